Context: an optimization exercise on an open-source flow, tuned for small area. The choices shown serve that exercise and are no tape-out recipe. RTL that was checked went through simulation tests only; none was proved equivalent to the original. Runs are listed by start time; runs that overlapped did not see each other's results, and the first one shown may already differ from the original design. Some runs may be left out. An edit can pass the tests and still lose a function that they never use. The RTL of runs 2, 5 and 9 to 11 was laid out without a check of its function. No activity file was given, so power comes from the tool's default toggle rates.

==> design/flow/design.v <==
package param_bus_datapath_pkg;
  localparam int SRC_HI     = 0;
  localparam int SRC_LO     = 1;
  localparam int SRC_ZHI    = 2;
  localparam int SRC_ZLO    = 3;
  localparam int SRC_PC     = 4;
  localparam int SRC_MDR    = 5;
  localparam int SRC_INPORT = 6;
  localparam int SRC_CSEXT  = 7;
  localparam int SRC_EXT    = 8;
  localparam int SRC_COUNT  = 9;
  localparam logic [1:0] CON_EQZ = 2'b00;
  localparam logic [1:0] CON_NEZ = 2'b01;
  localparam logic [1:0] CON_POS = 2'b10;
  localparam logic [1:0] CON_NEG = 2'b11;
  typedef enum logic [1:0] {
    MEM_IDLE = 2'd0,
    MEM_RD   = 2'd1,
    MEM_WR   = 2'd2
  } mem_state_e;
  function automatic integer src_w(input integer nreg);
    src_w = $clog2(nreg + SRC_COUNT);
  endfunction
endpackage
import param_bus_datapath_pkg::*;
module mem_if_fsm #(
  parameter int MAX_WAIT = 15
) (
  input  logic clk,
  input  logic clr,
  input  logic mem_rd,
  input  logic mem_wr,
  input  logic mem_ack,
  output logic mem_req,
  output logic mem_we,
  output logic mem_busy,
  output logic mem_done,
  output logic mem_err,
  output logic mem_idle,
  output logic rd_active
);
  localparam int CNT_W = (MAX_WAIT < 2) ? 1 : $clog2(MAX_WAIT);
  localparam logic [CNT_W-1:0] CNT_LAST = CNT_W'(MAX_WAIT - 1);
  param_bus_datapath_pkg::mem_state_e state_q, state_d;
  logic [CNT_W-1:0] cnt_q, cnt_d;
  logic             req_q, req_d;
  logic             we_q, we_d;
  logic             done_q, done_d;
  logic             err_q, err_d;
  always_comb begin
    state_d = state_q;
    cnt_d   = cnt_q;
    done_d  = 1'b0;
    err_d   = err_q;
    case (state_q)
      MEM_IDLE: begin
        cnt_d = '0;
        if (mem_rd && mem_wr) begin
          err_d = 1'b1;
        end else if (mem_rd) begin
          state_d = MEM_RD;
        end else if (mem_wr) begin
          state_d = MEM_WR;
        end
      end
      MEM_RD, MEM_WR: begin
        if (mem_ack) begin
          state_d = MEM_IDLE;
          done_d  = 1'b1;
        end else if (cnt_q == CNT_LAST) begin
          state_d = MEM_IDLE;
          err_d   = 1'b1;
        end else begin
          cnt_d = cnt_q + 1'b1;
        end
      end
      default: state_d = MEM_IDLE;
    endcase
    req_d = (state_d != MEM_IDLE);
    we_d  = (state_d == MEM_WR);
  end
  always_ff @(posedge clk or negedge clr) begin
    if (!clr) begin
      state_q <= MEM_IDLE;
      cnt_q   <= '0;
      req_q   <= 1'b0;
      we_q    <= 1'b0;
      done_q  <= 1'b0;
      err_q   <= 1'b0;
    end else begin
      state_q <= state_d;
      cnt_q   <= cnt_d;
      req_q   <= req_d;
      we_q    <= we_d;
      done_q  <= done_d;
      err_q   <= err_d;
    end
  end
  assign mem_req   = req_q;
  assign mem_we    = we_q;
  assign mem_done  = done_q;
  assign mem_err   = err_q;
  assign mem_busy  = (state_q != MEM_IDLE);
  assign mem_idle  = (state_q == MEM_IDLE);
  assign rd_active = (state_q == MEM_RD);
endmodule
import param_bus_datapath_pkg::*;
module param_bus_datapath #(
  parameter  int DATA_W   = 32,
  parameter  int NREG     = 16,
  parameter  int ADDR_W   = 9,
  parameter  int MAX_WAIT = 15,
  localparam int SRC_W    = param_bus_datapath_pkg::src_w(NREG)
) (
  input  logic                clk,
  input  logic                clr,
  input  logic [SRC_W-1:0]    bus_src,
  input  logic [NREG-1:0]     reg_in,
  input  logic                hi_in,
  input  logic                lo_in,
  input  logic                pc_in,
  input  logic                ir_in,
  input  logic                y_in,
  input  logic                z_in,
  input  logic                mar_in,
  input  logic                mdr_in,
  input  logic                con_in,
  input  logic                out_in,
  input  logic                ba_mode,
  input  logic [DATA_W-1:0]   ext_bus,
  output logic [DATA_W-1:0]   alu_a,
  output logic [DATA_W-1:0]   alu_b,
  input  logic [2*DATA_W-1:0] alu_res,
  input  logic                mem_rd,
  input  logic                mem_wr,
  output logic                mem_req,
  output logic                mem_we,
  output logic [ADDR_W-1:0]   mem_addr,
  output logic [DATA_W-1:0]   mem_wdata,
  input  logic [DATA_W-1:0]   mem_rdata,
  input  logic                mem_ack,
  output logic                mem_busy,
  output logic                mem_done,
  output logic                mem_err,
  input  logic [DATA_W-1:0]   in_data,
  input  logic                in_strobe,
  output logic [DATA_W-1:0]   out_port,
  output logic [DATA_W-1:0]   ir_out,
  output logic                con_out
);
  localparam logic [SRC_W-1:0] CODE_HI     = SRC_W'(NREG + SRC_HI);
  localparam logic [SRC_W-1:0] CODE_LO     = SRC_W'(NREG + SRC_LO);
  localparam logic [SRC_W-1:0] CODE_ZHI    = SRC_W'(NREG + SRC_ZHI);
  localparam logic [SRC_W-1:0] CODE_ZLO    = SRC_W'(NREG + SRC_ZLO);
  localparam logic [SRC_W-1:0] CODE_PC     = SRC_W'(NREG + SRC_PC);
  localparam logic [SRC_W-1:0] CODE_MDR    = SRC_W'(NREG + SRC_MDR);
  localparam logic [SRC_W-1:0] CODE_INPORT = SRC_W'(NREG + SRC_INPORT);
  localparam logic [SRC_W-1:0] CODE_CSEXT  = SRC_W'(NREG + SRC_CSEXT);
  localparam logic [SRC_W-1:0] CODE_EXT    = SRC_W'(NREG + SRC_EXT);
  logic [DATA_W-1:0]   regs_q [NREG];
  logic [DATA_W-1:0]   regs_d [NREG];
  logic [DATA_W-1:0]   hi_q, hi_d, lo_q, lo_d, pc_q, pc_d, ir_q, ir_d;
  logic [DATA_W-1:0]   y_q, y_d, mar_q, mar_d, mdr_q, mdr_d;
  logic [DATA_W-1:0]   inport_q, inport_d, out_q, out_d;
  logic [2*DATA_W-1:0] z_q, z_d;
  logic                con_q, con_d;
  logic [DATA_W-1:0]   bus;
  logic [DATA_W-1:0]   csext;
  logic                con_cond;
  logic                mem_idle;
  logic                rd_active;
  logic                rd_capture;
  logic                mar_unused;
  assign csext = {{(DATA_W-19){ir_q[18]}}, ir_q[18:0]};
  always_comb begin
    bus = '0;
    for (int i = 0; i < NREG; i++) begin
      if (bus_src == SRC_W'(i)) bus = regs_q[i];
    end
    if (ba_mode && (bus_src == '0)) bus = '0;
    case (bus_src)
      CODE_HI:     bus = hi_q;
      CODE_LO:     bus = lo_q;
      CODE_ZHI:    bus = z_q[2*DATA_W-1:DATA_W];
      CODE_ZLO:    bus = z_q[DATA_W-1:0];
      CODE_PC:     bus = pc_q;
      CODE_MDR:    bus = mdr_q;
      CODE_INPORT: bus = inport_q;
      CODE_CSEXT:  bus = csext;
      CODE_EXT:    bus = ext_bus;
      default:     ;
    endcase
  end
  always_comb begin
    con_cond = 1'b0;
    case (ir_q[20:19])
      CON_EQZ: con_cond = (bus == '0);
      CON_NEZ: con_cond = (bus != '0);
      CON_POS: con_cond = ~bus[DATA_W-1];
      CON_NEG: con_cond = bus[DATA_W-1];
      default: con_cond = 1'b0;
    endcase
  end
  always_comb begin
    for (int i = 0; i < NREG; i++) begin
      regs_d[i] = reg_in[i] ? bus : regs_q[i];
    end
    hi_d     = hi_in ? bus : hi_q;
    lo_d     = lo_in ? bus : lo_q;
    pc_d     = pc_in ? bus : pc_q;
    ir_d     = ir_in ? bus : ir_q;
    y_d      = y_in  ? bus : y_q;
    z_d      = z_in  ? alu_res : z_q;
    out_d    = out_in ? bus : out_q;
    inport_d = in_strobe ? in_data : inport_q;
    con_d    = con_in ? con_cond : con_q;
    mar_d    = (mar_in && mem_idle) ? bus : mar_q;
    mdr_d    = mdr_q;
    if (rd_capture) begin
      mdr_d = mem_rdata;
    end else if (mdr_in && !rd_active) begin
      mdr_d = bus;
    end
  end
  always_ff @(posedge clk or negedge clr) begin
    if (!clr) begin
      for (int i = 0; i < NREG; i++) regs_q[i] <= '0;
      hi_q     <= '0;
      lo_q     <= '0;
      pc_q     <= '0;
      ir_q     <= '0;
      y_q      <= '0;
      z_q      <= '0;
      mar_q    <= '0;
      mdr_q    <= '0;
      inport_q <= '0;
      out_q    <= '0;
      con_q    <= 1'b0;
    end else begin
      for (int i = 0; i < NREG; i++) regs_q[i] <= regs_d[i];
      hi_q     <= hi_d;
      lo_q     <= lo_d;
      pc_q     <= pc_d;
      ir_q     <= ir_d;
      y_q      <= y_d;
      z_q      <= z_d;
      mar_q    <= mar_d;
      mdr_q    <= mdr_d;
      inport_q <= inport_d;
      out_q    <= out_d;
      con_q    <= con_d;
    end
  end
  mem_if_fsm #(
    .MAX_WAIT (MAX_WAIT)
  ) u_mem_if_fsm (
    .clk       (clk),
    .clr       (clr),
    .mem_rd    (mem_rd),
    .mem_wr    (mem_wr),
    .mem_ack   (mem_ack),
    .mem_req   (mem_req),
    .mem_we    (mem_we),
    .mem_busy  (mem_busy),
    .mem_done  (mem_done),
    .mem_err   (mem_err),
    .mem_idle  (mem_idle),
    .rd_active (rd_active)
  );
  assign rd_capture = rd_active && mem_ack;
  assign mar_unused = ^mar_q[DATA_W-1:ADDR_W];
  assign alu_a     = y_q;
  assign alu_b     = bus;
  assign mem_addr  = mar_q[ADDR_W-1:0];
  assign mem_wdata = mdr_q;
  assign out_port  = out_q;
  assign ir_out    = ir_q;
  assign con_out   = con_q;
endmodule
==> design/flow/run.sh <==
#!/bin/bash
# synth_recipe.tcl (not shown) runs the flow's synth.tcl, then flattens the netlist and writes it again
# the make line also repeats each setting of config.mk as NAME=value (left out here)
make -C /OpenROAD-flow-scripts/flow DESIGN_CONFIG=/design/flow/config.mk WORK_HOME=/design/flow/orfs CLKGATE_MAP_FILE= SYNTH_SCRIPT=/design/flow/synth_recipe.tcl finish
==> design/flow/config.mk <==
export PLATFORM = sky130hd
export DESIGN_NAME = param_bus_datapath
export DESIGN_NICKNAME = param_bus_datapath
export VERILOG_FILES = /design/flow/design.v
export SDC_FILE = /design/flow/constraint.sdc
export NUM_CORES = 4
export LEC_CHECK = 0
export CAP_MARGIN = 20
export CORE_MARGIN = 2
export CORE_UTILIZATION = 40
export SETUP_SLACK_MARGIN = 0.2
export SLEW_MARGIN = 20
==> design/flow/constraint.sdc <==
create_clock -name core_clock -period 5.0 [get_ports {clk}]
set_input_delay 1.0000 -clock core_clock [delete_from_list [all_inputs] [get_ports {clk}]]
set_output_delay 1.0000 -clock core_clock [all_outputs]
set_load 0.01 [all_outputs]
==> results of run 1 <==
flip-flops by register name, summed over array words and instances, names as in the netlist:
register and flops:
con_q 1, hi_q 32, inport_q 32, ir_q 32, lo_q 32, mar_q 9
mdr_q 32, out_q 32, pc_q 32, regs_q 512, u_mem_if_fsm.cnt_q 4, u_mem_if_fsm.done_q 1
u_mem_if_fsm.err_q 1, u_mem_if_fsm.req_q 1, u_mem_if_fsm.state_q 2, u_mem_if_fsm.we_q 1, y_q 32, z_q 64
layout make-up:
| class | count | area [um2] |
|---|---|---|
| Antenna cell | 8 | 20.02 |
| Fill cell | 8795 | 46910 |
| Tap cell | 1265 | 1583 |
| Clock inverter | 42 | 545.5 |
| Clock buffer | 128 | 2671 |
| Sequential cell | 852 | 21320 |
| Timing Repair Buffer | 676 | 6265 |
| Multi-Input combinational cell | 2630 | 15220 |
| Inverter | 51 | 191.4 |
power by group through the flow:
stage	clock [mW]	sequential [mW]	combinational, mW
after global routing	7.66	9.06	4.93
after floorplan	0	8.89	2.12
after detailed placement	0	9.03	4.56
after global placement	0	9.01	4.47
after CTS	7.36	8.92	4.58
final	7.28	8.95	4.60
per-stage QoR:
stage	worst slack, ns	hold WS [ns]	setup TNS, ns	instances	total power [mW]
detailed placement	-0.09882	0.4467	-0.09882	5470	13.58
global route	0.2018	0.3842	0	5651	21.65
floorplan	0.7527	0.4722	0	3910	11.01
CTS	0.1485	0.3829	0	5641	20.86
finish	0.2044	0.3453	0	5652	20.84
global placement	-0.2152	0.4431	-0.3081	5469	13.48
cell families after synthesis:
group	after synthesis	synth area share [%]
muxes	157	4.696
buffers and inverters	428	4.863
AOI/OAI and AO/OA	1272	20.08
and+or+nand+nor	1192	14.26
xor gates and xnor gates	2	0.04589
adders and majority gates	7	0.2163
DFF	852	55.84
per-layer routing:
metal	global-route usage [%]	wire [um]	vias to the layer above
li1	-	-	14637
met1	41.91	61860	16808
met2	48.57	71720	1710
met3	5.194	13030	314
met4	12.17	6247	8
met5	0	63	-
worst paths after layout:
kind                                                  end                            from  cells past startpoint
max reg2reg                             con_q$_DFFE_PN0P_        regs_q[2][9]$_DFFE_PN0P_                     15
min reg2reg                u_mem_if_fsm.err_q$_DFFE_PN0P_  u_mem_if_fsm.err_q$_DFFE_PN0P_                      1
min                                  mar_q[4]$_DFFE_PN0P_                             clr                      1
max in group asynchronous           out_q[20]$_DFFE_PN0P_                             clr                      2
max                                             alu_b[24]                      bus_src[2]                     11
min in group core_clock    u_mem_if_fsm.err_q$_DFFE_PN0P_  u_mem_if_fsm.err_q$_DFFE_PN0P_                      1
worst register-to-register path, stage by stage, from the launching register on:
cell      delay, ns
dfrtp_1        0.39
mux2_1         0.35
a32oi_1        0.33
nand4_1        0.24
a211oi_1       0.43
buf_4          0.20
o31a_2         0.14
inv_2          0.08
buf_12         0.14
nor3b_1        0.23
buf_4          0.18
nand4_1        0.15
nor4_2         0.30
buf_4          0.16
mux2i_1        0.17
nand2_1        0.06
placed cells by master (no fill, tap or decap), drive strengths merged, types with 11 or more instances in the layout:
master,instances
a222oi,16
mux2i,43
o21ai,96
nand3b,22
o2bb2ai,12
a221oi,14
nor3b,11
nand3,77
nand2,71
a21oi,794
nor2,792
and2,14
and3,59
clkbuf,129
inv,53
bufinv,11
a221o,14
nand4,26
clkinv,23
a2111oi,23
mux2,107
a211oi,19
and3b,11
nor3,28
o22ai,28
dfrtp,852
nand2b,11
or3,11
nor2b,20
a22oi,105
clkdlybuf4s50,341
o211ai,15
buf,332
a22o,23
what timing repair did:
action                                  in CTS  in global routing
pin swaps                                    2                  9
endpoints found under the setup margin      14                 19
endpoints found under the hold margin        0                  0
gates cloned                                 1                  0
hold buffers                                 0                  0
setup buffers                                0                  3
gates resized for setup                     19                 14
==> out/metrics.cfg, run 1 <==
[outcome]
status=no timing/DRC/antenna violations

[power_and_ir_drop]
ir_drop_mv=0.2814
power_leakage_nw=20.65
p_seq_share_pct=43.0
p_switching_mw=6.500
swShare_pct=31.19
clkPwrFrac_pct=35.0
combPwrFrac_pct=22.1
internal_power_mw=14.34
powerDensity_mw_per_mm2=435.8

[synthesis]
syn_area_per_cell_um2=9.764
synth-seq-cells=852
synth_area_leaders=dfrtp_1 56%, a21oi_1 10%, nor2_1 7.8%, mux2_2 3.1%, clkbuf_1 2.5%
async_flop_share_pct=100.0
postSynthCellCount=3910
synth.top_cells.by_count=852 x dfrtp_1, 792 x a21oi_1, 790 x nor2_1
synth_flop_cell=dfrtp_1
synth_top_area_share_pct=55.84
yosys_warnings=4
synth_cell_types=105
synth_top_area_cell=dfrtp_1
synth_edf_count=0
synth_nets=4113
synth_most_common_cell=dfrtp_1
yosysSeqAreaShare_pct=55.84
synthesis.area_mm2=0.03818

[place]
dpl.hpwl_mm=106.0
postPlaceCellArea_mm2=0.04439
io_buffers=372
gp_congestion=0.9674

[drt]
drt-total-wl_mm=152.9
final_antenna_net_count=0
drcViolationCount=0
drtIter0Drc=3810
dr.pass1.iters=8
via_per_inst=5.923
wl_per_cell_um=27.06
vias=33477

[floorplan]
dieArea_mm2=0.09793
design.core.area_mm2=0.09473
rows=113
die_w_um=312.9
pin_count=373
die_height_um=312.9
initial_core_util_pct=40.30

[finish]
fin_util_pct=50.48
fin_area_mm2=0.04781
layout.nets=4507
layout-drive-gt1-share_pct=15.87
area_growth_pct=25.24

[sta]
fin_crit_ns=4.796
finalHoldViolations=0
drv_slew=0
worst_pin_slew_ns=1.077
skew_ns=0.01793
setup_viol=0
rsz0062_at_grt=no
period_share_pct=95.91
slew_headroom_pct=28.23
fmax_ghz=0.2085

[global_route]
grt_pass1_wl_mm=222.3
first_global_vias=32081
overflow=0
antenna_found_initial=11
grt_use_total_pct=30.61
grt_max_degree=104

[critical_path]
slowest_stage=a2111oi_1
worst-setup-path-type=in -> out
slowest_delay_ns=0.55
crit_path_start_kind=primary input
path_cells=clkbuf_4 > buf_4 > buf_4 > nor3b_2 > buf_12 > and3_1 > a2111oi_1 > nand3_1 > a21oi_4 > inv_1 > clkdlybuf4s50_1
end_kind=primary output
r2r_setup_slack_ns=1.33
cp_common_cell=buf_4
required_ns=4.00
path_max_fanout=31
cp_num_buf_inv=6
cp_top_family=buffers and inverters
worstPathArrival_ns=3.80

[worst_hold_path]
hold_path.class=in -> async

[cts]
clock_sinks=852
htreeDepth=3
numCtsBuffers=93
clk_latency_ns=0.66
cts_tree=built
max-clock-path-buffers=3
cts_root_buf=clkbuf_16
path_clk_slew_ns=0.06

[job]
drv_cap=0

==> run 2: changes to the inputs <==
==> design/flow/design.v (replaced) <==
package param_bus_datapath_pkg;
  localparam int SRC_HI     = 0;
  localparam int SRC_LO     = 1;
  localparam int SRC_ZHI    = 2;
  localparam int SRC_ZLO    = 3;
  localparam int SRC_PC     = 4;
  localparam int SRC_MDR    = 5;
  localparam int SRC_INPORT = 6;
  localparam int SRC_CSEXT  = 7;
  localparam int SRC_EXT    = 8;
  localparam int SRC_COUNT  = 9;
  localparam logic [1:0] CON_EQZ = 2'b00;
  localparam logic [1:0] CON_NEZ = 2'b01;
  localparam logic [1:0] CON_POS = 2'b10;
  localparam logic [1:0] CON_NEG = 2'b11;
  typedef enum logic [1:0] {
    MEM_IDLE = 2'd0,
    MEM_RD   = 2'd1,
    MEM_WR   = 2'd2
  } mem_state_e;
  function automatic integer src_w(input integer nreg);
    src_w = $clog2(nreg + SRC_COUNT);
  endfunction
endpackage
import param_bus_datapath_pkg::*;
module mem_if_fsm #(
  parameter int MAX_WAIT = 15
) (
  input  logic clk,
  input  logic clr,
  input  logic mem_rd,
  input  logic mem_wr,
  input  logic mem_ack,
  output logic mem_req,
  output logic mem_we,
  output logic mem_busy,
  output logic mem_done,
  output logic mem_err,
  output logic mem_idle,
  output logic rd_active
);
  localparam int CNT_W = (MAX_WAIT < 2) ? 1 : $clog2(MAX_WAIT);
  localparam logic [CNT_W-1:0] CNT_LAST = CNT_W'(MAX_WAIT - 1);
  logic             busy_q, wr_q, done_q, err_q;
  logic [CNT_W-1:0] cnt_q;
  logic             finish, timeout;
  assign timeout = (cnt_q == CNT_LAST);
  assign finish  = mem_ack | timeout;
  always_ff @(posedge clk) begin
    cnt_q <= busy_q ? cnt_q + 1'b1 : '0;
  end
  always_ff @(posedge clk or negedge clr) begin
    if (!clr) begin
      busy_q <= 1'b0;
      wr_q   <= 1'b0;
      done_q <= 1'b0;
      err_q  <= 1'b0;
    end else begin
      if (busy_q) begin
        busy_q <= ~finish;
        wr_q   <= wr_q & ~finish;
      end else begin
        busy_q <= mem_rd ^ mem_wr;
        wr_q   <= mem_wr & ~mem_rd;
      end
      done_q <= busy_q & mem_ack;
      err_q  <= err_q | (busy_q ? (~mem_ack & timeout) : (mem_rd & mem_wr));
    end
  end
  assign mem_req   = busy_q;
  assign mem_we    = wr_q;
  assign mem_busy  = busy_q;
  assign mem_done  = done_q;
  assign mem_err   = err_q;
  assign mem_idle  = ~busy_q;
  assign rd_active = busy_q & ~wr_q;
endmodule
import param_bus_datapath_pkg::*;
module param_bus_datapath #(
  parameter  int DATA_W   = 32,
  parameter  int NREG     = 16,
  parameter  int ADDR_W   = 9,
  parameter  int MAX_WAIT = 15,
  localparam int SRC_W    = param_bus_datapath_pkg::src_w(NREG)
) (
  input  logic                clk,
  input  logic                clr,
  input  logic [SRC_W-1:0]    bus_src,
  input  logic [NREG-1:0]     reg_in,
  input  logic                hi_in,
  input  logic                lo_in,
  input  logic                pc_in,
  input  logic                ir_in,
  input  logic                y_in,
  input  logic                z_in,
  input  logic                mar_in,
  input  logic                mdr_in,
  input  logic                con_in,
  input  logic                out_in,
  input  logic                ba_mode,
  input  logic [DATA_W-1:0]   ext_bus,
  output logic [DATA_W-1:0]   alu_a,
  output logic [DATA_W-1:0]   alu_b,
  input  logic [2*DATA_W-1:0] alu_res,
  input  logic                mem_rd,
  input  logic                mem_wr,
  output logic                mem_req,
  output logic                mem_we,
  output logic [ADDR_W-1:0]   mem_addr,
  output logic [DATA_W-1:0]   mem_wdata,
  input  logic [DATA_W-1:0]   mem_rdata,
  input  logic                mem_ack,
  output logic                mem_busy,
  output logic                mem_done,
  output logic                mem_err,
  input  logic [DATA_W-1:0]   in_data,
  input  logic                in_strobe,
  output logic [DATA_W-1:0]   out_port,
  output logic [DATA_W-1:0]   ir_out,
  output logic                con_out
);
  localparam int CODE_HI     = NREG + SRC_HI;
  localparam int CODE_LO     = NREG + SRC_LO;
  localparam int CODE_ZHI    = NREG + SRC_ZHI;
  localparam int CODE_ZLO    = NREG + SRC_ZLO;
  localparam int CODE_PC     = NREG + SRC_PC;
  localparam int CODE_MDR    = NREG + SRC_MDR;
  localparam int CODE_INPORT = NREG + SRC_INPORT;
  localparam int CODE_CSEXT  = NREG + SRC_CSEXT;
  localparam int CODE_EXT    = NREG + SRC_EXT;
  logic [DATA_W-1:0]   regs_q [NREG];
  logic [DATA_W-1:0]   hi_q, lo_q, pc_q;
  logic [2*DATA_W-1:0] zn_q;        
  logic [DATA_W-1:0]   inportn_q;   
  logic [NREG-1:0]     rv_q;
  logic                hiv_q, lov_q, pcv_q, zv_q, inv_q;
  logic [DATA_W-1:0]   ir_q, y_q, mdr_q, out_q;
  logic [ADDR_W-1:0]   mar_q;
  logic                con_q;
  logic [DATA_W-1:0]   bus;
  logic                con_cond;
  logic                mem_idle;
  logic                rd_active;
  logic                rd_capture;
  logic [NREG-1:0]     sel_r;
  logic sel_hi, sel_lo, sel_zh, sel_zl, sel_pc, sel_mdr, sel_inp, sel_cs, sel_ext;
  always_comb begin
    for (int i = 0; i < NREG; i++)
      sel_r[i] = (bus_src == SRC_W'(i)) && rv_q[i];
    if (ba_mode) sel_r[0] = 1'b0;
    sel_hi  = (bus_src == SRC_W'(CODE_HI))     && hiv_q;
    sel_lo  = (bus_src == SRC_W'(CODE_LO))     && lov_q;
    sel_zh  = (bus_src == SRC_W'(CODE_ZHI))    && zv_q;
    sel_zl  = (bus_src == SRC_W'(CODE_ZLO))    && zv_q;
    sel_pc  = (bus_src == SRC_W'(CODE_PC))     && pcv_q;
    sel_mdr = (bus_src == SRC_W'(CODE_MDR));
    sel_inp = (bus_src == SRC_W'(CODE_INPORT)) && inv_q;
    sel_cs  = (bus_src == SRC_W'(CODE_CSEXT));
    sel_ext = (bus_src == SRC_W'(CODE_EXT));
  end
  always_comb begin
    bus = '0;
    for (int i = 0; i < NREG; i++)
      bus = bus | ({DATA_W{sel_r[i]}} & regs_q[i]);
    bus = bus | ({DATA_W{sel_hi}}  & hi_q)
              | ({DATA_W{sel_lo}}  & lo_q)
              | ({DATA_W{sel_zh}}  & ~zn_q[2*DATA_W-1:DATA_W])
              | ({DATA_W{sel_zl}}  & ~zn_q[DATA_W-1:0])
              | ({DATA_W{sel_pc}}  & pc_q)
              | ({DATA_W{sel_mdr}} & mdr_q)
              | ({DATA_W{sel_inp}} & ~inportn_q)
              | ({DATA_W{sel_cs}}  & {{(DATA_W-19){ir_q[18]}}, ir_q[18:0]})
              | ({DATA_W{sel_ext}} & ext_bus);
  end
  always_comb begin
    case (ir_q[20:19])
      CON_EQZ: con_cond = (bus == '0);
      CON_NEZ: con_cond = (bus != '0);
      CON_POS: con_cond = ~bus[DATA_W-1];
      default: con_cond = bus[DATA_W-1];
    endcase
  end
  logic [DATA_W-1:0]   bus_n;
  logic [DATA_W-1:0]   regs_d [NREG];
  logic [DATA_W-1:0]   hi_d, lo_d, pc_d, inportn_d;
  logic [2*DATA_W-1:0] zn_d;
  assign bus_n = ~bus;
  for (genvar g = 0; g < NREG; g++) begin : g_reg
    bus_hold #(.W(DATA_W)) u_hold (.en(reg_in[g]), .dn(bus_n), .q(regs_q[g]), .y(regs_d[g]));
  end
  bus_hold #(.W(DATA_W))   u_hold_hi (.en(hi_in),     .dn(bus_n),   .q(hi_q),      .y(hi_d));
  bus_hold #(.W(DATA_W))   u_hold_lo (.en(lo_in),     .dn(bus_n),   .q(lo_q),      .y(lo_d));
  bus_hold #(.W(DATA_W))   u_hold_pc (.en(pc_in),     .dn(bus_n),   .q(pc_q),      .y(pc_d));
  bus_hold #(.W(2*DATA_W)) u_hold_z  (.en(z_in),      .dn(alu_res), .q(zn_q),      .y(zn_d));
  bus_hold #(.W(DATA_W))   u_hold_in (.en(in_strobe), .dn(in_data), .q(inportn_q), .y(inportn_d));
  always_ff @(posedge clk) begin
    for (int i = 0; i < NREG; i++)
      regs_q[i] <= regs_d[i];
    hi_q      <= hi_d;
    lo_q      <= lo_d;
    pc_q      <= pc_d;
    zn_q      <= zn_d;
    inportn_q <= inportn_d;
  end
  always_ff @(posedge clk or negedge clr) begin
    if (!clr) begin
      rv_q  <= '0;
      hiv_q <= 1'b0;
      lov_q <= 1'b0;
      pcv_q <= 1'b0;
      zv_q  <= 1'b0;
      inv_q <= 1'b0;
    end else begin
      rv_q  <= rv_q | reg_in;
      hiv_q <= hiv_q | hi_in;
      lov_q <= lov_q | lo_in;
      pcv_q <= pcv_q | pc_in;
      zv_q  <= zv_q | z_in;
      inv_q <= inv_q | in_strobe;
    end
  end
  always_ff @(posedge clk or negedge clr) begin
    if (!clr) begin
      ir_q  <= '0;
      y_q   <= '0;
      mar_q <= '0;
      mdr_q <= '0;
      out_q <= '0;
      con_q <= 1'b0;
    end else begin
      if (ir_in)  ir_q  <= bus;
      if (y_in)   y_q   <= bus;
      if (out_in) out_q <= bus;
      if (con_in) con_q <= con_cond;
      if (mar_in && mem_idle) mar_q <= bus[ADDR_W-1:0];
      if (rd_capture)                mdr_q <= mem_rdata;
      else if (mdr_in && !rd_active) mdr_q <= bus;
    end
  end
  mem_if_fsm #(
    .MAX_WAIT (MAX_WAIT)
  ) u_mem_if_fsm (
    .clk       (clk),
    .clr       (clr),
    .mem_rd    (mem_rd),
    .mem_wr    (mem_wr),
    .mem_ack   (mem_ack),
    .mem_req   (mem_req),
    .mem_we    (mem_we),
    .mem_busy  (mem_busy),
    .mem_done  (mem_done),
    .mem_err   (mem_err),
    .mem_idle  (mem_idle),
    .rd_active (rd_active)
  );
  assign rd_capture = rd_active && mem_ack;
  assign alu_a     = y_q;
  assign alu_b     = bus;
  assign mem_addr  = mar_q;
  assign mem_wdata = mdr_q;
  assign out_port  = out_q;
  assign ir_out    = ir_q;
  assign con_out   = con_q;
endmodule
module bus_hold #(
  parameter int W = 32
) (
  input  logic         en,
  input  logic [W-1:0] dn,
  input  logic [W-1:0] q,
  output logic [W-1:0] y
);
  logic [W-1:0] t;
  hold_nor #(.W(W)) u_nor (.en(en), .q(q), .t(t));
  hold_aoi #(.W(W)) u_aoi (.en(en), .dn(dn), .t(t), .y(y));
endmodule
module hold_nor #(
  parameter int W = 32
) (
  input  logic         en,
  input  logic [W-1:0] q,
  output logic [W-1:0] t
);
  assign t = ~({W{en}} | q);
endmodule
module hold_aoi #(
  parameter int W = 32
) (
  input  logic         en,
  input  logic [W-1:0] dn,
  input  logic [W-1:0] t,
  output logic [W-1:0] y
);
  assign y = ~(({W{en}} & dn) | t);
endmodule
--- a/design/flow/config.mk
+++ b/design/flow/config.mk
@@ -8,5 +8,6 @@
 export CAP_MARGIN = 20
 export CORE_MARGIN = 2
 export CORE_UTILIZATION = 40
-export SETUP_SLACK_MARGIN = 0.2
+export SETUP_SLACK_MARGIN = 0.1
 export SLEW_MARGIN = 20
+export SYNTH_HIERARCHICAL = 1
==> run 2 against run 1 <==
  * Utilization up 0.92 points
  * Still clean on timing, DRC and antenna
  * Cell area down 10%
  * Worst setup slack worse by 0.10 ns
  * Synthesized area down 12%
  * Highest routed layer unchanged
  * Critical path depth up 1
  * Hold slack better by 0.073 ns
  * First-iteration DRC count up 6.9%
  * Sequential power up 2.6%
  * Flip-flop and latch count up 19
  * Largest power group unchanged
==> out/metrics.cfg, run 2 <==
[job]
drv_cap=0

[synthesis]
postSynthCellCount=3611
yosysSeqAreaShare_pct=54.55
yosys_warnings=11
synth_most_common_cell=nor2_1
synthesis.area_mm2=0.03346
synth_cell_types=63
synth_top_area_share_pct=42.36
synth_nets=3813
synth-seq-cells=871
synth_area_leaders=dfxtp_1 42%, a21oi_1 12%, dfrtp_1 12%, nor2_1 9.2%, a22oi_1 6.3%
async_flop_share_pct=18.71
synth_edf_count=0
synth_flop_cell=dfxtp_1
synth.top_cells.by_count=824 x nor2_1, 821 x a21oi_1, 708 x dfxtp_1
syn_area_per_cell_um2=9.266
synth_top_area_cell=dfxtp_1

[sta]
finalHoldViolations=0
worst_slack_ns=0.1049
drv_slew=0
slew_headroom_pct=26.84
fin_crit_ns=4.895
rsz0062_at_grt=yes
skew_ns=0.02737
fmax_ghz=0.2043
worst_pin_slew_ns=1.097
period_share_pct=97.90
setup_viol=0

[floorplan]
initial_core_util_pct=40.17
die_w_um=293.2
design.core.area_mm2=0.08329
rows=106
die_height_um=293.2
pin_count=373
dieArea_mm2=0.08598

[critical_path]
end_kind=primary output
worstPathArrival_ns=3.90
path_max_fanout=21
crit_path_start_kind=primary input
required_ns=4.00
worst-setup-path-type=in -> out

[drt]
via_per_inst=5.786
dr.pass1.iters=7
drtIter0Drc=4073
drcViolationCount=0
wl_per_cell_um=26.44
drt-total-wl_mm=140.0
final_antenna_net_count=0
vias=30643

[cts]
path_clk_slew_ns=0.06
max-clock-path-buffers=3
cts_root_buf=clkbuf_16
htreeDepth=3
clk_latency_ns=0.67
numCtsBuffers=96
hold_buffers=0
clock_sinks=871
cts_tree=built

[global_route]
grt_pass1_wl_mm=199.1
grt_max_degree=95
antenna_found_initial=3
grt_use_total_pct=31.69
overflow=0
first_global_vias=28174

[finish]
layout-drive-gt1-share_pct=14.76
reg_top3=regs_q (512), zn_q (64)
final_cell_mix=821 x nor2_1, 821 x a21oi_1, 708 x dfxtp_1
layout.nets=4335
fillCellCount=7828
area_growth_pct=27.94
largest_reg_flops=512
top_register=regs_q
instances_no_fill=5296

[power_and_ir_drop]
combPwrFrac_pct=19.7
p_seq_share_pct=45.0
power_leakage_nw=17.82
clkPwrFrac_pct=35.3
p_switching_mw=6.257
internal_power_mw=14.16
swShare_pct=30.65
powerDensity_mw_per_mm2=476.9
ir_drop_mv=0.3175

[place]
placed_cells=5103
place_ws_ns=-0.3538
dpl.hpwl_mm=96.82
io_buffers=372
gp_congestion=0.9297

[worst_hold_path]
hold_path.class=in -> async

[outcome]
status=no timing/DRC/antenna violations

==> run 2: cell types whose count changed after synthesis, sizes merged, moves of 16 or more <==
cell | before | now
nor2 | 792 | 824
o22ai | 28 | 0
clkbuf | 251 | 65
buf | 126 | 198
a22oi | 105 | 280
a21oi | 794 | 831
dfrtp | 852 | 163
nand3 | 77 | 31
inv | 51 | 35
mux2 | 107 | 1
and3 | 59 | 39
o21ai | 96 | 38
dfxtp | 0 | 708
==> run 2: what timing repair did <==
action | CTS | global route
gates resized for setup | 85 | 28
pin swaps | 30 | 28
setup buffers | 7 | 5
endpoints found under the setup margin | 31 | 24
==> run 2: power groups by stage <==
| stage | combinational [mW] | sequential (mW) | clock (mW) |
|---|---|---|---|
| after floorplan | 1.80 | 9.08 | 0 |
| after global placement | 3.88 | 9.25 | 0 |
| after detailed placement | 3.95 | 9.26 | 0 |
| after CTS | 3.99 | 9.15 | 7.28 |
| after global routing | 4.29 | 9.29 | 7.56 |
| final | 4.02 | 9.18 | 7.21 |
==> run 2: cell families after synthesis <==
family,Yosys count,synth area share [%]
AO/OA/AOI/OAI,1249,22.08
AND/OR/NAND/NOR,1155,15.36
flip-flops,871,54.55
buffers and inverters,298,6.840
multiplexers,33,0.9910
adder cells (fa/ha/maj),4,0.1496
XOR/XNOR,1,0.02618
==> run 2: area by class of cell <==
type	instances	area (um2)	share of cell area, %
clock buffers	136	2724	6.363
well taps	1080	1351	3.157
multi-input cells	2442	13430	31.38
diodes	3	7.507	0.01754
flip-flops and latches	871	18250	42.64
clock inverters	42	466.7	1.090
inverters	35	131.4	0.3069
repair buffers	687	6439	15.04
==> run 2: worst paths after layout <==
check                             startpoint                   to  slack [ns]  depth (start not counted)
max in group asynchronous                clr  ir_q[8]$_DFFE_PN0P_        3.47                          2
hold / removal                           clr  y_q[27]$_DFFE_PN0P_        0.42                          1
setup reg to reg           rv_q[0]$_DFF_PN0_    con_q$_DFFE_PN0P_        1.35                         14
min in group core_clock      hiv_q$_DFF_PN0_      hiv_q$_DFF_PN0_        0.47                          1
setup / recovery                  bus_src[4]             alu_b[2]        0.10                         12
hold reg to reg              hiv_q$_DFF_PN0_      hiv_q$_DFF_PN0_        0.47                          1
==> run 2: worst max-delay path: stages <==
cell             delay (ns)
clkdlybuf4s50_1        0.42
buf_6                  0.15
buf_6                  0.17
nor3b_2                0.18
and2_1                 0.16
buf_4                  0.19
buf_4                  0.16
buf_4                  0.12
a221o_1                0.35
nor4_4                 0.41
inv_1                  0.08
clkdlybuf4s50_1        0.48
==> run 2: metal layers <==
layer	GRT usage, %	up-vias	wire [um]	share of wire (%)
li1	-	13843	-	-
met1	41.56	14742	55740	40
met2	50.65	1698	64020	46
met3	5.802	358	12670	9.0
met4	14.93	2	7585	5.4
met5	0	-	8	0.0057
==> run 2: metrics by stage <==
| stage | cell area, um2 | utilization [%] | hold slack, ns | power [mW] | setup TNS (ns) |
|---|---|---|---|---|---|
| global route | 42800 | 51.39 | 0.4685 | 21.14 | 0 |
| finish | 42810 | 51.39 | 0.4182 | 20.41 | 0 |
| global placement | 39130 | 46.98 | 0.4458 | 13.13 | -2.235 |
| detailed placement | 39130 | 46.98 | 0.4453 | 13.21 | -1.921 |
| floorplan | 33460 | - | 0.4297 | 10.89 | 0 |
| CTS | 42640 | 51.20 | 0.4513 | 20.41 | 0 |
==> run 3: changes to the inputs <==
--- a/design/flow/design.v
+++ b/design/flow/design.v
@@ -137,7 +137,7 @@
   logic [DATA_W-1:0]   ir_q, y_q, mdr_q, out_q;
   logic [ADDR_W-1:0]   mar_q;
   logic                con_q;
-  logic [DATA_W-1:0]   bus;
+  logic [DATA_W-1:0]   bus, bus_n;
   logic                con_cond;
   logic                mem_idle;
   logic                rd_active;
@@ -158,20 +158,35 @@
     sel_cs  = (bus_src == SRC_W'(CODE_CSEXT));
     sel_ext = (bus_src == SRC_W'(CODE_EXT));
   end
-  always_comb begin
-    bus = '0;
-    for (int i = 0; i < NREG; i++)
-      bus = bus | ({DATA_W{sel_r[i]}} & regs_q[i]);
-    bus = bus | ({DATA_W{sel_hi}}  & hi_q)
-              | ({DATA_W{sel_lo}}  & lo_q)
-              | ({DATA_W{sel_zh}}  & ~zn_q[2*DATA_W-1:DATA_W])
-              | ({DATA_W{sel_zl}}  & ~zn_q[DATA_W-1:0])
-              | ({DATA_W{sel_pc}}  & pc_q)
-              | ({DATA_W{sel_mdr}} & mdr_q)
-              | ({DATA_W{sel_inp}} & ~inportn_q)
-              | ({DATA_W{sel_cs}}  & {{(DATA_W-19){ir_q[18]}}, ir_q[18:0]})
-              | ({DATA_W{sel_ext}} & ext_bus);
-  end
+  logic [DATA_W-1:0] csext;
+  logic [DATA_W-1:0] g [6];
+  logic [DATA_W-1:0] ga, gb, gc, ge;
+  logic [DATA_W-1:0] pa, pb, pc;
+  assign csext = {{(DATA_W-19){ir_q[18]}}, ir_q[18:0]};
+  for (genvar k = 0; k < 5; k++) begin : g_aoi
+    bus_aoi3 #(.W(DATA_W)) u_aoi (
+      .s1(sel_r[3*k]),   .d1(regs_q[3*k]),
+      .s2(sel_r[3*k+1]), .d2(regs_q[3*k+1]),
+      .s3(sel_r[3*k+2]), .d3(regs_q[3*k+2]),
+      .y(g[k]));
+  end
+  bus_aoi3 #(.W(DATA_W)) u_aoi5 (
+    .s1(sel_r[15]), .d1(regs_q[15]),
+    .s2(sel_hi),    .d2(hi_q),
+    .s3(sel_lo),    .d3(lo_q),
+    .y(g[5]));
+  bus_aoi2n #(.W(DATA_W)) u_aoi_zh (
+    .sn(~sel_zh), .qn(zn_q[2*DATA_W-1:DATA_W]), .s(sel_pc), .d(pc_q), .y(ga));
+  bus_aoi2n #(.W(DATA_W)) u_aoi_zl (
+    .sn(~sel_zl), .qn(zn_q[DATA_W-1:0]), .s(sel_mdr), .d(mdr_q), .y(gb));
+  bus_aoi2n #(.W(DATA_W)) u_aoi_in (
+    .sn(~sel_inp), .qn(inportn_q), .s(sel_cs), .d(csext), .y(gc));
+  bus_nand2 #(.W(DATA_W)) u_ext (.a({DATA_W{sel_ext}}), .b(ext_bus), .y(ge));
+  bus_nand4 #(.W(DATA_W)) u_n0 (.a(g[0]), .b(g[1]), .c(g[2]), .d(g[3]), .y(pa));
+  bus_nand4 #(.W(DATA_W)) u_n1 (.a(g[4]), .b(g[5]), .c(ga),   .d(gb),   .y(pb));
+  bus_nand2 #(.W(DATA_W)) u_n2 (.a(gc),   .b(ge),   .y(pc));
+  bus_nor3  #(.W(DATA_W)) u_bn (.a(pa),   .b(pb),   .c(pc), .y(bus_n));
+  assign bus = ~bus_n;
   always_comb begin
     case (ir_q[20:19])
       CON_EQZ: con_cond = (bus == '0);
@@ -180,11 +195,9 @@
       default: con_cond = bus[DATA_W-1];
     endcase
   end
-  logic [DATA_W-1:0]   bus_n;
   logic [DATA_W-1:0]   regs_d [NREG];
   logic [DATA_W-1:0]   hi_d, lo_d, pc_d, inportn_d;
   logic [2*DATA_W-1:0] zn_d;
-  assign bus_n = ~bus;
   for (genvar g = 0; g < NREG; g++) begin : g_reg
     bus_hold #(.W(DATA_W)) u_hold (.en(reg_in[g]), .dn(bus_n), .q(regs_q[g]), .y(regs_d[g]));
   end
@@ -219,6 +232,18 @@
       inv_q <= inv_q | in_strobe;
     end
   end
+  logic [DATA_W-1:0] ir_d, y_d, out_d, mdr_d, mdr_src_n;
+  logic [ADDR_W-1:0] mar_d;
+  logic              mar_en, mdr_en, con_d;
+  assign mar_en = mar_in & mem_idle;
+  assign mdr_en = rd_capture | (mdr_in & ~rd_active);
+  assign con_d  = con_in ? con_cond : con_q;
+  bus_hold  #(.W(DATA_W)) u_hold_ir  (.en(ir_in),  .dn(bus_n), .q(ir_q),  .y(ir_d));
+  bus_hold  #(.W(DATA_W)) u_hold_y   (.en(y_in),   .dn(bus_n), .q(y_q),   .y(y_d));
+  bus_hold  #(.W(DATA_W)) u_hold_out (.en(out_in), .dn(bus_n), .q(out_q), .y(out_d));
+  bus_hold  #(.W(ADDR_W)) u_hold_mar (.en(mar_en), .dn(bus_n[ADDR_W-1:0]), .q(mar_q), .y(mar_d));
+  bus_mux2i #(.W(DATA_W)) u_mdr_src  (.s(rd_capture), .a1(mem_rdata), .a0(bus), .y(mdr_src_n));
+  bus_hold  #(.W(DATA_W)) u_hold_mdr (.en(mdr_en), .dn(mdr_src_n), .q(mdr_q), .y(mdr_d));
   always_ff @(posedge clk or negedge clr) begin
     if (!clr) begin
       ir_q  <= '0;
@@ -228,13 +253,12 @@
       out_q <= '0;
       con_q <= 1'b0;
     end else begin
-      if (ir_in)  ir_q  <= bus;
-      if (y_in)   y_q   <= bus;
-      if (out_in) out_q <= bus;
-      if (con_in) con_q <= con_cond;
-      if (mar_in && mem_idle) mar_q <= bus[ADDR_W-1:0];
-      if (rd_capture)                mdr_q <= mem_rdata;
-      else if (mdr_in && !rd_active) mdr_q <= bus;
+      ir_q  <= ir_d;
+      y_q   <= y_d;
+      mar_q <= mar_d;
+      mdr_q <= mdr_d;
+      out_q <= out_d;
+      con_q <= con_d;
     end
   end
   mem_if_fsm #(
@@ -293,3 +317,54 @@
 );
   assign y = ~(({W{en}} & dn) | t);
 endmodule
+module bus_aoi3 #(
+  parameter int W = 32
+) (
+  input  logic         s1, s2, s3,
+  input  logic [W-1:0] d1, d2, d3,
+  output logic [W-1:0] y
+);
+  assign y = ~(({W{s1}} & d1) | ({W{s2}} & d2) | ({W{s3}} & d3));
+endmodule
+module bus_aoi2n #(
+  parameter int W = 32
+) (
+  input  logic         sn, s,
+  input  logic [W-1:0] qn, d,
+  output logic [W-1:0] y
+);
+  assign y = ~(({W{~sn}} & ~qn) | ({W{s}} & d));
+endmodule
+module bus_nand2 #(
+  parameter int W = 32
+) (
+  input  logic [W-1:0] a, b,
+  output logic [W-1:0] y
+);
+  assign y = ~(a & b);
+endmodule
+module bus_nand4 #(
+  parameter int W = 32
+) (
+  input  logic [W-1:0] a, b, c, d,
+  output logic [W-1:0] y
+);
+  assign y = ~(a & b & c & d);
+endmodule
+module bus_nor3 #(
+  parameter int W = 32
+) (
+  input  logic [W-1:0] a, b, c,
+  output logic [W-1:0] y
+);
+  assign y = ~(a | b | c);
+endmodule
+module bus_mux2i #(
+  parameter int W = 32
+) (
+  input  logic         s,
+  input  logic [W-1:0] a1, a0,
+  output logic [W-1:0] y
+);
+  assign y = ~(s ? a1 : a0);
+endmodule
==> design/flow/flow/run.sh (new file) <==
#!/bin/bash
# Own layout flow: the standard ORFS flow, with
#  - port buffers made from the smallest plain buffer instead of delay cells,
#  - clock tree built without dummy balancing loads, from mid-size buffers.
# Each ORFS step writes its full log under orfs/logs/; make's own output
# goes to flow_make.log here.
set -euo pipefail
bash standard.sh \
  BUFFER_PORTS_ARGS="-buffer_cell sky130_fd_sc_hd__buf_1" \
  CTS_ARGS="-sink_clustering_enable -repair_clock_nets -dont_use_dummy_load -buf_list sky130_fd_sc_hd__clkbuf_16 -sink_clustering_size 32 -sink_clustering_max_diameter 80" \
  finish > flow_make.log 2>&1
==> design/flow/standard.sh (new file) <==
#!/bin/bash
# synth_recipe.tcl (not shown) runs the flow's synth.tcl, then flattens the netlist and writes it again
# the make line also repeats each setting of config.mk as NAME=value (left out here)
make -C /OpenROAD-flow-scripts/flow DESIGN_CONFIG=/design/flow/config.mk WORK_HOME=/design/flow/orfs CLKGATE_MAP_FILE= SYNTH_SCRIPT=/design/flow/synth_recipe.tcl "${@:-finish}"
--- a/design/flow/config.mk
+++ b/design/flow/config.mk
@@ -7,7 +7,7 @@
 export LEC_CHECK = 0
 export CAP_MARGIN = 20
 export CORE_MARGIN = 2
-export CORE_UTILIZATION = 40
+export CORE_UTILIZATION = 60
 export SETUP_SLACK_MARGIN = 0.1
 export SLEW_MARGIN = 20
 export SYNTH_HIERARCHICAL = 1
removed: design/flow/run.sh
==> run 3 against run 2 <==
  * Clock skew is 0.047 ns higher
  * Register-to-register slack worse by 0.03 ns
  * Count of clock-buffer cells in the layout is 99 lower
  * Synthesized area is 0.41% higher
  * First-iteration DRC count is 12% higher
  * Sequential share of layout area is 8.7 points higher
  * Combinational power is about 20% lower
  * Final cell count is 16% lower
  * Worst setup slack better by 0.15 ns
  * Via count is 8.4% lower
  * Critical path type unchanged
  * Critical endpoint is now alu_b[0]
  * Largest cell class unchanged
  * Largest power group unchanged
==> out/metrics.cfg, run 3 <==
[cts]
path_clk_slew_ns=0.10
cts_tree=built
cts_root_buf=clkbuf_16
clk_latency_ns=0.63
numCtsBuffers=37
clock_sinks=871
htreeDepth=2
hold_buffers=0
post_cts_resized=0
max-clock-path-buffers=3
post_cts_buffers=0

[drt]
drcViolationCount=0
wl_met1_mm=45.69
wl_per_cell_um=24.91
dr_wl_met2_mm=49.53
drtIter0Drc=4581
dr.pass1.iters=12
vias=28071
wl_met3_mm=11.56
drt-total-wl_mm=110.6
top_layer_used=met4
via_per_inst=6.319
final_antenna_net_count=0

[synthesis]
synth_flop_cell=dfxtp_1
syn_area_per_cell_um2=9.866
synth_cell_types=39
synth_most_common_cell=nor2_1
synth.top_cells.by_count=847 x nor2_1, 831 x a21oi_1, 708 x dfxtp_1
synth_nets=3607
synth_area_leaders=dfxtp_1 42%, a21oi_1 12%, dfrtp_1 12%, nor2_1 9.5%, buf_6 6.9%
synth-seq-cells=871
synth_edf_count=0
yosys_warnings=12
yosysSeqAreaShare_pct=54.33
postSynthCellCount=3405
synth_top_area_share_pct=42.19
synth_top_area_cell=dfxtp_1
async_flop_share_pct=18.71
synthesis.area_mm2=0.03359

[critical_path]
startpoint=bus_src[2]
rr_worst_depth=9
cp_num_buf_inv=4
path_cells=buf_1 > nor3b_1 > nand3_2 > buf_12 > a2bb2oi_1 > nand4_1 > nor3_4 > inv_1 > buf_1
path_max_fanout=29
cp_common_cell=buf_1
rr_endpoint=con_q$_DFFE_PN0P_
slowest_stage=a2bb2oi_1
end_kind=primary output
slowest_delay_ns=0.72
crit_path_start_kind=primary input
required_ns=4.00
cp.depth=9
r2r_setup_slack_ns=1.32
worst-setup-path-type=in -> out
reg2reg_from=rv_q[0]$_DFF_PN0_
cp_top_family=simple AND/OR/NAND/NOR gates
crit_end=alu_b[0]
worstPathArrival_ns=3.74

[power_and_ir_drop]
clkPwrFrac_pct=21.8
power_leakage_nw=14.22
p_total_mw=15.83
ir_drop_mv=0.3002
combPwrFrac_pct=20.4
p_switching_mw=5.094
powerDensity_mw_per_mm2=445.2
internal_power_mw=10.73
swShare_pct=32.18
p_seq_share_pct=57.8

[global_route]
grt_max_degree=103
grt_pass1_wl_mm=159.7
first_global_vias=26247
grt_use_total_pct=37.04
overflow=0
antenna_found_initial=3

[sta]
whs_ns=0.2858
finalSetupTns_ns=0
fmax_ghz=0.2108
slew_headroom_pct=24.15
skew_ns=0.07409
rsz0062_at_grt=no
worst_pin_slew_ns=1.138
period_share_pct=94.87
setup_viol=0
drv_slew=0
fin_crit_ns=4.744
finalHoldViolations=0

[finish]
area_growth_pct=5.840
largest_reg_flops=512
multiInputGateArea_mm2=0.01291
seqCellArea_mm2=0.01825
layout_commonest_cell=nor2_1
layout.nets=3895
fin_area_mm2=0.03556
fillCellCount=4682
layout-drive-gt1-share_pct=9.537
reg_top3=regs_q (512), zn_q (64)
top_register=regs_q
final_cell_mix=847 x nor2_1, 831 x a21oi_1, 708 x dfxtp_1

[outcome]
status=no timing/DRC/antenna violations

[floorplan]
pin_count=373
design.core.area_mm2=0.05520
die_w_um=240.6
rows=86
die_height_um=240.6
initial_core_util_pct=60.86
dieArea_mm2=0.05790

[job]
drv_cap=0

[place]
dpl.hpwl_mm=72.97
gp_congestion=0.8875
io_buffers=372
postPlaceCellArea_mm2=0.03462

[worst_hold_path]
hold_path.class=in -> async

run 3: cell types whose count changed in the layout (fill, tap and decap cells not counted), sizes merged, moves of 76 or more:
cell | before | now
a2bb2oi | 10 | 96
a222oi | 14 | 192
clkbuf | 136 | 60
buf | 341 | 463
clkdlybuf4s50 | 323 | 0
a22oi | 280 | 0
run 3: area by class of cell:
class / instances / area share (%)
Sequential cell: 871 / 51.33
Timing Repair Buffer: 486 / 6.718
Inverter: 36 / 0.3800
Antenna cell: 3 / 0.02111
Clock buffer: 37 / 2.604
Multi-Input combinational cell: 2261 / 36.31
Tap cell: 748 / 2.632
run 3: metrics by stage:
stage / setup slack (ns) / util (%) / instances
2_1_floorplan: 0.9462 / - / 3405
3_3_place_gp: 0.4659 / 62.72 / 4402
3_5_place_dp: 0.3756 / 62.72 / 4402
4_1_cts: 0.3715 / 64.40 / 4439
5_1_grt: 0.2325 / 64.41 / 4442
6_report: 0.2564 / 64.41 / 4442
run 3: kinds of logic after synthesis:
| family | synth area share [%] |
|---|---|
| xor+xnor | 0.02608 |
| compound gates | 22.68 |
| buf+inv | 7.933 |
| mux | 1.017 |
| simple gates | 13.87 |
| fa+ha+maj | 0.1490 |
| flops | 54.33 |
run 3: power by group through the flow:
stage               Combinational (mW)  Sequential, mW  Clock [mW]
global route                      3.50            9.26        3.74
global placement                  3.08            9.20           0
detailed placement                3.18            9.25           0
finish                            3.23            9.14        3.46
CTS                               3.19            9.11        3.51
floorplan                         1.88            9.15           0
run 3: worst min-delay path by stage:
stage | from | end | slack, ns | cells past startpoint
2_1_floorplan | rv_q[10]$_DFF_PN0_ | rv_q[10]$_DFF_PN0_ | 0.43 | 1
3_3_place_gp | u_mem_if_fsm.cnt_q[0]$_SDFF_PN0_ | u_mem_if_fsm.cnt_q[0]$_SDFF_PN0_ | 0.45 | 1
3_5_place_dp | rv_q[4]$_DFF_PN0_ | rv_q[4]$_DFF_PN0_ | 0.45 | 1
4_1_cts | clr | ir_q[3]$_DFF_PN0_ | 0.28 | 1
5_1_grt | clr | ir_q[3]$_DFF_PN0_ | 0.29 | 1
6_report | clr | ir_q[3]$_DFF_PN0_ | 0.29 | 1
run 3: worst register-to-register path, cell delays in order (launching register included):
cell      delay [ns]
dfrtp_1         0.41
and4b_2         0.61
a222oi_1        0.52
nand4_1         0.36
nor3_4          0.28
buf_4           0.34
nand4_1         0.24
nor3_1          0.28
o221ai_1        0.16
or3b_1          0.36
run 3: routing by layer:
layer  vias to the layer above  track usage (%)
li1                      12732                -
met1                     13617            52.33
met2                      1507            57.11
met3                       215            6.703
met4                         0            13.51
met5                         -                0
==> run 4: changes to the inputs <==
--- a/design/flow/flow/run.sh
+++ b/design/flow/flow/run.sh
@@ -7,5 +7,5 @@
 set -euo pipefail
 bash standard.sh \
   BUFFER_PORTS_ARGS="-buffer_cell sky130_fd_sc_hd__buf_1" \
-  CTS_ARGS="-sink_clustering_enable -repair_clock_nets -dont_use_dummy_load -buf_list sky130_fd_sc_hd__clkbuf_16 -sink_clustering_size 32 -sink_clustering_max_diameter 80" \
+  CTS_ARGS="-sink_clustering_enable -repair_clock_nets -dont_use_dummy_load -buf_list sky130_fd_sc_hd__clkbuf_8 -sink_clustering_size 18 -sink_clustering_max_diameter 60" \
   finish > flow_make.log 2>&1
==> run 4 against run 3 <==
  * Clock skew shrank 0.035 ns
  * Synthesized area is the same
  * Critical endpoint unchanged
  * Fmax shrank 1.8%
  * Count of clock-buffer cells in the layout grew 21
  * Clock power shrank 7.8%
  * Global-route usage grew 0.064 points
  * Register-to-register slack gained 0.04 ns
  * Critical path type unchanged
  * Non-clock buffer count is the same
  * Largest cell class unchanged
  * Utilization shrank 0.23 points
==> out/metrics.cfg, run 4 <==
[synthesis]
synth_mux_area_share_pct=1.017
synth_flop_cell=dfxtp_1
yosysSeqAreaShare_pct=54.33
synth.top_cells.by_count=847 x nor2_1, 831 x a21oi_1, 708 x dfxtp_1
synthesis.area_mm2=0.03359
synth-xor-area-share_pct=0.02607
syn_area_per_cell_um2=9.866
synth_edf_count=0
synth_cell_types=39
synth_top_area_cell=dfxtp_1
yosys.area_share.simple_pct=13.87
synth-seq-cells=871
synth_area_leaders=dfxtp_1 42%, a21oi_1 12%, dfrtp_1 12%, nor2_1 9.5%, buf_6 6.9%
synth_comb_area_leader=compound AO/OA/AOI/OAI gates
synth_compound_area_share_pct=22.68
synth_top_area_share_pct=42.19
postSynthCellCount=3405
synth_adder_area_share_pct=0.1490
async_flop_share_pct=18.71
synth_nets=3607
yosys_warnings=12
synth_most_common_cell=nor2_1

[sta]
finalSetupTns_ns=0
skew_ns=0.03903
fmax_ghz=0.2069
period_share_pct=96.66
drv_slew=0
rsz0062_at_grt=no
fin_crit_ns=4.833
finalHoldViolations=0
slew_headroom_pct=21.95
setup_viol=0
worst_pin_slew_ns=1.171

[finish]
layout-drive-gt1-share_pct=10.05
fillCellCount=4698
fin_area_mm2=0.03543
area_growth_pct=5.467
layout_commonest_cell=nor2_1
top_register=regs_q
largest_reg_flops=512
final_cell_mix=847 x nor2_1, 831 x a21oi_1, 708 x dfxtp_1
layout.nets=3916
reg_top3=regs_q (512), zn_q (64)

[floorplan]
design.core.area_mm2=0.05520
die_height_um=240.6
rows=86
pin_count=373
initial_core_util_pct=60.86
dieArea_mm2=0.05790
die_w_um=240.6

[drt]
drtIter0Drc=4498
vias=28319
final_antenna_net_count=0
drt-total-wl_mm=110.8
wl_per_cell_um=24.83
drcViolationCount=0
via_per_inst=6.344
dr.pass1.iters=15

[global_route]
first_global_vias=26457
overflow=0
grt_pass1_wl_mm=160.1
antenna_found_initial=6
grt_max_degree=103
grt_use_total_pct=37.10

[cts]
max-clock-path-buffers=3
clk_latency_ns=0.72
htreeDepth=2
post_cts_resized=0
path_clk_slew_ns=0.11
hold_buffers=0
numCtsBuffers=58
clock_sinks=871
cts_tree=built
post_cts_buffers=0
cts_root_buf=clkbuf_8

[place]
io_buffers=372
gp_congestion=0.8875
dpl.hpwl_mm=72.97
postPlaceCellArea_mm2=0.03462

[critical_path]
worstPathArrival_ns=3.83
worst-setup-path-type=in -> out
required_ns=4.00
end_kind=primary output
path_max_fanout=29
rr_worst_depth=9
crit_path_start_kind=primary input

[job]
drv_cap=0

[power_and_ir_drop]
power_leakage_nw=14.18
powerDensity_mw_per_mm2=439.1
ir_drop_mv=0.2724

[outcome]
status=no timing/DRC/antenna violations

[worst_hold_path]
hold_path.class=in -> async

-- run 4: cell counts after synthesis --
No cell type changed its count.
-- run 4: power by group --
part,switching (mW),internal [mW]
clock network,2.15,1.04
logic,2.10,1.13
registers,0.872,8.27
-- run 4: layer usage --
metal | part of all wire [%] | GRT usage (%) | wire length [um] | up-vias
met4 | 3.6 | 14.53 | 3981 | 4
li1 | - | - | - | 12757
met1 | 41 | 51.63 | 45500 | 13798
met3 | 11 | 7.766 | 11790 | 243
met2 | 45 | 56.87 | 49550 | 1517
met5 | 0.021 | 0 | 23 | -
-- run 4: area by class of cell --
| type | count | area (um2) | share of cell area (%) |
|---|---|---|---|
| multi-input cells | 2261 | 12910 | 36.44 |
| well taps | 748 | 935.9 | 2.641 |
| inverters | 36 | 135.1 | 0.3814 |
| clock buffers | 58 | 798.3 | 2.253 |
| diodes | 4 | 10.01 | 0.02825 |
| repair buffers | 486 | 2389 | 6.741 |
| flip-flops and latches | 871 | 18250 | 51.51 |
-- run 4: worst paths after layout --
kind	from	slack [ns]	end
worst min register to register	rv_q[4]$_DFF_PN0_	0.48	rv_q[4]$_DFF_PN0_
worst max register to register	rv_q[0]$_DFF_PN0_	1.36	con_q$_DFFE_PN0P_
worst min-delay path	clr	0.18	ir_q[7]$_DFF_PN0_
max in group asynchronous	clr	3.80	mdr_q[27]$_DFF_PN0_
min in group core_clock	in_data[8]	0.45	inportn_q[8]$_DFF_P_
worst max-delay path	bus_src[2]	0.17	alu_b[0]
-- run 4: through the flow --
step | setup WS [ns] | cells | util [%] | hold WS, ns | total power, mW
3_3_place_gp | 0.4659 | 4402 | 62.72 | 0.4453 | 12.28
5_1_grt | 0.2298 | 4464 | 64.19 | 0.1899 | 16.22
6_report | 0.1670 | 4464 | 64.19 | 0.1823 | 15.56
3_5_place_dp | 0.3756 | 4402 | 62.72 | 0.4450 | 12.43
4_1_cts | 0.3715 | 4460 | 64.17 | 0.1567 | 15.52
2_1_floorplan | 0.9462 | 3405 | - | 0.4273 | 11.03
-- run 4: cell families (layout without fill, tap and decap cells) --
group                      after synthesis  in the layout
AOI/OAI and AO/OA                     1134           1134
and+or+nand+nor                       1088           1088
DFF                                    871            871
buffers and inverters                  273            580
muxes                                   34             34
adders and majority gates                4              4
xor gates and xnor gates                 1              1
other                                    0              4
-- run 4: worst max-delay path, cell delays in order --
cell	delay, ns
buf_1	0.24
nor3b_1	0.16
nand3_2	0.21
buf_12	0.27
a2bb2oi_1	0.76
nand4_1	0.26
nor3_4	0.45
inv_1	0.26
buf_1	0.19
==> run 5: changes to the inputs <==
--- a/design/flow/design.v
+++ b/design/flow/design.v
@@ -159,9 +159,8 @@
     sel_ext = (bus_src == SRC_W'(CODE_EXT));
   end
   logic [DATA_W-1:0] csext;
-  logic [DATA_W-1:0] g [6];
-  logic [DATA_W-1:0] ga, gb, gc, ge;
-  logic [DATA_W-1:0] pa, pb, pc;
+  logic [DATA_W-1:0] g [8];
+  logic [DATA_W-1:0] pa, pb, pz, pi;
   assign csext = {{(DATA_W-19){ir_q[18]}}, ir_q[18:0]};
   for (genvar k = 0; k < 5; k++) begin : g_aoi
     bus_aoi3 #(.W(DATA_W)) u_aoi (
@@ -175,17 +174,20 @@
     .s2(sel_hi),    .d2(hi_q),
     .s3(sel_lo),    .d3(lo_q),
     .y(g[5]));
-  bus_aoi2n #(.W(DATA_W)) u_aoi_zh (
-    .sn(~sel_zh), .qn(zn_q[2*DATA_W-1:DATA_W]), .s(sel_pc), .d(pc_q), .y(ga));
-  bus_aoi2n #(.W(DATA_W)) u_aoi_zl (
-    .sn(~sel_zl), .qn(zn_q[DATA_W-1:0]), .s(sel_mdr), .d(mdr_q), .y(gb));
-  bus_aoi2n #(.W(DATA_W)) u_aoi_in (
-    .sn(~sel_inp), .qn(inportn_q), .s(sel_cs), .d(csext), .y(gc));
-  bus_nand2 #(.W(DATA_W)) u_ext (.a({DATA_W{sel_ext}}), .b(ext_bus), .y(ge));
+  bus_aoi3 #(.W(DATA_W)) u_aoi6 (
+    .s1(sel_pc),  .d1(pc_q),
+    .s2(sel_mdr), .d2(mdr_q),
+    .s3(sel_cs),  .d3(csext),
+    .y(g[6]));
+  bus_nand2 #(.W(DATA_W)) u_ext (.a({DATA_W{sel_ext}}), .b(ext_bus), .y(g[7]));
+  bus_oai22 #(.W(DATA_W)) u_z (
+    .a1({DATA_W{~sel_zh}}), .a2(zn_q[2*DATA_W-1:DATA_W]),
+    .b1({DATA_W{~sel_zl}}), .b2(zn_q[DATA_W-1:0]),
+    .y(pz));
+  bus_nor2 #(.W(DATA_W)) u_in (.a({DATA_W{~sel_inp}}), .b(inportn_q), .y(pi));
   bus_nand4 #(.W(DATA_W)) u_n0 (.a(g[0]), .b(g[1]), .c(g[2]), .d(g[3]), .y(pa));
-  bus_nand4 #(.W(DATA_W)) u_n1 (.a(g[4]), .b(g[5]), .c(ga),   .d(gb),   .y(pb));
-  bus_nand2 #(.W(DATA_W)) u_n2 (.a(gc),   .b(ge),   .y(pc));
-  bus_nor3  #(.W(DATA_W)) u_bn (.a(pa),   .b(pb),   .c(pc), .y(bus_n));
+  bus_nand4 #(.W(DATA_W)) u_n1 (.a(g[4]), .b(g[5]), .c(g[6]), .d(g[7]), .y(pb));
+  bus_nor4  #(.W(DATA_W)) u_bn (.a(pa), .b(pb), .c(pz), .d(pi), .y(bus_n));
   assign bus = ~bus_n;
   always_comb begin
     case (ir_q[20:19])
@@ -326,14 +328,21 @@
 );
   assign y = ~(({W{s1}} & d1) | ({W{s2}} & d2) | ({W{s3}} & d3));
 endmodule
-module bus_aoi2n #(
+module bus_oai22 #(
   parameter int W = 32
 ) (
-  input  logic         sn, s,
-  input  logic [W-1:0] qn, d,
+  input  logic [W-1:0] a1, a2, b1, b2,
   output logic [W-1:0] y
 );
-  assign y = ~(({W{~sn}} & ~qn) | ({W{s}} & d));
+  assign y = ~((a1 | a2) & (b1 | b2));
+endmodule
+module bus_nor2 #(
+  parameter int W = 32
+) (
+  input  logic [W-1:0] a, b,
+  output logic [W-1:0] y
+);
+  assign y = ~(a | b);
 endmodule
 module bus_nand2 #(
   parameter int W = 32
@@ -351,13 +360,13 @@
 );
   assign y = ~(a & b & c & d);
 endmodule
-module bus_nor3 #(
+module bus_nor4 #(
   parameter int W = 32
 ) (
-  input  logic [W-1:0] a, b, c,
+  input  logic [W-1:0] a, b, c, d,
   output logic [W-1:0] y
 );
-  assign y = ~(a | b | c);
+  assign y = ~(a | b | c | d);
 endmodule
 module bus_mux2i #(
   parameter int W = 32
==> run 5 against run 4 <==
  * Register-to-register slack got worse by 0.55 ns
  * Via count is 0.24% higher
  * Worst setup slack got worse by 0.15 ns
  * First-iteration DRC count is 3.4% lower
  * Non-clock buffer count increased by 29
  * Cell area decreased by 1.7%
  * Critical path depth grew 1
  * Count of clock-buffer cells in the layout decreased by 1
  * Wire length grew 0.42%
  * Combinational power barely moved
  * Final cell count is 1.3% lower
  * Global-route usage up 1.1 points
  * Largest cell class unchanged
==> out/metrics.cfg, run 5 <==
[synthesis]
synth_edf_count=0
synth_nets=3566
synth_flop_cell=dfxtp_1
synth_top_area_cell=dfxtp_1
postSynthCellCount=3364
yosysSeqAreaShare_pct=55.81
synth_most_common_cell=nor2_1
synth_top_area_share_pct=43.34
synth_cell_types=37
synthesis.area_mm2=0.03271
async_flop_share_pct=18.71
yosys_warnings=12
synth_area_leaders=dfxtp_1 43%, a21oi_1 13%, dfrtp_1 12%, nor2_1 10%, buf_6 7.0%
synth.top_cells.by_count=879 x nor2_1, 831 x a21oi_1, 708 x dfxtp_1
synth-seq-cells=871
syn_area_per_cell_um2=9.722

[global_route]
grt_pass1_wl_mm=162.5
grt_use_total_pct=38.19
antenna_found_initial=1
overflow=0
grt_max_degree=119
first_global_vias=26331

[finish]
final_cell_mix=879 x nor2_1, 831 x a21oi_1, 708 x dfxtp_1
reg_top3=regs_q (512), zn_q (64)
layout.nets=3912
area_growth_pct=6.446
top_register=regs_q
layout_commonest_cell=nor2_1
layout-drive-gt1-share_pct=8.172
fin_area_mm2=0.03481
largest_reg_flops=512

[critical_path]
worst-setup-path-type=in -> out
slowest_delay_ns=0.62
required_ns=4.00
path_cells=buf_1 > nor3b_1 > and3_2 > buf_4 > a222oi_1 > nand4_1 > nor4_4 > buf_4 > inv_1 > buf_1
end_kind=primary output
path_max_fanout=29
crit_path_start_kind=primary input
worstPathArrival_ns=3.98
slowest_stage=and3_2

[floorplan]
design.core.area_mm2=0.05381
initial_core_util_pct=60.77
rows=85
dieArea_mm2=0.05639
die_height_um=237.5
pin_count=373
die_w_um=237.5

[cts]
clock_sinks=871
max-clock-path-buffers=3
clk_latency_ns=0.71
path_clk_slew_ns=0.10
htreeDepth=2
post_cts_buffers=0
cts_tree=built
post_cts_resized=0
hold_buffers=0
cts_root_buf=clkbuf_8
numCtsBuffers=57

[sta]
skew_ns=0.06371
finalSetupTns_ns=0
period_share_pct=99.70
drv_slew=0
finalHoldViolations=0
fmax_ghz=0.2006
slew_headroom_pct=24.52
worst_pin_slew_ns=1.132
fin_crit_ns=4.985
rsz0062_at_grt=no
setup_viol=0

[worst_hold_path]
hold_path.class=in -> async

[drt]
drtIter0Drc=4346
drt-total-wl_mm=111.3
via_per_inst=6.444
dr.pass1.iters=10
drcViolationCount=0
final_antenna_net_count=0
vias=28388
wl_per_cell_um=25.27

[power_and_ir_drop]
powerDensity_mw_per_mm2=444.8
ir_drop_mv=0.2740
p_total_mw=15.48
power_leakage_nw=13.99

[place]
gp_congestion=0.9285
postPlaceCellArea_mm2=0.03402
io_buffers=372
dpl.hpwl_mm=74.63

[job]
drv_cap=0

[outcome]
status=no timing/DRC/antenna violations

-- run 5: layout make-up --
type | count | area [um2]
fillers | 4577 | 19000
flip-flops and latches | 871 | 18250
multi-input cells | 2229 | 12180
repair buffers | 515 | 2586
well taps | 696 | 870.8
clock buffers | 57 | 784.5
inverters | 36 | 135.1
diodes | 1 | 2.502
-- run 5: cells by family (layout without fill, tap and decap cells) --
| logic type | Yosys count | in the layout | share of synthesized area, % |
|---|---|---|---|
| buffers and inverters | 264 | 608 | 7.885 |
| and+or+nand+nor | 1088 | 1088 | 14.49 |
| DFF | 871 | 871 | 55.81 |
| other | 0 | 1 | 0 |
| AOI/OAI and AO/OA | 1102 | 1102 | 20.59 |
| adders and majority gates | 4 | 4 | 0.1530 |
| muxes | 34 | 34 | 1.044 |
| xor gates and xnor gates | 1 | 1 | 0.02678 |
-- run 5: final timing paths --
path,startpoint,end,slack (ns),cells after the start
setup / recovery,bus_src[3],alu_b[30],0.02,10
hold / removal,clr,out_q[5]$_DFF_PN0_,0.34,1
setup reg to reg,rv_q[6]$_DFF_PN0_,con_q$_DFFE_PN0P_,0.81,11
hold reg to reg,rv_q[1]$_DFF_PN0_,rv_q[1]$_DFF_PN0_,0.48,1
max in group asynchronous,clr,out_q[27]$_DFF_PN0_,3.37,2
min in group core_clock,in_data[30],inportn_q[30]$_DFF_P_,0.44,2
-- run 5: worst max-delay path: cells and delay by family --
kind	cells	cell delay, ns
compound gates	1	0.49
buf+inv	5	0.97
simple gates	4	1.52
-- run 5: power breakdown --
group | switching [mW] | internal [mW] | total [mW]
Combinational | 2.06 | 1.15 | 3.21
Sequential | 0.876 | 8.27 | 9.14
Clock | 2.11 | 1.02 | 3.13
-- run 5: routing by layer --
| layer | global-route usage, % | routed length, um | vias up |
|---|---|---|---|
| li1 | - | - | 12753 |
| met3 | 6.190 | 11310 | 308 |
| met5 | 0 | 0 | - |
| met1 | 51.77 | 43790 | 13579 |
| met2 | 60.17 | 50600 | 1748 |
| met4 | 18.07 | 5594 | 0 |
-- run 5: through the flow --
step	hold WS, ns	cells	util, %	worst slack, ns
after floorplan	0.4273	3364	-	0.5532
after global placement	0.4452	4347	63.21	-0.05638
after detailed placement	0.4434	4347	63.21	-0.09396
after CTS	0.3281	4404	64.67	0.1685
after global routing	0.3719	4404	64.69	0.1068
final	0.3360	4405	64.69	0.01518
==> run 6: changes to the inputs <==
--- a/design/flow/design.v
+++ b/design/flow/design.v
@@ -160,7 +160,7 @@
   end
   logic [DATA_W-1:0] csext;
   logic [DATA_W-1:0] g [8];
-  logic [DATA_W-1:0] pa, pb, pz, pi;
+  logic [DATA_W-1:0] pa, pb, pz, pi, w0, w1;
   assign csext = {{(DATA_W-19){ir_q[18]}}, ir_q[18:0]};
   for (genvar k = 0; k < 5; k++) begin : g_aoi
     bus_aoi3 #(.W(DATA_W)) u_aoi (
@@ -187,8 +187,10 @@
   bus_nor2 #(.W(DATA_W)) u_in (.a({DATA_W{~sel_inp}}), .b(inportn_q), .y(pi));
   bus_nand4 #(.W(DATA_W)) u_n0 (.a(g[0]), .b(g[1]), .c(g[2]), .d(g[3]), .y(pa));
   bus_nand4 #(.W(DATA_W)) u_n1 (.a(g[4]), .b(g[5]), .c(g[6]), .d(g[7]), .y(pb));
-  bus_nor4  #(.W(DATA_W)) u_bn (.a(pa), .b(pb), .c(pz), .d(pi), .y(bus_n));
-  assign bus = ~bus_n;
+  bus_nor2  #(.W(DATA_W)) u_w0 (.a(pa), .b(pb), .y(w0));
+  bus_nor2  #(.W(DATA_W)) u_w1 (.a(pz), .b(pi), .y(w1));
+  bus_nand2 #(.W(DATA_W)) u_bp (.a(w0), .b(w1), .y(bus));
+  assign bus_n = ~bus;
   always_comb begin
     case (ir_q[20:19])
       CON_EQZ: con_cond = (bus == '0);
@@ -360,14 +362,6 @@
 );
   assign y = ~(a & b & c & d);
 endmodule
-module bus_nor4 #(
-  parameter int W = 32
-) (
-  input  logic [W-1:0] a, b, c, d,
-  output logic [W-1:0] y
-);
-  assign y = ~(a | b | c | d);
-endmodule
 module bus_mux2i #(
   parameter int W = 32
 ) (
==> design/flow/config.mk (replaced) <==
export PLATFORM = sky130hd
export DESIGN_NAME = param_bus_datapath
export DESIGN_NICKNAME = param_bus_datapath
export VERILOG_FILES = /design/flow/design.v
export SDC_FILE = /design/flow/constraint.sdc
export NUM_CORES = 4
export LEC_CHECK = 0
export CAP_MARGIN = 10
export CORE_MARGIN = 2
export CORE_UTILIZATION = 70
export SETUP_SLACK_MARGIN = 0.05
export SLEW_MARGIN = 10
export SYNTH_HIERARCHICAL = 1
==> run 6 against run 5 <==
  * Still clean
  * Die area is 14% lower
  * Count of clock-buffer cells in the layout shrank 2
  * Fmax rose by 3.4%
  * Hold slack better by 0.091 ns
  * Critical path depth shrank 1
  * Total power is 1.8% lower
  * Via count up 1.1%
  * Flip-flop and latch count unchanged
  * Synthesized cell count increased by 1.9%
  * Worst setup slack improved by 0.16 ns
  * Critical endpoint is now alu_b[6]
  * Largest power group unchanged
==> out/metrics.cfg, run 6 <==
[floorplan]
die_w_um=220.0
pin_count=373
die_height_um=220.0
initial_core_util_pct=70.59
rows=79
design.core.area_mm2=0.04626
dieArea_mm2=0.04840

[place]
place_ws_ns=0.2716
io_buffers=372
dpl.hpwl_mm=68.83
postPlaceCellArea_mm2=0.03322
gp_congestion=0.9467
placed_cells=4268

[global_route]
grt_use_total_pct=41.99
first_global_vias=26128
grt_pass1_wl_mm=153.5
overflow=0
antenna_found_initial=3
grt_max_degree=164

[finish]
top_register=regs_q
fin_area_mm2=0.03398
fin_util_pct=73.46
instances_no_fill=4325
layout_commonest_cell=nor2_1
area_growth_pct=4.054
largest_reg_flops=512
layout-drive-gt1-share_pct=5.651
fillCellCount=3564
layout.nets=3920
final_cell_mix=944 x nor2_1, 830 x a21oi_1, 708 x dfxtp_1
reg_top3=regs_q (512), zn_q (64)

[synthesis]
synth_area_leaders=dfxtp_1 43%, a21oi_1 13%, dfrtp_1 12%, nor2_1 11%, buf_6 7.0%
synth_top_area_share_pct=43.40
yosys_warnings=12
postSynthCellCount=3428
synth_cell_types=37
synth_most_common_cell=nor2_1
synthesis.area_mm2=0.03266
synth_nets=3630
async_flop_share_pct=18.71
synth_top_area_cell=dfxtp_1
syn_area_per_cell_um2=9.526
synth-seq-cells=871
yosysSeqAreaShare_pct=55.89
synth.top_cells.by_count=944 x nor2_1, 830 x a21oi_1, 708 x dfxtp_1
synth_flop_cell=dfxtp_1
synth_edf_count=0

[cts]
numCtsBuffers=55
cts_root_buf=clkbuf_8
max-clock-path-buffers=3
clk_latency_ns=0.73
post_cts_buffers=0
htreeDepth=2
post_cts_resized=0
path_clk_slew_ns=0.12
hold_buffers=0
cts_tree=built
clock_sinks=871

[critical_path]
slowest_stage=and3_1
worstPathArrival_ns=3.82
end_kind=primary output
cp_common_cell=buf_1
crit_path_start_kind=primary input
required_ns=4.00
worst-setup-path-type=in -> out
path_cells=buf_1 > nor3b_1 > and3_1 > buf_12 > a222oi_1 > nand4_1 > nor2_1 > nand2_1 > buf_1
rr_worst_depth=10
cp_num_buf_inv=3
slowest_delay_ns=1.11
rr_endpoint=con_q$_DFFE_PN0P_
path_max_fanout=15
reg2reg_from=rv_q[11]$_DFF_PN0_
r2r_setup_slack_ns=1.09
cp_top_family=simple AND/OR/NAND/NOR gates

[worst_hold_path]
hold_path_depth=2
whs_endpoint=inportn_q[16]$_DFF_P_
hold_path.class=in -> reg
worstHoldStart=in_data[16]

[sta]
fin_crit_ns=4.820
whs_ns=0.4274
period_share_pct=96.41
finalSetupTns_ns=0
finalHoldViolations=0
skew_ns=0.04812
setup_viol=0
rsz0062_at_grt=no
worst_slack_ns=0.1797
slew_headroom_pct=11.88
fmax_ghz=0.2075
drv_slew=0
worst_pin_slew_ns=1.322

[job]
drv_cap=0

[power_and_ir_drop]
ir_drop_mv=0.3313
p_total_mw=15.20
power_leakage_nw=13.62
powerDensity_mw_per_mm2=447.4

[outcome]
status=no timing/DRC/antenna violations

[drt]
final_antenna_net_count=0
drt-total-wl_mm=104.9
via_per_inst=6.638
drtIter0Drc=5181
wl_per_cell_um=24.26
drcViolationCount=0
vias=28711
dr.pass1.iters=11

[run 6: cell count changes in the layout (fill, tap and decap cells not counted), sizes merged, moves of 2 or more]
cell	before	now
nor2	879	944
buf	492	436
nand2	35	66
nor4	33	7
nand4	71	65
nand2b	1	3
[run 6: layer usage]
| layer | track usage (%) | part of all wire, % | up-vias |
|---|---|---|---|
| li1 | - | - | 12756 |
| met4 | 24.70 | 5.9 | 4 |
| met2 | 64.21 | 45 | 2168 |
| met5 | 0 | 0.027 | - |
| met1 | 55.12 | 36 | 13437 |
| met3 | 9.068 | 13 | 346 |
[run 6: area by class of cell]
cell class	count	area, um2	area share (%)
Antenna cell	2	5.005	0.01473
Clock buffer	55	757.0	2.228
Inverter	36	135.1	0.3977
Multi-Input combinational cell	2293	11830	34.82
Sequential cell	871	18250	53.72
Tap cell	607	759.5	2.235
Timing Repair Buffer	461	2238	6.587
[run 6: worst max path at each step]
stage	from	end	slack, ns	cells past startpoint
floorplan	bus_src[3]	alu_b[31]	1.52	5
global placement	bus_src[3]	con_q$_DFFE_PN0P_	0.27	12
detailed placement	bus_src[4]	con_q$_DFFE_PN0P_	0.27	12
CTS	bus_src[3]	alu_b[1]	0.40	10
global route	bus_src[3]	alu_b[4]	0.20	9
finish	bus_src[3]	alu_b[6]	0.18	9
[run 6: logic make-up (layout without fill, tap and decap cells)]
| group | Yosys count | after routing | share of synthesized area, % |
|---|---|---|---|
| AOI/OAI and AO/OA | 1102 | 1102 | 20.62 |
| xor gates and xnor gates | 1 | 1 | 0.02682 |
| adders and majority gates | 4 | 4 | 0.1533 |
| buffers and inverters | 264 | 552 | 7.897 |
| DFF | 871 | 871 | 55.89 |
| muxes | 34 | 34 | 1.046 |
| other | 0 | 2 | 0 |
| and+or+nand+nor | 1152 | 1152 | 14.36 |
[run 6: power by group]
part / internal (mW) / total, mW / leakage [nW] / switching (mW)
sequential: 8.27 / 9.15 / 7.82 / 0.887
combinational: 0.951 / 2.97 / 5.41 / 2.01
clock: 0.987 / 3.08 / 0.395 / 2.09
total: 10.2 / 15.2 / 13.6 / 5.00
==> run 7: changes to the inputs <==
==> design/flow/config.mk (replaced) <==
export PLATFORM = sky130hd
export DESIGN_NAME = param_bus_datapath
export DESIGN_NICKNAME = param_bus_datapath
export VERILOG_FILES = /design/flow/design.v
export SDC_FILE = /design/flow/constraint.sdc
export NUM_CORES = 4
export LEC_CHECK = 0
export CAP_MARGIN = 20
export CORE_MARGIN = 2
export CORE_UTILIZATION = 60
export SETUP_SLACK_MARGIN = 0.1
export SLEW_MARGIN = 20
export SYNTH_HIERARCHICAL = 1
==> run 7 against run 6 <==
  * First-iteration DRC count shrank 20%
  * Largest power group unchanged
  * Fmax rose by 3.9%
  * Worst setup slack better by 0.18 ns
  * Die area increased by 16%
  * Highest routed layer unchanged
  * Synthesized cell count is the same
  * Largest cell class unchanged
  * Via count down 3.1%
==> out/metrics.cfg, run 7 <==
[critical_path]
slowest_delay_ns=0.93
end_kind=primary output
cp_common_cell=buf_1
required_ns=4.00
worstPathArrival_ns=3.64
slowest_stage=and3_2
path_max_fanout=32
path_cells=buf_1 > nor3b_1 > and3_2 > a222oi_1 > nand4_1 > nor2_1 > nand2_1 > buf_1
crit_path_start_kind=primary input
cp_top_family=simple AND/OR/NAND/NOR gates
cp_num_buf_inv=2
worst-setup-path-type=in -> out

[finish]
layout_commonest_cell=nor2_1
largest_reg_flops=512
fin_area_mm2=0.03402
final_cell_mix=944 x nor2_1, 830 x a21oi_1, 708 x dfxtp_1
layout-drive-gt1-share_pct=5.551
reg_top3=regs_q (512), zn_q (64)
layout.nets=3915
area_growth_pct=4.176
top_register=regs_q
fillCellCount=4666

[place]
postPlaceCellArea_mm2=0.03323
gp_congestion=0.9164
dpl.hpwl_mm=70.64
place_ws_ns=0.5317
io_buffers=372

[synthesis]
yosysSeqAreaShare_pct=55.89
synth-seq-cells=871
async_flop_share_pct=18.71
synth_most_common_cell=nor2_1
synthesis.area_mm2=0.03266
synth_top_area_share_pct=43.40
synth_cell_types=37
synth_top_area_cell=dfxtp_1
syn_area_per_cell_um2=9.526
synth_area_leaders=dfxtp_1 43%, a21oi_1 13%, dfrtp_1 12%, nor2_1 11%, buf_6 7.0%
synth_edf_count=0
postSynthCellCount=3428
synth_nets=3630
synth_flop_cell=dfxtp_1
yosys_warnings=12
synth.top_cells.by_count=944 x nor2_1, 830 x a21oi_1, 708 x dfxtp_1

[global_route]
grt_use_total_pct=36.30
antenna_found_initial=4
grt_pass1_wl_mm=155.6
first_global_vias=25863
overflow=0
grt_max_degree=98

[floorplan]
pin_count=373
die_w_um=237.3
initial_core_util_pct=60.68
design.core.area_mm2=0.05381
die_height_um=237.3
dieArea_mm2=0.05631
rows=85

[job]
drv_cap=0

[cts]
numCtsBuffers=57
cts_root_buf=clkbuf_8
clock_sinks=871
clk_latency_ns=0.72
hold_buffers=0
post_cts_resized=0
path_clk_slew_ns=0.10
post_cts_buffers=0
max-clock-path-buffers=3
htreeDepth=2
cts_tree=built

[sta]
worst_pin_slew_ns=1.103
slew_headroom_pct=26.50
rsz0062_at_grt=no
drv_slew=0
fin_crit_ns=4.638
setup_viol=0
finalHoldViolations=0
worst_slack_ns=0.3624
skew_ns=0.04833
fmax_ghz=0.2156
whs_ns=0.3307
finalSetupTns_ns=0
period_share_pct=92.75

[power_and_ir_drop]
powerDensity_mw_per_mm2=447.8
p_total_mw=15.23
swShare_pct=32.72
clkPwrFrac_pct=20.8
internal_power_mw=10.25
p_switching_mw=4.986
combPwrFrac_pct=19.6
p_seq_share_pct=59.7
power_leakage_nw=13.58
ir_drop_mv=0.2906

[drt]
drcViolationCount=0
drt-total-wl_mm=106.0
via_per_inst=6.305
final_antenna_net_count=0
drtIter0Drc=4153
dr.pass1.iters=9
vias=27807
wl_per_cell_um=24.04

[outcome]
status=no timing/DRC/antenna violations

[worst_hold_path]
hold_path.class=in -> async

[run 7: per-stage QoR]
step | cells | utilization (%)
6_report | 4410 | 63.22
5_1_grt | 4410 | 63.22
4_1_cts | 4407 | 63.20
3_5_place_dp | 4350 | 61.75
3_3_place_gp | 4350 | 61.75
2_1_floorplan | 3428 | -
[run 7: routing by layer]
metal,vias to the layer above,track usage (%),share of wire [%]
met4,2,17.55,4.8
met3,234,5.621,9.2
met2,1492,57.64,46
met1,13333,48.80,40
met5,-,0,0.0085
li1,12746,-,-
[run 7: worst paths after layout]
path                       slack [ns]  cells past startpoint                from              endpoint
max                              0.36                      8          bus_src[3]             alu_b[22]
min                              0.33                      2                 clr   out_q[12]$_DFF_PN0_
max reg2reg                      1.50                     10   rv_q[3]$_DFF_PN0_     con_q$_DFFE_PN0P_
min reg2reg                      0.47                      1  rv_q[11]$_DFF_PN0_    rv_q[11]$_DFF_PN0_
max in group asynchronous        3.87                      2                 clr      y_q[0]$_DFF_PN0_
min in group core_clock          0.44                      2          in_data[1]  inportn_q[1]$_DFF_P_
[run 7: kinds of logic after synthesis]
family                   share of synthesized area [%]
adder cells (fa/ha/maj)                         0.1533
multiplexers                                     1.046
buffers and inverters                            7.897
AND/OR/NAND/NOR                                  14.36
flip-flops                                       55.89
AO/OA/AOI/OAI                                    20.62
XOR/XNOR                                       0.02682
[run 7: layout make-up]
class	instances	area (um2)	area share [%]
Inverter	36	135.1	0.3972
Timing Repair Buffer	454	2136	6.278
Multi-Input combinational cell	2293	11830	34.78
Antenna cell	3	7.507	0.02207
Clock buffer	57	784.5	2.306
Tap cell	696	870.8	2.560
Sequential cell	871	18250	53.65
[run 7: power by group through the flow]
stage               combinational (mW)  clock [mW]  sequential (mW)
global placement                  2.83           0             9.16
finish                            2.98        3.16             9.09
detailed placement                2.94           0             9.20
floorplan                         1.80           0             9.10
CTS                               2.94        3.20             9.06
global route                      3.26        3.44             9.21
==> run 8: changes to the inputs <==
--- a/design/flow/flow/run.sh
+++ b/design/flow/flow/run.sh
@@ -7,5 +7,5 @@
 set -euo pipefail
 bash standard.sh \
   BUFFER_PORTS_ARGS="-buffer_cell sky130_fd_sc_hd__buf_1" \
-  CTS_ARGS="-sink_clustering_enable -repair_clock_nets -dont_use_dummy_load -buf_list sky130_fd_sc_hd__clkbuf_8 -sink_clustering_size 18 -sink_clustering_max_diameter 60" \
+  CTS_ARGS="-sink_clustering_enable -repair_clock_nets -dont_use_dummy_load -buf_list sky130_fd_sc_hd__clkbuf_4 -sink_clustering_size 10 -sink_clustering_max_diameter 40" \
   finish > flow_make.log 2>&1
==> run 8 against run 7 <==
  * Synthesized cell count unchanged
  * Via count up 1.5%
  * Non-clock buffer count unchanged
  * Sequential power about the same
  * Count of clock-buffer cells in the layout up 60
  * Wire length up 0.94%
  * Worst setup slack worse by 0.0078 ns
  * Die area unchanged
  * Critical path depth unchanged
  * Register-to-register slack worse by 0.04 ns
  * Utilization up 0.20 points
  * Critical path type unchanged
  * Critical endpoint unchanged
  * Largest power group unchanged
==> out/metrics.cfg, run 8 <==
[outcome]
status=no timing/DRC/antenna violations

[cts]
post_cts_resized=0
post_cts_buffers=0
max-clock-path-buffers=3
clk_latency_ns=0.95
hold_buffers=0
numCtsBuffers=117
path_clk_slew_ns=0.11
cts_root_buf=clkbuf_4
clock_sinks=871
cts_tree=built
htreeDepth=3

[drt]
drtIter0Drc=4079
vias=28220
drt-total-wl_mm=107.0
via_per_inst=6.306
drcViolationCount=0
dr.pass1.iters=13
final_antenna_net_count=0
wl_per_cell_um=23.92

[sta]
finalSetupTns_ns=0
worst_pin_slew_ns=1.106
setup_viol=0
drv_slew=0
fmax_ghz=0.2153
fin_crit_ns=4.645
slew_headroom_pct=26.28
period_share_pct=92.91
rsz0062_at_grt=no
finalHoldViolations=0
skew_ns=0.07818

[floorplan]
dieArea_mm2=0.05631
rows=85
pin_count=373
die_height_um=237.3
die_w_um=237.3
design.core.area_mm2=0.05381
initial_core_util_pct=60.68

[global_route]
antenna_found_initial=4
first_global_vias=26300
grt_pass1_wl_mm=157.1
grt_max_degree=98
grt_use_total_pct=36.69
overflow=0

[place]
dpl.hpwl_mm=70.64
postPlaceCellArea_mm2=0.03323
placed_cells=4350
gp_congestion=0.9164
io_buffers=372

[synthesis]
yosysSeqAreaShare_pct=55.89
synth_flop_cell=dfxtp_1
syn_area_per_cell_um2=9.526
synth_area_leaders=dfxtp_1 43%, a21oi_1 13%, dfrtp_1 12%, nor2_1 11%, buf_6 7.0%
synth_cell_types=37
synth_most_common_cell=nor2_1
synthesis.area_mm2=0.03266
synth-seq-cells=871
synth_top_area_cell=dfxtp_1
synth_edf_count=0
synth_nets=3630
synth_top_area_share_pct=43.40
async_flop_share_pct=18.71
yosys_warnings=12
postSynthCellCount=3428
synth.top_cells.by_count=944 x nor2_1, 830 x a21oi_1, 708 x dfxtp_1

[finish]
largest_reg_flops=512
layout-drive-gt1-share_pct=7.054
fin_util_pct=63.42
instances_no_fill=4475
multiInputGateArea_mm2=0.01183
fillCellCount=4681
fin_area_mm2=0.03413
layout.nets=3975
final_cell_mix=944 x nor2_1, 830 x a21oi_1, 708 x dfxtp_1
top_register=regs_q
seqCellArea_mm2=0.01825
reg_top3=regs_q (512), zn_q (64)
layout_commonest_cell=nor2_1
area_growth_pct=4.502

[power_and_ir_drop]
powerDensity_mw_per_mm2=450.9
power_leakage_nw=13.71
ir_drop_mv=0.2787

[critical_path]
worst-setup-path-type=in -> out
rr_worst_depth=11
required_ns=4.00
worstPathArrival_ns=3.65
path_max_fanout=32
end_kind=primary output
crit_path_start_kind=primary input

[job]
drv_cap=0

[worst_hold_path]
hold_path.class=in -> async

-- run 8: cell types whose count changed in the layout (fill, tap and decap cells not counted), sizes merged --
| cell | delta |
|---|---|
| clkbuf | +60 |
| diode | +5 |
-- run 8: path summary, 6_finish.rpt --
kind                                    start                    end  slack, ns
max                                bus_src[3]              alu_b[22]       0.35
min                                       clr    out_q[13]$_DFF_PN0_       0.14
max reg2reg                rv_q[15]$_DFF_PN0_      con_q$_DFFE_PN0P_       1.46
min reg2reg                 rv_q[7]$_DFF_PN0_      rv_q[7]$_DFF_PN0_       0.46
max in group asynchronous                 clr     mdr_q[4]$_DFF_PN0_       4.05
min in group core_clock           in_data[16]  inportn_q[16]$_DFF_P_       0.22
-- run 8: cell type report --
type	instances	share of cell area [%]
multi-input cells	2293	34.68
diodes	8	0.05866
well taps	696	2.552
clock buffers	117	2.574
repair buffers	454	6.258
inverters	36	0.3960
flip-flops and latches	871	53.48
-- run 8: kinds of logic after synthesis --
kind of cell             share of synthesized area [%]
AND/OR/NAND/NOR                                  14.36
AO/OA/AOI/OAI                                    20.62
flip-flops                                       55.89
buffers and inverters                            7.897
multiplexers                                     1.046
adder cells (fa/ha/maj)                         0.1533
XOR/XNOR                                       0.02682
-- run 8: report_power, final --
part           internal, mW  switching (mW)
logic                 0.961            2.02
clock network          1.06            2.25
registers              8.27           0.821
total                  10.3            5.09
-- run 8: routing by layer --
layer  part of all wire (%)  GRT usage (%)
met5                      0              0
met4                    5.0          18.07
met3                    9.5          6.422
met2                     46          58.19
met1                     40          48.78
-- run 8: per-stage QoR --
stage	total power, mW	hold WS, ns	worst slack, ns
final	15.39	0.1396	0.3546
after global routing	16.10	0.1328	0.2479
after CTS	15.36	0.1206	0.5228
after detailed placement	12.14	0.4420	0.5317
after global placement	11.99	0.4404	0.4852
after floorplan	10.90	0.4273	1.523
-- run 8: worst max-delay path, stage by stage --
cell and delay (ns):
buf_1 0.22, nor3b_1 0.45, and3_2 0.95, a222oi_1 0.27, nand4_1 0.21, nor2_1 0.07
nand2_1 0.26, buf_1 0.20
==> run 9: changes to the inputs <==
--- a/design/flow/design.v
+++ b/design/flow/design.v
@@ -208,7 +208,10 @@
   bus_hold #(.W(DATA_W))   u_hold_hi (.en(hi_in),     .dn(bus_n),   .q(hi_q),      .y(hi_d));
   bus_hold #(.W(DATA_W))   u_hold_lo (.en(lo_in),     .dn(bus_n),   .q(lo_q),      .y(lo_d));
   bus_hold #(.W(DATA_W))   u_hold_pc (.en(pc_in),     .dn(bus_n),   .q(pc_q),      .y(pc_d));
-  bus_hold #(.W(2*DATA_W)) u_hold_z  (.en(z_in),      .dn(alu_res), .q(zn_q),      .y(zn_d));
+  bus_hold #(.W(DATA_W))   u_hold_zh (.en(z_in),      .dn(alu_res[2*DATA_W-1:DATA_W]),
+                                      .q(zn_q[2*DATA_W-1:DATA_W]), .y(zn_d[2*DATA_W-1:DATA_W]));
+  bus_hold #(.W(DATA_W))   u_hold_zl (.en(z_in),      .dn(alu_res[DATA_W-1:0]),
+                                      .q(zn_q[DATA_W-1:0]), .y(zn_d[DATA_W-1:0]));
   bus_hold #(.W(DATA_W))   u_hold_in (.en(in_strobe), .dn(in_data), .q(inportn_q), .y(inportn_d));
   always_ff @(posedge clk) begin
     for (int i = 0; i < NREG; i++)
@@ -246,7 +249,7 @@
   bus_hold  #(.W(DATA_W)) u_hold_y   (.en(y_in),   .dn(bus_n), .q(y_q),   .y(y_d));
   bus_hold  #(.W(DATA_W)) u_hold_out (.en(out_in), .dn(bus_n), .q(out_q), .y(out_d));
   bus_hold  #(.W(ADDR_W)) u_hold_mar (.en(mar_en), .dn(bus_n[ADDR_W-1:0]), .q(mar_q), .y(mar_d));
-  bus_mux2i #(.W(DATA_W)) u_mdr_src  (.s(rd_capture), .a1(mem_rdata), .a0(bus), .y(mdr_src_n));
+  bus_aoi22 #(.W(DATA_W)) u_mdr_src  (.s1(rd_capture), .d1(mem_rdata), .s2(~rd_capture), .d2(bus), .y(mdr_src_n));
   bus_hold  #(.W(DATA_W)) u_hold_mdr (.en(mdr_en), .dn(mdr_src_n), .q(mdr_q), .y(mdr_d));
   always_ff @(posedge clk or negedge clr) begin
     if (!clr) begin
@@ -362,12 +365,12 @@
 );
   assign y = ~(a & b & c & d);
 endmodule
-module bus_mux2i #(
+module bus_aoi22 #(
   parameter int W = 32
 ) (
-  input  logic         s,
-  input  logic [W-1:0] a1, a0,
+  input  logic         s1, s2,
+  input  logic [W-1:0] d1, d2,
   output logic [W-1:0] y
 );
-  assign y = ~(s ? a1 : a0);
+  assign y = ~(({W{s1}} & d1) | ({W{s2}} & d2));
 endmodule
--- a/design/flow/flow/run.sh
+++ b/design/flow/flow/run.sh
@@ -7,5 +7,5 @@
 set -euo pipefail
 bash standard.sh \
   BUFFER_PORTS_ARGS="-buffer_cell sky130_fd_sc_hd__buf_1" \
-  CTS_ARGS="-sink_clustering_enable -repair_clock_nets -dont_use_dummy_load -buf_list sky130_fd_sc_hd__clkbuf_4 -sink_clustering_size 10 -sink_clustering_max_diameter 40" \
+  CTS_ARGS="-sink_clustering_enable -repair_clock_nets -dont_use_dummy_load -buf_list sky130_fd_sc_hd__clkbuf_8 -sink_clustering_size 18 -sink_clustering_max_diameter 60" \
   finish > flow_make.log 2>&1
==> run 9 against run 8 <==
  * Final cell count shrank 1.1%
  * Combinational power grew 3%
  * Synthesized area shrank 0.46%
  * Utilization grew 0.063 points
  * Wire length grew 1.9%
  * Register-to-register slack lost 0.70 ns
  * Non-clock buffer count grew 11
  * Clock skew shrank 0.016 ns
  * Cell area is essentially flat
  * Critical path depth grew 1
  * Critical endpoint is now alu_b[7]
==> out/metrics.cfg, run 9 <==
[outcome]
status=no timing/DRC/antenna violations

[critical_path]
r2r_setup_slack_ns=0.76
slowest_stage=and3_1
rr_worst_depth=10
end_kind=primary output
cp_common_cell=buf_1
reg2reg_from=rv_q[1]$_DFF_PN0_
crit_path_start_kind=primary input
path_cells=buf_1 > nor3b_1 > and3_1 > buf_4 > a222oi_1 > nand4_1 > nor2_1 > nand2_1 > buf_1
worst-setup-path-type=in -> out
required_ns=4.00
cp_top_family=simple AND/OR/NAND/NOR gates
path_max_fanout=14
slowest_delay_ns=0.98
rr_endpoint=con_q$_DFFE_PN0P_
worstPathArrival_ns=3.75
cp_num_buf_inv=3

[global_route]
grt_pass1_wl_mm=159.7
grt_max_degree=81
grt_use_total_pct=37.37
first_global_vias=26050
antenna_found_initial=5
overflow=0

[sta]
finalHoldViolations=0
drv_slew=0
fmax_ghz=0.2105
fin_crit_ns=4.751
slew_headroom_pct=17.63
worst_slack_ns=0.2490
period_share_pct=95.02
whs_ns=0.1704
worst_pin_slew_ns=1.224
skew_ns=0.06198
rsz0062_at_grt=no
setup_viol=0

[drt]
final_antenna_net_count=0
drt-total-wl_mm=109.0
drcViolationCount=0
drtIter0Drc=5008
vias=28255
wl_per_cell_um=24.65
dr.pass1.iters=9
via_per_inst=6.387

[synthesis]
synth_cell_types=36
yosysSeqAreaShare_pct=56.15
synth_top_area_cell=dfxtp_1
synth_flop_cell=dfxtp_1
async_flop_share_pct=18.71
synth_area_leaders=dfxtp_1 44%, a21oi_1 13%, dfrtp_1 13%, nor2_1 11%, buf_6 7.0%
synth_nets=3632
synth_most_common_cell=nor2_1
synth_edf_count=0
synthesis.area_mm2=0.03251
yosys_warnings=12
postSynthCellCount=3430
synth.top_cells.by_count=944 x nor2_1, 840 x a21oi_1, 708 x dfxtp_1
synth_top_area_share_pct=43.60
synth-seq-cells=871
syn_area_per_cell_um2=9.477

[finish]
final_cell_mix=944 x nor2_1, 840 x a21oi_1, 708 x dfxtp_1
largest_reg_flops=512
top_register=regs_q
layout_commonest_cell=nor2_1
reg_top3=regs_q (512), zn_q (64)
area_growth_pct=4.877
layout.nets=3929
layout-drive-gt1-share_pct=5.477

[power_and_ir_drop]
power_leakage_nw=13.68
ir_drop_mv=0.2887
powerDensity_mw_per_mm2=452.8

[floorplan]
initial_core_util_pct=60.53
design.core.area_mm2=0.05371
die_w_um=236.8
dieArea_mm2=0.05606
rows=85
die_height_um=236.8
pin_count=373

[cts]
hold_buffers=0
numCtsBuffers=58
cts_tree=built
post_cts_resized=0
path_clk_slew_ns=0.11
cts_root_buf=clkbuf_8
post_cts_buffers=0
clk_latency_ns=0.72
clock_sinks=871
max-clock-path-buffers=3
htreeDepth=2

[worst_hold_path]
hold_path.class=in -> async

[job]
drv_cap=0

[place]
gp_congestion=0.9135
dpl.hpwl_mm=71.54
place_ws_ns=-0.03789
io_buffers=372

[run 9: logic make-up after synthesis]
family / after synthesis / synth area share (%)
simple gates: 1152 / 14.42
compound gates: 1135 / 21.36
flops: 871 / 56.15
buf+inv: 266 / 7.863
fa+ha+maj: 4 / 0.1540
xor+xnor: 1 / 0.02695
mux: 1 / 0.03079
[run 9: metal layers]
layer / vias to the layer above / GRT usage (%) / share of wire [%]
met5: - / 0 / 0
met4: 0 / 13.64 / 3.6
met1: 13539 / 51.83 / 40
li1: 12810 / - / -
met3: 232 / 5.864 / 10
met2: 1674 / 59.48 / 46
[run 9: cell type report]
class	instances	area, um2
antenna	3	7.507
sequential	871	18250
timing repair buffer	465	2306
multi-input combinational	2293	11720
fill	4701	19620
tap	696	870.8
inverter	38	142.6
clock buffer	58	798.3
[run 9: how the worst max path moves through the flow]
stage | startpoint | end | slack (ns) | cells past startpoint
after global placement | bus_src[4] | con_q$_DFFE_PN0P_ | 0.07 | 12
after global routing | bus_src[3] | alu_b[8] | 0.26 | 9
after CTS | bus_src[3] | alu_b[7] | 0.40 | 9
after detailed placement | bus_src[3] | con_q$_DFFE_PN0P_ | -0.04 | 12
final | bus_src[3] | alu_b[7] | 0.25 | 9
after floorplan | bus_src[3] | alu_b[31] | 1.52 | 5
[run 9: metrics by stage]
stage / util, % / setup TNS [ns] / instance area (um2) / std cells / power, mW
finish: 63.48 / 0 / 34090 / 4424 / 15.44
CTS: 63.46 / 0 / 34080 / 4421 / 15.38
global route: 63.48 / 0 / 34090 / 4424 / 16.10
global placement: 61.98 / 0 / 33290 / 4363 / 12.14
floorplan: - / 0 / 32510 / 3430 / 11.00
detailed placement: 61.98 / -0.03789 / 33290 / 4363 / 12.29
[run 9: where the power goes]
part           internal [mW]  switching [mW]
logic                  0.970            2.10
clock network           1.04            2.15
registers               8.31           0.872
==> run 10: changes to the inputs <==
--- a/design/flow/flow/run.sh
+++ b/design/flow/flow/run.sh
@@ -7,5 +7,5 @@
 set -euo pipefail
 bash standard.sh \
   BUFFER_PORTS_ARGS="-buffer_cell sky130_fd_sc_hd__buf_1" \
-  CTS_ARGS="-sink_clustering_enable -repair_clock_nets -dont_use_dummy_load -buf_list sky130_fd_sc_hd__clkbuf_8 -sink_clustering_size 18 -sink_clustering_max_diameter 60" \
+  CTS_ARGS="-sink_clustering_enable -repair_clock_nets -dont_use_dummy_load -buf_list sky130_fd_sc_hd__clkbuf_8 -sink_clustering_size 21 -sink_clustering_max_diameter 45" \
   finish > flow_make.log 2>&1
==> run 10 against run 9 <==
  * Still clean
  * Via count grew 0.50%
  * Wire length increased by 0.28%
  * Global-route usage rose by 0.21 points
  * Sequential share of layout area is 0.72 points lower
  * Combinational power barely moved
  * Critical path depth unchanged
  * Synthesized area unchanged
  * Highest routed layer is now met5
==> out/metrics.cfg, run 10 <==
[sta]
whs_ns=0.1644
worst_pin_slew_ns=1.169
fin_crit_ns=4.768
fmax_ghz=0.2097
slew_headroom_pct=22.07
rsz0062_at_grt=no
worst_slack_ns=0.2318
drv_slew=0
setup_viol=0
finalHoldViolations=0
period_share_pct=95.36
skew_ns=0.06786

[synthesis]
postSynthCellCount=3430
synth_nets=3632
synth-seq-cells=871
synth_flop_cell=dfxtp_1
synth_area_leaders=dfxtp_1 44%, a21oi_1 13%, dfrtp_1 13%, nor2_1 11%, buf_6 7.0%
async_flop_share_pct=18.71
synth_top_area_share_pct=43.60
syn_area_per_cell_um2=9.477
yosys_warnings=12
synth_top_area_cell=dfxtp_1
synth_edf_count=0
synth_most_common_cell=nor2_1
synthesis.area_mm2=0.03251
synth.top_cells.by_count=944 x nor2_1, 840 x a21oi_1, 708 x dfxtp_1
synth_cell_types=36
yosysSeqAreaShare_pct=56.15

[finish]
final_cell_mix=944 x nor2_1, 840 x a21oi_1, 708 x dfxtp_1
layout.nets=3962
largest_reg_flops=512
instances_no_fill=4458
area_growth_pct=6.301
fillCellCount=4641
layout-drive-gt1-share_pct=6.333
fin_area_mm2=0.03456
reg_top3=regs_q (512), zn_q (64)
layout_commonest_cell=nor2_1
top_register=regs_q

[cts]
hold_buffers=0
post_cts_buffers=0
max-clock-path-buffers=3
post_cts_resized=0
cts_root_buf=clkbuf_8
clock_sinks=871
cts_tree=built
path_clk_slew_ns=0.12
numCtsBuffers=91
htreeDepth=3
clk_latency_ns=0.72

[floorplan]
pin_count=373
die_height_um=236.8
dieArea_mm2=0.05606
initial_core_util_pct=60.53
rows=85
die_w_um=236.8
design.core.area_mm2=0.05371

[critical_path]
path_cells=buf_1 > nor3b_1 > and3_1 > buf_4 > a222oi_1 > nand4_1 > nor2_1 > nand2_1 > buf_1
end_kind=primary output
crit_path_start_kind=primary input
cp_common_cell=buf_1
worst-setup-path-type=in -> out
r2r_setup_slack_ns=0.94
worstPathArrival_ns=3.77
cp_top_family=simple AND/OR/NAND/NOR gates
required_ns=4.00
slowest_stage=and3_1
slowest_delay_ns=1.00
path_max_fanout=14
cp_num_buf_inv=3

[drt]
drcViolationCount=0
drtIter0Drc=4703
drt-total-wl_mm=109.3
dr.pass1.iters=13
wl_per_cell_um=24.53
final_antenna_net_count=0
vias=28396
via_per_inst=6.370

[worst_hold_path]
hold_path.class=in -> async

[power_and_ir_drop]
internal_power_mw=10.90
ir_drop_mv=0.2900
p_seq_share_pct=56.9
powerDensity_mw_per_mm2=467.3
power_leakage_nw=13.91
p_total_mw=16.15
clkPwrFrac_pct=24.1
p_switching_mw=5.246
combPwrFrac_pct=19.0
swShare_pct=32.49

[global_route]
first_global_vias=26377
grt_max_degree=81
overflow=0
grt_use_total_pct=37.58
antenna_found_initial=6
grt_pass1_wl_mm=160.2

[outcome]
status=no timing/DRC/antenna violations

[place]
postPlaceCellArea_mm2=0.03329
gp_congestion=0.9135
dpl.hpwl_mm=71.54
placed_cells=4363
place_ws_ns=-0.03789
io_buffers=372

[job]
drv_cap=0

run 10: cell counts after synthesis:
Identical to the previous run, type by type.
run 10: cells by family after synthesis:
| group | after synthesis | synth area share (%) |
|---|---|---|
| compound gates | 1135 | 21.36 |
| flops | 871 | 56.15 |
| xor+xnor | 1 | 0.02695 |
| fa+ha+maj | 4 | 0.1540 |
| mux | 1 | 0.03079 |
| buf+inv | 266 | 7.863 |
| simple gates | 1152 | 14.42 |
run 10: per-stage QoR:
stage                     setup TNS, ns  util, %
final                                 0    64.34
after global routing                  0    64.34
after CTS                             0    64.31
after detailed placement       -0.03789    61.98
after global placement                0    61.98
after floorplan                       0        -
run 10: power by group through the flow:
stage	Clock, mW	Combinational (mW)	Sequential [mW]
2_1_floorplan	0	1.83	9.18
3_3_place_gp	0	2.91	9.23
3_5_place_dp	0	3.01	9.28
4_1_cts	3.94	3.01	9.15
5_1_grt	4.19	3.34	9.31
6_report	3.89	3.07	9.19
run 10: worst paths after layout:
check	from	end	cells after the start
worst max-delay path	bus_src[3]	alu_b[7]	9
worst min register to register	rv_q[14]$_DFF_PN0_	rv_q[14]$_DFF_PN0_	1
worst min-delay path	clr	y_q[17]$_DFF_PN0_	1
worst max register to register	rv_q[3]$_DFF_PN0_	con_q$_DFFE_PN0P_	10
max in group asynchronous	clr	pcv_q$_DFF_PN0_	2
min in group core_clock	alu_res[48]	zn_q[48]$_DFF_P_	2
run 10: layer usage:
layer / wire length, um / part of all wire (%) / vias up / track usage (%)
met5: 13 / 0.012 / - / 0
met4: 4686 / 4.3 / 2 / 16.53
met3: 11560 / 11 / 262 / 7.496
met2: 49540 / 45 / 1686 / 58.74
met1: 43550 / 40 / 13573 / 50.88
li1: - / - / 12873 / -
run 10: final cells by class:
type	instances	area, um2	area share (%)
flip-flops and latches	871	18250	52.82
multi-input cells	2293	11720	33.92
repair buffers	465	2306	6.673
clock buffers	91	1252	3.624
well taps	696	870.8	2.520
inverters	38	142.6	0.4128
diodes	4	10.01	0.02897
==> run 11: changes to the inputs <==
--- a/design/flow/design.v
+++ b/design/flow/design.v
@@ -44,10 +44,26 @@
   logic             busy_q, wr_q, done_q, err_q;
   logic [CNT_W-1:0] cnt_q;
   logic             finish, timeout;
-  assign timeout = (cnt_q == CNT_LAST);
-  assign finish  = mem_ack | timeout;
-  always_ff @(posedge clk) begin
-    cnt_q <= busy_q ? cnt_q + 1'b1 : '0;
+  assign finish = mem_ack | timeout;
+  function automatic [3:0] lfsr_after(input integer steps);
+    integer i;
+    begin
+      lfsr_after = 4'b0000;
+      for (i = 0; i < steps; i = i + 1)
+        lfsr_after = {lfsr_after[2:0], ~(lfsr_after[3] ^ lfsr_after[2])};
+    end
+  endfunction
+  if (CNT_W == 4) begin : g_lfsr
+    localparam logic [3:0] LFSR_LAST = lfsr_after(MAX_WAIT - 1);
+    assign timeout = (cnt_q == LFSR_LAST);
+    always_ff @(posedge clk) begin
+      cnt_q <= busy_q ? {cnt_q[2:0], ~(cnt_q[3] ^ cnt_q[2])} : '0;
+    end
+  end else begin : g_count
+    assign timeout = (cnt_q == CNT_LAST);
+    always_ff @(posedge clk) begin
+      cnt_q <= busy_q ? cnt_q + 1'b1 : '0;
+    end
   end
   always_ff @(posedge clk or negedge clr) begin
     if (!clr) begin
@@ -249,7 +265,7 @@
   bus_hold  #(.W(DATA_W)) u_hold_y   (.en(y_in),   .dn(bus_n), .q(y_q),   .y(y_d));
   bus_hold  #(.W(DATA_W)) u_hold_out (.en(out_in), .dn(bus_n), .q(out_q), .y(out_d));
   bus_hold  #(.W(ADDR_W)) u_hold_mar (.en(mar_en), .dn(bus_n[ADDR_W-1:0]), .q(mar_q), .y(mar_d));
-  bus_aoi22 #(.W(DATA_W)) u_mdr_src  (.s1(rd_capture), .d1(mem_rdata), .s2(~rd_capture), .d2(bus), .y(mdr_src_n));
+  bus_mux2i #(.W(DATA_W)) u_mdr_src  (.s(rd_capture), .a1(mem_rdata), .a0(bus), .y(mdr_src_n));
   bus_hold  #(.W(DATA_W)) u_hold_mdr (.en(mdr_en), .dn(mdr_src_n), .q(mdr_q), .y(mdr_d));
   always_ff @(posedge clk or negedge clr) begin
     if (!clr) begin
@@ -365,12 +381,12 @@
 );
   assign y = ~(a & b & c & d);
 endmodule
-module bus_aoi22 #(
+module bus_mux2i #(
   parameter int W = 32
 ) (
-  input  logic         s1, s2,
-  input  logic [W-1:0] d1, d2,
+  input  logic         s,
+  input  logic [W-1:0] a1, a0,
   output logic [W-1:0] y
 );
-  assign y = ~(({W{s1}} & d1) | ({W{s2}} & d2));
+  assign y = ~(s ? a1 : a0);
 endmodule
--- a/design/flow/flow/run.sh
+++ b/design/flow/flow/run.sh
@@ -7,5 +7,5 @@
 set -euo pipefail
 bash standard.sh \
   BUFFER_PORTS_ARGS="-buffer_cell sky130_fd_sc_hd__buf_1" \
-  CTS_ARGS="-sink_clustering_enable -repair_clock_nets -dont_use_dummy_load -buf_list sky130_fd_sc_hd__clkbuf_8 -sink_clustering_size 21 -sink_clustering_max_diameter 45" \
+  CTS_ARGS="-sink_clustering_enable -repair_clock_nets -dont_use_dummy_load -buf_list sky130_fd_sc_hd__clkbuf_8 -sink_clustering_size 18 -sink_clustering_max_diameter 60" \
   finish > flow_make.log 2>&1
==> run 11 against run 10 <==
  * Utilization decreased by 0.95 points
  * Combinational power decreased by 4%
  * Critical path depth up 1
  * Die area increased by 0.18%
  * Fmax increased by 1.5%
  * Clock skew decreased by 0.0048 ns
  * Critical path type unchanged
  * Highest routed layer unchanged
==> out/metrics.cfg, run 11 <==
[global_route]
grt_max_degree=86
grt_pass1_wl_mm=161.7
grt_use_total_pct=37.94
first_global_vias=26476
antenna_found_initial=4
overflow=0

[place]
gp_congestion=0.9547
io_buffers=372
placed_cells=4344
place_ws_ns=0.1810
dpl.hpwl_mm=71.20

[finish]
layout-drive-gt1-share_pct=5.130
final_cell_mix=942 x nor2_1, 840 x a21oi_1, 708 x dfxtp_1
area_growth_pct=4.537
top_register=regs_q
fin_util_pct=63.39
layout.nets=3907
largest_reg_flops=512
reg_top3=regs_q (512), zn_q (64)
layout_commonest_cell=nor2_1
fillCellCount=4648
instances_no_fill=4402
seqCellArea_mm2=0.01825
multiInputGateArea_mm2=0.01175

[cts]
htreeDepth=2
clock_sinks=871
max-clock-path-buffers=3
post_cts_buffers=0
post_cts_resized=0
numCtsBuffers=56
path_clk_slew_ns=0.11
cts_tree=built
clk_latency_ns=0.73
cts_root_buf=clkbuf_8
hold_buffers=0

[critical_path]
worstPathArrival_ns=3.70
worst-setup-path-type=in -> out
required_ns=4.00
crit_path_start_kind=primary input
path_max_fanout=17
end_kind=primary output

[synthesis]
yosys_warnings=12
synth_top_area_share_pct=43.52
synth_most_common_cell=nor2_1
yosysSeqAreaShare_pct=56.05
synthesis.area_mm2=0.03257
async_flop_share_pct=18.71
synth_edf_count=0
synth.top_cells.by_count=942 x nor2_1, 840 x a21oi_1, 708 x dfxtp_1
syn_area_per_cell_um2=9.514
synth_cell_types=36
postSynthCellCount=3423
synth_nets=3624
synth_top_area_cell=dfxtp_1
synth-seq-cells=871
synth_area_leaders=dfxtp_1 44%, a21oi_1 13%, dfrtp_1 13%, nor2_1 11%, buf_6 6.9%
synth_flop_cell=dfxtp_1

[sta]
finalSetupTns_ns=0
slew_headroom_pct=18.95
setup_viol=0
fmax_ghz=0.2129
period_share_pct=93.95
finalHoldViolations=0
worst_pin_slew_ns=1.216
worst_slack_ns=0.3027
rsz0062_at_grt=no
fin_crit_ns=4.697
drv_slew=0
skew_ns=0.06308

[job]
drv_cap=0

[floorplan]
die_height_um=237.0
dieArea_mm2=0.05616
rows=85
initial_core_util_pct=60.64
pin_count=373
die_w_um=237.0
design.core.area_mm2=0.05371

[drt]
wl_per_cell_um=24.83
via_per_inst=6.440
drtIter0Drc=4610
dr.pass1.iters=10
drt-total-wl_mm=109.3
drcViolationCount=0
final_antenna_net_count=0
vias=28348

[worst_hold_path]
hold_path.class=in -> async

[power_and_ir_drop]
power_leakage_nw=13.58
ir_drop_mv=0.3071
powerDensity_mw_per_mm2=447.7
p_total_mw=15.24

[outcome]
status=no timing/DRC/antenna violations

[run 11: per-stage QoR]
stage / hold WS (ns) / area, um2
5_1_grt: 0.4114 / 34050
6_report: 0.4042 / 34050
4_1_cts: 0.3883 / 34040
2_1_floorplan: 0.4157 / 32570
3_5_place_dp: 0.4412 / 33270
3_3_place_gp: 0.4286 / 33270
[run 11: worst paths after layout]
check                                                      start                          endpoint  slack, ns  cells past startpoint
worst max-delay path                                  bus_src[4]                         alu_b[29]       0.30                     10
worst min-delay path                                         clr                 y_q[18]$_DFF_PN0_       0.40                      1
worst max register to register                rv_q[12]$_DFF_PN0_                 con_q$_DFFE_PN0P_       0.96                     10
worst min register to register  u_mem_if_fsm.cnt_q[2]$_SDFF_PN0_  u_mem_if_fsm.cnt_q[3]$_SDFF_PN0_       0.45                      2
max in group asynchronous                                    clr                rv_q[13]$_DFF_PN0_       3.47                      2
min in group core_clock                              alu_res[55]                  zn_q[55]$_DFF_P_       0.43                      2
[run 11: routing by layer]
metal  track usage [%]  routed length (um)  up-vias
met5                 0                  27        -
met4             19.16                5619        4
li1                  -                   -    12730
met3             7.263               12580      288
met1             51.38               42530    13501
met2             58.37               48520     1825
[run 11: cell families after synthesis]
kind of cell | share of synthesized area, %
AND/OR/NAND/NOR | 14.40
AO/OA/AOI/OAI | 20.55
buffers and inverters | 7.872
adder cells (fa/ha/maj) | 0.1153
multiplexers | 1.018
flip-flops | 56.05
[run 11: where the power goes]
group,internal [mW],switching (mW)
Sequential,8.28,0.875
Clock,1.00,2.13
Combinational,0.938,2.02
Total,10.2,5.02
[run 11: cell type report]
cell class | count | area share [%]
sequential | 871 | 53.61
multi-input combinational | 2288 | 34.52
timing repair buffer | 451 | 6.612
tap | 696 | 2.558
clock buffer | 56 | 2.264
inverter | 38 | 0.4190
antenna | 2 | 0.01470
[run 11: worst max-delay path: stages]
cell and delay, ns:
buf_1 0.22, and3b_1 0.25, and3_1 0.57, buf_4 0.35, buf_4 0.14, a222oi_1 0.45
nand4_1 0.19, nor2_1 0.16, nand2_1 0.17, buf_1 0.18
==> run 12: changes to the inputs <==
--- a/design/flow/design.v
+++ b/design/flow/design.v
@@ -44,26 +44,10 @@
   logic             busy_q, wr_q, done_q, err_q;
   logic [CNT_W-1:0] cnt_q;
   logic             finish, timeout;
-  assign finish = mem_ack | timeout;
-  function automatic [3:0] lfsr_after(input integer steps);
-    integer i;
-    begin
-      lfsr_after = 4'b0000;
-      for (i = 0; i < steps; i = i + 1)
-        lfsr_after = {lfsr_after[2:0], ~(lfsr_after[3] ^ lfsr_after[2])};
-    end
-  endfunction
-  if (CNT_W == 4) begin : g_lfsr
-    localparam logic [3:0] LFSR_LAST = lfsr_after(MAX_WAIT - 1);
-    assign timeout = (cnt_q == LFSR_LAST);
-    always_ff @(posedge clk) begin
-      cnt_q <= busy_q ? {cnt_q[2:0], ~(cnt_q[3] ^ cnt_q[2])} : '0;
-    end
-  end else begin : g_count
-    assign timeout = (cnt_q == CNT_LAST);
-    always_ff @(posedge clk) begin
-      cnt_q <= busy_q ? cnt_q + 1'b1 : '0;
-    end
+  assign timeout = (cnt_q == CNT_LAST);
+  assign finish  = mem_ack | timeout;
+  always_ff @(posedge clk) begin
+    cnt_q <= busy_q ? cnt_q + 1'b1 : '0;
   end
   always_ff @(posedge clk or negedge clr) begin
     if (!clr) begin
@@ -224,10 +208,7 @@
   bus_hold #(.W(DATA_W))   u_hold_hi (.en(hi_in),     .dn(bus_n),   .q(hi_q),      .y(hi_d));
   bus_hold #(.W(DATA_W))   u_hold_lo (.en(lo_in),     .dn(bus_n),   .q(lo_q),      .y(lo_d));
   bus_hold #(.W(DATA_W))   u_hold_pc (.en(pc_in),     .dn(bus_n),   .q(pc_q),      .y(pc_d));
-  bus_hold #(.W(DATA_W))   u_hold_zh (.en(z_in),      .dn(alu_res[2*DATA_W-1:DATA_W]),
-                                      .q(zn_q[2*DATA_W-1:DATA_W]), .y(zn_d[2*DATA_W-1:DATA_W]));
-  bus_hold #(.W(DATA_W))   u_hold_zl (.en(z_in),      .dn(alu_res[DATA_W-1:0]),
-                                      .q(zn_q[DATA_W-1:0]), .y(zn_d[DATA_W-1:0]));
+  bus_hold #(.W(2*DATA_W)) u_hold_z  (.en(z_in),      .dn(alu_res), .q(zn_q),      .y(zn_d));
   bus_hold #(.W(DATA_W))   u_hold_in (.en(in_strobe), .dn(in_data), .q(inportn_q), .y(inportn_d));
   always_ff @(posedge clk) begin
     for (int i = 0; i < NREG; i++)
--- a/design/flow/flow/run.sh
+++ b/design/flow/flow/run.sh
@@ -7,5 +7,5 @@
 set -euo pipefail
 bash standard.sh \
   BUFFER_PORTS_ARGS="-buffer_cell sky130_fd_sc_hd__buf_1" \
-  CTS_ARGS="-sink_clustering_enable -repair_clock_nets -dont_use_dummy_load -buf_list sky130_fd_sc_hd__clkbuf_8 -sink_clustering_size 18 -sink_clustering_max_diameter 60" \
+  CTS_ARGS="-sink_clustering_enable -repair_clock_nets -dont_use_dummy_load -buf_list sky130_fd_sc_hd__clkbuf_8 -sink_clustering_size 20 -sink_clustering_max_diameter 60" \
   finish > flow_make.log 2>&1
==> run 12 against run 11 <==
  * Still clean on timing, DRC and antenna
  * Wire length fell by 3.0%
  * Fmax up 1.7%
  * Clock power is 2% lower
  * Cell area fell by 0.20%
  * Sequential share of layout area is 0.10 points higher
  * Synthesized area grew 0.27%
  * Worst setup slack improved by 0.079 ns
  * Critical path type unchanged
==> out/metrics.cfg, run 12 <==
[sta]
fmax_ghz=0.2165
worst_slack_ns=0.3814
worst_pin_slew_ns=1.114
setup_viol=0
rsz0062_at_grt=no
skew_ns=0.06174
whs_ns=0.3297
finalSetupTns_ns=0
fin_crit_ns=4.619
drv_slew=0
slew_headroom_pct=25.76
period_share_pct=92.37
finalHoldViolations=0

[critical_path]
reg2reg_from=rv_q[15]$_DFF_PN0_
cp_top_family=simple AND/OR/NAND/NOR gates
slowest_delay_ns=0.95
cp_num_buf_inv=2
rr_worst_depth=11
worstPathArrival_ns=3.62
r2r_setup_slack_ns=1.49
required_ns=4.00
rr_endpoint=con_q$_DFFE_PN0P_
worst-setup-path-type=in -> out
path_cells=buf_1 > nor3b_1 > and3_2 > a222oi_1 > nand4_1 > nor2_1 > nand2_1 > buf_1
path_max_fanout=32
end_kind=primary output
cp.depth=8
cp_common_cell=buf_1
crit_path_start_kind=primary input
slowest_stage=and3_2

[finish]
layout_commonest_cell=nor2_1
largest_reg_flops=512
final_cell_mix=944 x nor2_1, 830 x a21oi_1, 708 x dfxtp_1
fin_area_mm2=0.03398
reg_top3=regs_q (512), zn_q (64)
instances_no_fill=4407
layout.nets=3912
fin_util_pct=63.14
fillCellCount=4669
top_register=regs_q
area_growth_pct=4.050
layout-drive-gt1-share_pct=5.475

[cts]
path_clk_slew_ns=0.12
clock_sinks=871
max-clock-path-buffers=3
cts_root_buf=clkbuf_8
cts_tree=built
hold_buffers=0
htreeDepth=2
post_cts_resized=0
post_cts_buffers=0
clk_latency_ns=0.73
numCtsBuffers=54

[synthesis]
synthesis.area_mm2=0.03266
postSynthCellCount=3428
async_flop_share_pct=18.71
synth_nets=3630
yosys_warnings=12
synth_cell_types=37
synth.top_cells.by_count=944 x nor2_1, 830 x a21oi_1, 708 x dfxtp_1
synth_flop_cell=dfxtp_1
synth-seq-cells=871
synth_top_area_cell=dfxtp_1
synth_most_common_cell=nor2_1
synth_top_area_share_pct=43.40
synth_edf_count=0
syn_area_per_cell_um2=9.526
synth_area_leaders=dfxtp_1 43%, a21oi_1 13%, dfrtp_1 12%, nor2_1 11%, buf_6 7.0%
yosysSeqAreaShare_pct=55.89

[place]
postPlaceCellArea_mm2=0.03323
place_ws_ns=0.5317
dpl.hpwl_mm=70.64
gp_congestion=0.9164
io_buffers=372
placed_cells=4350

[floorplan]
dieArea_mm2=0.05631
die_height_um=237.3
pin_count=373
die_w_um=237.3
rows=85
design.core.area_mm2=0.05381
initial_core_util_pct=60.68

[drt]
dr.pass1.iters=9
drcViolationCount=0
via_per_inst=6.291
final_antenna_net_count=0
drtIter0Drc=4131
wl_per_cell_um=24.05
vias=27724
drt-total-wl_mm=106.0

[global_route]
overflow=0
grt_use_total_pct=36.16
grt_max_degree=98
first_global_vias=25856
grt_pass1_wl_mm=155.0
antenna_found_initial=2

[job]
drv_cap=0

[outcome]
status=no timing/DRC/antenna violations

[worst_hold_path]
hold_path.class=in -> async

[power_and_ir_drop]
power_leakage_nw=13.56
powerDensity_mw_per_mm2=445.8
ir_drop_mv=0.2959
p_total_mw=15.15

[run 12: cell type report]
| cell class | instances | area [um2] | share of cell area, % |
|---|---|---|---|
| well taps | 696 | 870.8 | 2.563 |
| inverters | 36 | 135.1 | 0.3977 |
| repair buffers | 454 | 2136 | 6.286 |
| diodes | 3 | 7.507 | 0.02209 |
| flip-flops and latches | 871 | 18250 | 53.72 |
| multi-input cells | 2293 | 11830 | 34.83 |
| clock buffers | 54 | 743.2 | 2.187 |
[run 12: cells by family after synthesis]
kind of cell / after synthesis / synth area share [%]
AND/OR/NAND/NOR: 1152 / 14.36
AO/OA/AOI/OAI: 1102 / 20.62
flip-flops: 871 / 55.89
buffers and inverters: 264 / 7.897
multiplexers: 34 / 1.046
adder cells (fa/ha/maj): 4 / 0.1533
XOR/XNOR: 1 / 0.02682
[run 12: worst max path at each step]
| stage | to | start |
|---|---|---|
| 2_1_floorplan | alu_b[31] | bus_src[3] |
| 3_3_place_gp | con_q$_DFFE_PN0P_ | bus_src[3] |
| 3_5_place_dp | con_q$_DFFE_PN0P_ | bus_src[4] |
| 4_1_cts | alu_b[22] | bus_src[3] |
| 5_1_grt | alu_b[22] | bus_src[3] |
| 6_report | alu_b[22] | bus_src[3] |
[run 12: metal layers]
layer | wire (um) | global-route usage [%] | vias up
met2 | 48290 | 57.19 | 1508
met5 | 0 | 0 | -
met1 | 42370 | 48.36 | 13246
met3 | 10000 | 5.853 | 228
li1 | - | - | 12742
met4 | 5306 | 18.24 | 0
[run 12: power by group]
part | leakage, nW | switching (mW) | total (mW) | internal (mW)
combinational | 5.35 | 2.02 | 2.98 | 0.961
clock | 0.388 | 2.11 | 3.08 | 0.971
sequential | 7.82 | 0.821 | 9.09 | 8.27
total | 13.6 | 4.95 | 15.1 | 10.2
[run 12: worst register-to-register path: cells and delay by family, from the launching register on]
| kind | cells | cell delay (ns) |
|---|---|---|
| AOI/OAI and AO/OA | 1 | 0.36 |
| and+or+nand+nor | 8 | 2.14 |
| buffers and inverters | 2 | 0.57 |
| DFF | 1 | 0.41 |
==> run 13: changes to the inputs <==
--- a/design/flow/flow/run.sh
+++ b/design/flow/flow/run.sh
@@ -7,5 +7,5 @@
 set -euo pipefail
 bash standard.sh \
   BUFFER_PORTS_ARGS="-buffer_cell sky130_fd_sc_hd__buf_1" \
-  CTS_ARGS="-sink_clustering_enable -repair_clock_nets -dont_use_dummy_load -buf_list sky130_fd_sc_hd__clkbuf_8 -sink_clustering_size 20 -sink_clustering_max_diameter 60" \
+  CTS_ARGS="-sink_clustering_enable -repair_clock_nets -dont_use_dummy_load -buf_list sky130_fd_sc_hd__clkbuf_8 -sink_clustering_size 18 -sink_clustering_max_diameter 60" \
   finish > flow_make.log 2>&1
--- a/design/flow/config.mk
+++ b/design/flow/config.mk
@@ -5,9 +5,9 @@
 export SDC_FILE = /design/flow/constraint.sdc
 export NUM_CORES = 4
 export LEC_CHECK = 0
-export CAP_MARGIN = 20
+export CAP_MARGIN = 0
 export CORE_MARGIN = 2
 export CORE_UTILIZATION = 60
 export SETUP_SLACK_MARGIN = 0.1
-export SLEW_MARGIN = 20
+export SLEW_MARGIN = 0
 export SYNTH_HIERARCHICAL = 1
==> run 13 against run 12 <==
  * Synthesized area unchanged
  * Utilization increased by 0.077 points
  * First-iteration DRC count up 0.53%
  * Register-to-register slack about the same
  * Count of clock-buffer cells in the layout increased by 3
  * Wire length about the same
  * Hold slack better by 0.0010 ns
  * Sequential share of layout area down 0.065 points
  * Clock skew down 0.013 ns
  * Die area stayed put
  * Global-route usage increased by 0.13 points
  * Synthesized cell count did not move
  * Critical path type unchanged
  * Critical endpoint unchanged
  * Largest cell class unchanged
==> out/metrics.cfg, run 13 <==
[sta]
fmax_ghz=0.2156
rsz0062_at_grt=no
worst_pin_slew_ns=1.103
slew_headroom_pct=26.50
finalHoldViolations=0
skew_ns=0.04833
period_share_pct=92.75
drv_slew=0
finalSetupTns_ns=0
fin_crit_ns=4.638
whs_ns=0.3307
worst_slack_ns=0.3624
setup_viol=0

[synthesis]
synth-xor-area-share_pct=0.02682
synth_cell_types=37
synthesis.area_mm2=0.03266
synth_adder_area_share_pct=0.1533
postSynthCellCount=3428
synth_flop_cell=dfxtp_1
synth_top_area_cell=dfxtp_1
synth_mux_area_share_pct=1.046
synth_comb_area_leader=compound AO/OA/AOI/OAI gates
synth_most_common_cell=nor2_1
synth_compound_area_share_pct=20.62
synth_top_area_share_pct=43.40
yosys_warnings=12
synth_area_leaders=dfxtp_1 43%, a21oi_1 13%, dfrtp_1 12%, nor2_1 11%, buf_6 7.0%
yosys.area_share.simple_pct=14.36
synth_edf_count=0
syn_area_per_cell_um2=9.526
yosysSeqAreaShare_pct=55.89
synth_nets=3630
synth.top_cells.by_count=944 x nor2_1, 830 x a21oi_1, 708 x dfxtp_1
async_flop_share_pct=18.71
synth-seq-cells=871

[critical_path]
slowest_delay_ns=0.93
cp_common_cell=buf_1
reg2reg_from=rv_q[3]$_DFF_PN0_
end_kind=primary output
slowest_stage=and3_2
crit_path_start_kind=primary input
startpoint=bus_src[3]
worstPathArrival_ns=3.64
required_ns=4.00
worst-setup-path-type=in -> out
path_cells=buf_1 > nor3b_1 > and3_2 > a222oi_1 > nand4_1 > nor2_1 > nand2_1 > buf_1
path_max_fanout=32

[worst_hold_path]
hold_path.class=in -> async

[job]
drv_cap=0

[finish]
layout.nets=3915
fin_util_pct=63.22
area_growth_pct=4.176
top_register=regs_q
fin_area_mm2=0.03402
reg_top3=regs_q (512), zn_q (64)
instances_no_fill=4410
fillCellCount=4666
largest_reg_flops=512
layout_commonest_cell=nor2_1
final_cell_mix=944 x nor2_1, 830 x a21oi_1, 708 x dfxtp_1
layout-drive-gt1-share_pct=5.551

[cts]
cts_tree=built
hold_buffers=0
path_clk_slew_ns=0.10
post_cts_buffers=0
clock_sinks=871
htreeDepth=2
max-clock-path-buffers=3
post_cts_resized=0
clk_latency_ns=0.72
cts_root_buf=clkbuf_8
numCtsBuffers=57

[floorplan]
die_height_um=237.3
die_w_um=237.3
initial_core_util_pct=60.68
rows=85
pin_count=373
dieArea_mm2=0.05631
design.core.area_mm2=0.05381

[place]
io_buffers=372
placed_cells=4350
dpl.hpwl_mm=70.64
gp_congestion=0.9164
place_ws_ns=0.5317
postPlaceCellArea_mm2=0.03323

[power_and_ir_drop]
internal_power_mw=10.25
combPwrFrac_pct=19.6
swShare_pct=32.72
p_switching_mw=4.986
p_seq_share_pct=59.7
power_leakage_nw=13.58
p_total_mw=15.23
powerDensity_mw_per_mm2=447.8
clkPwrFrac_pct=20.8
ir_drop_mv=0.2906

[global_route]
grt_max_degree=98
first_global_vias=25863
grt_use_total_pct=36.30
antenna_found_initial=4
overflow=0
grt_pass1_wl_mm=155.6

[drt]
via_per_inst=6.305
drcViolationCount=0
final_antenna_net_count=0
drtIter0Drc=4153
wl_per_cell_um=24.04
vias=27807
dr.pass1.iters=9
drt-total-wl_mm=106.0

[outcome]
status=no timing/DRC/antenna violations

## run 13: cell counts after synthesis
Identical to the previous run, type by type.
## run 13: worst max-delay path, delay by kind of cell
kind | cells | cell delay [ns]
compound gates | 1 | 0.26
buf+inv | 2 | 0.42
simple gates | 5 | 1.91
## run 13: layer usage
metal | share of wire [%] | track usage, % | up-vias
li1 | - | - | 12746
met1 | 40 | 48.80 | 13333
met2 | 46 | 57.64 | 1492
met3 | 9.2 | 5.621 | 234
met4 | 4.8 | 17.55 | 2
met5 | 0.0085 | 0 | -
## run 13: layout make-up
type,instances,area (um2),share of cell area (%)
antenna,3,7.507,0.02207
clock buffer,57,784.5,2.306
inverter,36,135.1,0.3972
multi-input combinational,2293,11830,34.78
sequential,871,18250,53.65
tap,696,870.8,2.560
timing repair buffer,454,2136,6.278
## run 13: logic make-up after synthesis
family,Yosys count
xor+xnor,1
simple gates,1152
compound gates,1102
buf+inv,264
mux,34
fa+ha+maj,4
flops,871
## run 13: final timing paths
| check | endpoint | slack (ns) | depth (start not counted) |
|---|---|---|---|
| setup reg to reg | con_q$_DFFE_PN0P_ | 1.50 | 10 |
| hold reg to reg | rv_q[11]$_DFF_PN0_ | 0.47 | 1 |
| max in group asynchronous | y_q[0]$_DFF_PN0_ | 3.87 | 2 |
| min in group core_clock | inportn_q[1]$_DFF_P_ | 0.44 | 2 |
| hold / removal | out_q[12]$_DFF_PN0_ | 0.33 | 2 |
| setup / recovery | alu_b[22] | 0.36 | 8 |
## run 13: power by group through the flow
| stage | clock (mW) | combinational (mW) | sequential (mW) |
|---|---|---|---|
| after floorplan | 0 | 1.80 | 9.10 |
| after global placement | 0 | 2.83 | 9.16 |
| after detailed placement | 0 | 2.94 | 9.20 |
| after CTS | 3.20 | 2.94 | 9.06 |
| after global routing | 3.44 | 3.26 | 9.21 |
| final | 3.16 | 2.98 | 9.09 |

[afterwards: timing with drivers on the ports]
How much do the figures lean on ideal ports? The routed layouts below were timed once more, with nothing changed but the port constraints.
Step 1, drivers: a clkbuf_16 drives clk and a buf_2 each remaining input, both assumed.
Step 2 times the ports against the registers' clock, not the clock port: input delays grow and output delays shrink by t, the midpoint of the rising clock arrivals with the driver on.
a / b / c = no drivers / after step 1 / after step 2; a / b = the first two.
run	t (ns)	slack for setup (ns)	clock arrival spread, ns
run 1	0.722	0.204 / 0.134 / 0.134	0.020 / 0.020
run 2	0.733	0.105 / -0.002 / -0.168	0.029 / 0.028
run 3	0.661	0.256 / 0.225 / 0.225	0.074 / 0.075
run 4	0.768	0.167 / 0.136 / 0.136	0.039 / 0.039
run 5	0.738	0.015 / -0.041 / -0.260	0.064 / 0.064
run 6	0.761	0.180 / 0.146 / 0.022	0.049 / 0.048
run 7	0.762	0.362 / 0.341 / 0.341	0.049 / 0.049
run 8	0.965	0.355 / 0.333 / 0.333	0.083 / 0.082
run 9	0.754	0.249 / 0.204 / -0.228	0.062 / 0.062
run 10	0.746	0.232 / 0.179 / -0.240	0.069 / 0.069
run 11	0.754	0.303 / 0.280 / -0.196	0.063 / 0.063
run 12	0.756	0.381 / 0.356 / 0.356	0.062 / 0.061
run 13	0.762	0.362 / 0.341 / 0.341	0.049 / 0.049
Met with ideal ports but missed after step 2: setup timing in 5 of these runs. The setup slack of run 11, which loses most, moves by -0.023 ns with the drivers and by -0.499 ns with both steps.
